From an optimization exercise on the open Yosys and OpenROAD flow, aimed at small area, a short achievable clock period and few clock cycles per item; shortcuts taken in it are not production practice. Function was checked by simulation only, so behaviour that the tests miss may differ from the original. Order is by start time. A run may have started before the one above it ended, and the first run may already hold edits. Some runs may be left out. An edit can pass the tests and still lose a function that they never use.

`flow/run.sh`:
```
#!/bin/bash
# synth_recipe.tcl (not shown) runs the flow's synth.tcl, then flattens the netlist and writes it again
# the make line also repeats each setting of config.mk as NAME=value (left out here)
make -C /OpenROAD-flow-scripts/flow DESIGN_CONFIG=/design/flow/config.mk WORK_HOME=/design/flow/orfs CLKGATE_MAP_FILE= SYNTH_SCRIPT=/design/flow/synth_recipe.tcl finish
```
`flow/config.mk`:
```
export PLATFORM = sky130hd
export DESIGN_NAME = constrained_multi_queue_dispatcher_top
export DESIGN_NICKNAME = constrained_multi_queue_dispatcher_top
export VERILOG_FILES = /design/flow/design.v
export SDC_FILE = /design/flow/constraint.sdc
export NUM_CORES = 4
export LEC_CHECK = 0
export CAP_MARGIN = 20
export CORE_MARGIN = 2
export CORE_UTILIZATION = 40
export SLEW_MARGIN = 20
```
`flow/constraint.sdc`:
```
create_clock -name core_clock -period 6.0 [get_ports {clock}]
set_input_delay 1.2000 -clock core_clock [delete_from_list [all_inputs] [get_ports {clock}]]
set_output_delay 1.2000 -clock core_clock [all_outputs]
set_load 0.01 [all_outputs]
```
`flow/design.v`:
```
package cmqd_pkg;
   typedef enum logic [1:0] {
      MODE_SUBMIT   = 2'd0,
      MODE_FETCH    = 2'd1,
      MODE_COMPLETE = 2'd2
   } mode_type;
   typedef enum logic [2:0] {
      ST_ADDED      = 3'd0,
      ST_DROPPED    = 3'd1,
      ST_DISPATCHED = 3'd2,
      ST_NOTHING    = 3'd3,
      ST_COMPLETED  = 3'd4,
      ST_CERROR     = 3'd5
   } status_type;
   typedef enum logic [1:0] {
      DM_CLEAN = 2'd0,
      DM_DIRTY = 2'd1,
      DM_ANY   = 2'd2,
      DM_FREE  = 2'd3
   } dirty_mode_type;
   localparam int CSR_QUEUES_IN_USE         = 0;
   localparam int CSR_QUEUE_SETTINGS_FIRST  = 1;
   localparam int CSR_QUEUE_SETTINGS_COUNT  = 4;
   localparam int CSR_INDEX_W = 3;
   localparam int SETTINGS_W  = 20;
   localparam int QIU_W       = 3;
   localparam int TAG_W       = 16;
   localparam int ZOOM_W      = 5;
   localparam int QIDX_W      = 2;
   localparam int ACTIVE_W    = 8;
   localparam logic [QIU_W-1:0]      QUEUES_IN_USE_RESET = 3'd1;
   localparam logic [SETTINGS_W-1:0] SETTINGS_RESET      = 20'd19424;
   localparam int MINZ_LSB  = 0;
   localparam int MAXZ_LSB  = 5;
   localparam int DMODE_LSB = 10;
   localparam int LIMIT_LSB = 12;
   typedef struct packed {
      mode_type            mode;
      logic [TAG_W-1:0]    request_tag;
      logic [ZOOM_W-1:0]   zoom;
      logic                is_dirty_request;
      logic [QIDX_W-1:0]   queue_index;
   } item_type;
   typedef struct packed {
      status_type          status;
      logic [QIDX_W-1:0]   chosen_queue;
      logic                dispatched;
   } decision_type;
endpackage
module cmqd_ram #(
   parameter int WIDTH = 16,
   parameter int DEPTH = 128
) (
   input  logic                     clock,
   input  logic                     we,
   input  logic [$clog2(DEPTH)-1:0] waddr,
   input  logic [WIDTH-1:0]         wdata,
   input  logic [$clog2(DEPTH)-1:0] raddr,
   output logic [WIDTH-1:0]         rdata
);
   logic [WIDTH-1:0] mem_ff [DEPTH];
   logic [WIDTH-1:0] rdata_ff;
   always_ff @(posedge clock) begin
      if (we) begin
         mem_ff[waddr] <= wdata;
      end
      rdata_ff <= mem_ff[raddr];
   end
   assign rdata = rdata_ff;
endmodule
module cmqd_fifo #(
   parameter int WIDTH = 21,
   parameter int DEPTH = 4
) (
   input  logic                       clock,
   input  logic                       reset,
   input  logic                       push,
   input  logic [WIDTH-1:0]           push_data,
   input  logic                       pop,
   output logic                       head_valid,
   output logic [WIDTH-1:0]           head_data,
   output logic [$clog2(DEPTH+1)-1:0] count
);
   localparam int PW = $clog2(DEPTH);
   localparam int CW = $clog2(DEPTH+1);
   logic [WIDTH-1:0] data_ff [DEPTH];
   logic [PW-1:0]    wr_ptr_ff, wr_ptr_in;
   logic [PW-1:0]    rd_ptr_ff, rd_ptr_in;
   logic [CW-1:0]    count_ff, count_in;
   logic             do_pop;
   assign do_pop = pop && (count_ff != '0);
   always_comb begin
      wr_ptr_in = wr_ptr_ff;
      rd_ptr_in = rd_ptr_ff;
      count_in  = count_ff;
      if (push) begin
         wr_ptr_in = (wr_ptr_ff == PW'(DEPTH-1)) ? '0 : wr_ptr_ff + 1'b1;
      end
      if (do_pop) begin
         rd_ptr_in = (rd_ptr_ff == PW'(DEPTH-1)) ? '0 : rd_ptr_ff + 1'b1;
      end
      if (push && !do_pop) begin
         count_in = count_ff + 1'b1;
      end else if (!push && do_pop) begin
         count_in = count_ff - 1'b1;
      end
   end
   always_ff @(posedge clock) begin
      if (reset) begin
         wr_ptr_ff <= '0;
         rd_ptr_ff <= '0;
         count_ff  <= '0;
      end else begin
         wr_ptr_ff <= wr_ptr_in;
         rd_ptr_ff <= rd_ptr_in;
         count_ff  <= count_in;
      end
   end
   always_ff @(posedge clock) begin
      if (push) begin
         data_ff[wr_ptr_ff] <= push_data;
      end
   end
   assign head_valid = (count_ff != '0);
   assign head_data  = data_ff[rd_ptr_ff];
   assign count      = count_ff;
endmodule
module cmqd_sched #(
   parameter int NUM_QUEUES  = 4,
   parameter int QUEUE_DEPTH = 32,
   parameter int TAG_BITS    = 16,
   localparam int QW = (NUM_QUEUES > 1) ? $clog2(NUM_QUEUES) : 1,
   localparam int IDX_W = $clog2(QUEUE_DEPTH),
   localparam int AW = QW + IDX_W
) (
   input  logic                                   clock,
   input  logic                                   reset,
   input  logic                                   csr_write,
   input  logic [cmqd_pkg::CSR_INDEX_W-1:0]       csr_index,
   input  logic [cmqd_pkg::SETTINGS_W-1:0]        csr_data,
   input  logic                                   item_valid,
   input  cmqd_pkg::item_type                     item,
   output cmqd_pkg::decision_type                 decision,
   output logic                                   mem_we,
   output logic [AW-1:0]                          mem_waddr,
   output logic [TAG_BITS-1:0]                    mem_wdata,
   output logic [AW-1:0]                          mem_raddr
);
   localparam int CW = $clog2(QUEUE_DEPTH+1);
   logic [cmqd_pkg::QIU_W-1:0]      queues_in_use_ff;
   logic [cmqd_pkg::SETTINGS_W-1:0] settings_ff [NUM_QUEUES];
   logic [CW-1:0]                   pending_ff [NUM_QUEUES];
   logic [CW-1:0]                   pending_in [NUM_QUEUES];
   logic [cmqd_pkg::ACTIVE_W-1:0]   active_ff [NUM_QUEUES];
   logic [cmqd_pkg::ACTIVE_W-1:0]   active_in [NUM_QUEUES];
   logic [3:0]            n_enabled;
   logic [NUM_QUEUES-1:0] can_take;
   logic [NUM_QUEUES-1:0] can_serve;
   logic                  sub_hit, fet_hit, cpl_ok;
   logic [QW-1:0]         sub_q, fet_q, cpl_q;
   logic [CW-1:0]         top_idx;
   logic [31:0]           tag_wide;
   function automatic logic zoom_dirty_match(
      input logic [cmqd_pkg::SETTINGS_W-1:0] s,
      input logic [cmqd_pkg::ZOOM_W-1:0]     zoom,
      input logic                            dirty
   );
      logic [cmqd_pkg::ZOOM_W-1:0] minz;
      logic [cmqd_pkg::ZOOM_W-1:0] maxz;
      cmqd_pkg::dirty_mode_type    dm;
      logic                        ok;
      minz = s[cmqd_pkg::MINZ_LSB +: cmqd_pkg::ZOOM_W];
      maxz = s[cmqd_pkg::MAXZ_LSB +: cmqd_pkg::ZOOM_W];
      dm   = cmqd_pkg::dirty_mode_type'(s[cmqd_pkg::DMODE_LSB +: 2]);
      ok   = (zoom >= minz) && (zoom <= maxz);
      case (dm)
         cmqd_pkg::DM_CLEAN: ok = ok && !dirty;
         cmqd_pkg::DM_DIRTY: ok = ok && dirty;
         cmqd_pkg::DM_ANY:   ok = ok;
         cmqd_pkg::DM_FREE:  ok = 1'b1;
         default:            ok = 1'b0;
      endcase
      zoom_dirty_match = ok;
   endfunction
   assign n_enabled = (4'(queues_in_use_ff) > 4'(NUM_QUEUES)) ? 4'(NUM_QUEUES)
                                                              : 4'(queues_in_use_ff);
   always_comb begin
      for (int q = 0; q < NUM_QUEUES; q++) begin
         can_take[q]  = (4'(q) < n_enabled)
                     && (pending_ff[q] != CW'(QUEUE_DEPTH))
                     && zoom_dirty_match(settings_ff[q], item.zoom, item.is_dirty_request);
         can_serve[q] = (4'(q) < n_enabled)
                     && (pending_ff[q] != '0)
                     && (active_ff[q] <
                         settings_ff[q][cmqd_pkg::LIMIT_LSB +: cmqd_pkg::ACTIVE_W]);
      end
   end
   always_comb begin
      sub_hit = 1'b0;
      sub_q   = '0;
      fet_hit = 1'b0;
      fet_q   = '0;
      for (int q = NUM_QUEUES - 1; q >= 0; q--) begin
         if (can_take[q]) begin
            sub_hit = 1'b1;
            sub_q   = QW'(q);
         end
         if (can_serve[q]) begin
            fet_hit = 1'b1;
            fet_q   = QW'(q);
         end
      end
   end
   assign cpl_q    = QW'(item.queue_index);
   assign cpl_ok   = (int'(item.queue_index) < NUM_QUEUES) && (active_ff[cpl_q] != '0);
   assign top_idx  = pending_ff[fet_q] - 1'b1;
   assign tag_wide = 32'(item.request_tag);
   always_comb begin
      for (int q = 0; q < NUM_QUEUES; q++) begin
         pending_in[q] = pending_ff[q];
         active_in[q]  = active_ff[q];
      end
      mem_we     = 1'b0;
      mem_waddr  = {sub_q, pending_ff[sub_q][IDX_W-1:0]};
      mem_wdata  = tag_wide[TAG_BITS-1:0];
      mem_raddr  = {fet_q, top_idx[IDX_W-1:0]};
      decision.status       = cmqd_pkg::ST_NOTHING;
      decision.chosen_queue = '0;
      decision.dispatched   = 1'b0;
      case (item.mode)
         cmqd_pkg::MODE_SUBMIT: begin
            if (sub_hit) begin
               decision.status       = cmqd_pkg::ST_ADDED;
               decision.chosen_queue = 2'(sub_q);
               mem_we                = item_valid;
               pending_in[sub_q]     = pending_ff[sub_q] + 1'b1;
            end else begin
               decision.status = cmqd_pkg::ST_DROPPED;
            end
         end
         cmqd_pkg::MODE_FETCH: begin
            if (fet_hit) begin
               decision.status       = cmqd_pkg::ST_DISPATCHED;
               decision.chosen_queue = 2'(fet_q);
               decision.dispatched   = 1'b1;
               pending_in[fet_q]     = top_idx;
               active_in[fet_q]      = active_ff[fet_q] + 1'b1;
            end
         end
         cmqd_pkg::MODE_COMPLETE: begin
            decision.chosen_queue = item.queue_index;
            if (cpl_ok) begin
               decision.status  = cmqd_pkg::ST_COMPLETED;
               active_in[cpl_q] = active_ff[cpl_q] - 1'b1;
            end else begin
               decision.status = cmqd_pkg::ST_CERROR;
            end
         end
         default: begin
            decision.status = cmqd_pkg::ST_NOTHING;
         end
      endcase
   end
   always_ff @(posedge clock) begin
      if (reset) begin
         queues_in_use_ff <= cmqd_pkg::QUEUES_IN_USE_RESET;
         for (int q = 0; q < NUM_QUEUES; q++) begin
            settings_ff[q] <= cmqd_pkg::SETTINGS_RESET;
            pending_ff[q]  <= '0;
            active_ff[q]   <= '0;
         end
      end else begin
         if (csr_write &&
             csr_index == cmqd_pkg::CSR_INDEX_W'(cmqd_pkg::CSR_QUEUES_IN_USE)) begin
            queues_in_use_ff <= csr_data[cmqd_pkg::QIU_W-1:0];
         end
         for (int q = 0; q < NUM_QUEUES; q++) begin
            if (csr_write && q < cmqd_pkg::CSR_QUEUE_SETTINGS_COUNT &&
                csr_index ==
                   cmqd_pkg::CSR_INDEX_W'(cmqd_pkg::CSR_QUEUE_SETTINGS_FIRST + q)) begin
               settings_ff[q] <= csr_data;
            end
         end
         if (item_valid) begin
            for (int q = 0; q < NUM_QUEUES; q++) begin
               pending_ff[q] <= pending_in[q];
               active_ff[q]  <= active_in[q];
            end
         end
      end
   end
endmodule
module constrained_multi_queue_dispatcher_top #(
   parameter int NUM_QUEUES  = 4,
   parameter int QUEUE_DEPTH = 32,
   parameter int TAG_BITS    = 16
) (
   input  logic        clock,
   input  logic        reset,
   input  logic        req_tvalid,
   output logic        req_tready,
   input  logic [23:0] req_tdata,   
   input  logic [2:0]  req_tuser,   
   output logic        rsp_tvalid,
   input  logic        rsp_tready,
   output logic [23:0] rsp_tdata,   
   output logic [2:0]  rsp_tuser,   
   input  logic        csr_valid,
   output logic        csr_ready,
   input  logic [2:0]  csr_index,
   input  logic [19:0] csr_data
);
   localparam int QW        = (NUM_QUEUES > 1) ? $clog2(NUM_QUEUES) : 1;
   localparam int IDX_W     = $clog2(QUEUE_DEPTH);
   localparam int AW        = QW + IDX_W;
   localparam int OUT_DEPTH = 4;
   localparam int OUT_CW    = $clog2(OUT_DEPTH+1);
   localparam int RES_W     = 3 + cmqd_pkg::QIDX_W + cmqd_pkg::TAG_W;
   logic                   req_accept;
   logic                   s1_valid_ff;
   cmqd_pkg::item_type     s1_item_ff, s1_item_in;
   logic                   s2_valid_ff;
   cmqd_pkg::decision_type s2_dec_ff, s1_dec;
   logic                   mem_we;
   logic [AW-1:0]          mem_waddr, mem_raddr;
   logic [TAG_BITS-1:0]    mem_wdata, mem_rdata;
   logic [31:0]            rd_wide;
   logic [15:0]            result_tag;
   logic [RES_W-1:0]       push_data, head_data;
   logic [OUT_CW-1:0]      out_count;
   logic [OUT_CW:0]        in_flight;
   assign in_flight  = {1'b0, out_count} + (OUT_CW+1)'(s1_valid_ff)
                                         + (OUT_CW+1)'(s2_valid_ff);
   assign req_tready = (in_flight < (OUT_CW+1)'(OUT_DEPTH));
   assign req_accept = req_tvalid && req_tready;
   assign csr_ready  = 1'b1;
   always_comb begin
      s1_item_in.mode             = cmqd_pkg::mode_type'(req_tuser[1:0]);
      s1_item_in.is_dirty_request = req_tuser[2];
      s1_item_in.request_tag      = req_tdata[15:0];
      s1_item_in.zoom             = req_tdata[20:16];
      s1_item_in.queue_index      = req_tdata[22:21];
   end
   always_ff @(posedge clock) begin
      if (reset) begin
         s1_valid_ff <= 1'b0;
         s2_valid_ff <= 1'b0;
      end else begin
         s1_valid_ff <= req_accept;
         s2_valid_ff <= s1_valid_ff;
      end
   end
   always_ff @(posedge clock) begin
      if (req_accept) begin
         s1_item_ff <= s1_item_in;
      end
      s2_dec_ff <= s1_dec;
   end
   cmqd_sched #(
      .NUM_QUEUES  (NUM_QUEUES),
      .QUEUE_DEPTH (QUEUE_DEPTH),
      .TAG_BITS    (TAG_BITS)
   ) u_sched (
      .clock      (clock),
      .reset      (reset),
      .csr_write  (csr_valid && csr_ready),
      .csr_index  (csr_index),
      .csr_data   (csr_data),
      .item_valid (s1_valid_ff),
      .item       (s1_item_ff),
      .decision   (s1_dec),
      .mem_we     (mem_we),
      .mem_waddr  (mem_waddr),
      .mem_wdata  (mem_wdata),
      .mem_raddr  (mem_raddr)
   );
   cmqd_ram #(
      .WIDTH (TAG_BITS),
      .DEPTH (2**AW)
   ) u_tag_ram (
      .clock (clock),
      .we    (mem_we),
      .waddr (mem_waddr),
      .wdata (mem_wdata),
      .raddr (mem_raddr),
      .rdata (mem_rdata)
   );
   assign rd_wide    = 32'(mem_rdata);
   assign result_tag = s2_dec_ff.dispatched ? rd_wide[15:0] : 16'd0;
   assign push_data  = {s2_dec_ff.status, s2_dec_ff.chosen_queue, result_tag};
   cmqd_fifo #(
      .WIDTH (RES_W),
      .DEPTH (OUT_DEPTH)
   ) u_out_fifo (
      .clock      (clock),
      .reset      (reset),
      .push       (s2_valid_ff),
      .push_data  (push_data),
      .pop        (rsp_tready),
      .head_valid (rsp_tvalid),
      .head_data  (head_data),
      .count      (out_count)
   );
   assign rsp_tuser = head_data[RES_W-1 -: 3];
   assign rsp_tdata = {6'd0, head_data[15:0], head_data[17:16]};
endmodule
```
==> results of run 1 <==
-- cells in the final DEF, fill, tap and decap left out, drive strengths merged, types with 15 or more instances in the layout --
| master | Yosys | final |
|---|---|---|
| a211oi | 30 | 30 |
| a21oi | 122 | 122 |
| a22oi | 17 | 17 |
| a31oi | 35 | 35 |
| and2 | 35 | 35 |
| and3 | 41 | 41 |
| buf | 118 | 393 |
| bufinv | 0 | 24 |
| clkbuf | 140 | 297 |
| clkdlybuf4s50 | 0 | 75 |
| clkinv | 0 | 107 |
| dfxtp | 172 | 172 |
| edfxtp | 2158 | 2158 |
| ha | 79 | 79 |
| inv | 82 | 90 |
| mux2i | 119 | 119 |
| mux4 | 552 | 552 |
| nand2 | 518 | 518 |
| nand3 | 123 | 123 |
| nand3b | 27 | 27 |
| nand4 | 18 | 18 |
| nor2 | 252 | 252 |
| nor3 | 23 | 23 |
| o21ai | 33 | 33 |
| o22ai | 20 | 20 |
| xor2 | 15 | 15 |
-- final cells by class --
type	instances	area [sq um]	share of cell area [%]
Sequential cell	2330	68250	63.83
Multi-Input combinational cell	2283	22600	21.14
Clock buffer	296	6183	5.784
Timing Repair Buffer	469	4402	4.117
Tap cell	3026	3786	3.541
Clock inverter	141	1366	1.278
Inverter	82	310.3	0.2902
Antenna cell	9	22.52	0.02107
-- critical path, cell delays in order, from the launching register on --
cell and delay, ns:
dfxtp_1 0.33, inv_1 0.05, ha_1 0.28, a211oi_1 0.24, o21ai_0 0.27, and2_1 0.26, or4_1 0.51, a221o_1 0.39
nand2_1 0.14, ha_4 0.13, inv_1 0.06, or3_1 0.31, o32ai_1 0.40, buf_4 0.26, xor2_4 0.44, buf_4 0.30
nand3_1 0.47, a21oi_1 0.63, nor4_2 0.21, nand4_1 0.12
-- cells by family after synthesis --
kind of cell             synth area share, %
buffers and inverters                  1.757
adder cells (fa/ha/maj)                1.093
XOR/XNOR                              0.2535
AND/OR/NAND/NOR                        5.280
other                               0.008136
AO/OA/AOI/OAI                          2.861
flip-flops                             73.93
multiplexers                           14.82
-- metal layers --
layer  up-vias  track usage, %
li1      20780               -
met1     26330           30.04
met2      2094           32.34
met3       343           4.322
met4         6           5.992
met5         -               0
-- metrics by stage --
stage          hold WS [ns]  setup slack, ns  instance area (sq um)  utilization [%]
2_1_floorplan        0.4315           0.4251                  92330                -
3_3_place_gp         0.4399           0.2140                  99280            43.23
3_5_place_dp         0.4450           0.1372                  99290            43.23
4_1_cts              0.4531          0.08288                 106800            46.52
5_1_grt              0.4754          0.04653                 106900            46.54
6_report             0.4516           0.1431                 106900            46.55
-- state kept, by name, summed over array words and instances, names as in the netlist, named ones only --
register,count
s1_item_ff,26
u_out_fifo.data_ff,84
u_out_fifo.wr_ptr_ff,2
u_out_fifo.rd_ptr_ff,2
u_tag_ram.rdata_ff,16
s2_dec_ff,6
u_sched.settings_ff,80
s2_valid_ff,1
u_sched.pending_ff,24
u_out_fifo.count_ff,3
u_sched.queues_in_use_ff,3
u_sched.active_ff,32
u_tag_ram.mem_ff,2048
s1_valid_ff,1
-- worst paths after layout --
| path | startpoint | end | depth (start not counted) |
|---|---|---|---|
| setup / recovery | u_sched.settings_ff[3][14] | u_tag_ram.rdata_ff[15] | 19 |
| hold / removal | u_sched.settings_ff[1][12] | u_sched.settings_ff[1][12] | 2 |
| setup reg to reg | u_sched.settings_ff[3][14] | u_tag_ram.rdata_ff[15] | 19 |
| hold reg to reg | u_sched.settings_ff[1][12] | u_sched.settings_ff[1][12] | 2 |
-- synth_stat cells (7+ instances only) --
master and count:
mux4_2 550, o21ai_0 33, a311oi_1 9, buf_6 12, nor2b_1 14, clkbuf_1 140, nor2_1 252, a221oi_1 13
buf_2 25, dfxtp_1 172, ha_1 79, mux2i_1 119, xor2_1 14, a211oi_1 30, a31oi_1 35, edfxtp_1 2158
nor3b_1 8, o22ai_1 20, or3_1 8, or2_2 7, and2_1 32, o211ai_1 9, nand3_1 123, nand4_1 18
nand3b_1 27, nand2b_1 9, a21o_1 14, buf_4 59, a21oi_1 122, nor3_1 23, nand2_1 518, nor4_1 9
o31ai_1 11, a22oi_1 17, a211o_1 13, o21a_1 9, buf_1 22, and3_1 41, a22o_1 8, xnor2_1 9
inv_1 81, o32ai_1 7
-- repair_timing --
action,4_1_cts,5_1_grt
setup buffers,0,1
endpoints found under the setup margin,0,10
resized for setup,0,3
==> results.sh, run 1 <==
export IMPL_status="no timing/DRC/antenna violations"
export IMPL_yosysUniqueCellTypes=80
export IMPL_synth_warnings=9
export IMPL_wl_met2_mm=116.0
export IMPL_critPathMaxFanout=9
export IMPL_grt_pass1_vias=48810
export IMPL_num_rows=176
export IMPL_slew_headroom_pct=24.04
export IMPL_fmax_mhz=170.7
export IMPL_syn_area_sq_um=92310
export IMPL_drc=0
export IMPL_finalHoldViolCount=0
export IMPL_cp_end_kind="flop"
export IMPL_area_growth_pct=15.82
export IMPL_die_h_um=484.4
export IMPL_cts_htree_levels=4
export IMPL_io_pins=85
export IMPL_layout_drive_gt1_share_pct=23.21
export IMPL_clock_sinks=2330
export IMPL_dp_cells=8187
export IMPL_hp_class="reg -> reg"
export IMPL_r2r_slack_ns=0.14
export IMPL_worstMarginPinSlew_ns=1.135
export IMPL_numPortBuffers=76
export IMPL_path_class="reg -> reg"
export IMPL_hold_buffers=0
export IMPL_rsz0062_at_grt="false"
export IMPL_netlist_instances=4948
export IMPL_clkTransAtPathRegs_ns=0.06
export IMPL_hpwl_mm=156.2
export IMPL_ctsLongestPathBuffers=3
export IMPL_antenna_found_initial=14
export IMPL_final_cells=8636
export IMPL_nFillCells=19290
export IMPL_clock_latency_ns=0.89
export IMPL_grt_total_usage_pct=20.91
export IMPL_place_gp_congestion=0.8872
export IMPL_finalSetupTns_ns=0
export IMPL_coreArea_sq_um=229700
export IMPL_drtIter0Drc=6529
export IMPL_worstSetupStartpointType="flop"
export IMPL_slew_violations=0
export IMPL_grt_pass1_wl_mm=355.1
export IMPL_skew_ns=0.03092
export IMPL_vias=49560
export IMPL_setup_viol=0
export IMPL_synth_edf_count=2158
export IMPL_dr_pass1_iters=6
export IMPL_grt_ovfl_total=0
export IMPL_wl_per_cell_um=28.83
export IMPL_final_antenna_net_count=0
export IMPL_ys_seq_elements=2330
export IMPL_period_minus_slack_ns=5.857
export IMPL_vias_per_cell=5.738
export IMPL_synthDominantCellAreaShare_pct=70.20
export IMPL_dieWidth_um=484.4
export IMPL_grt_max_degree=92
export IMPL_cts_buffers_inserted=234
export IMPL_synth_largest_area_cell="edfxtp_1"
export IMPL_highest_layer="met5"
export IMPL_die_area_sq_um=234600
export IMPL_clockRootBuffer="clkbuf_16"
export IMPL_async_flop_share_pct=0
export IMPL_synth_top_flop_cell="edfxtp_1"
export IMPL_postRouteWirelength_mm=248.9
export IMPL_fin_crit_sh_pct=97.61
export IMPL_cp_required_ns=6.82
export IMPL_syn_avg_cell_area_sq_um=18.66
export IMPL_wl_met3_mm=21.42
export IMPL_met1_length_mm=105.0
export IMPL_max_cap_viol_count=0
export IMPL_arrival_ns=6.68
export IMPL_synth_area_leaders="edfxtp_1 (70%), mux4_2 (13%), dfxtp_1 (3.7%), nand2_1 (2.1%), mux2i_1 (1.3%)"
export IMPL_start_util_pct=40.19
export IMPL_final_nets=5535
export IMPL_ys_seq_area_share_pct=73.93
export IMPL_cts_tree="done"
Testbench counts, summed over its fixed seeds: cycles 22,217, items 20,000.
Power of run 1 is not shown: the default activity estimate is doubtful for this run.
==> run 2: changes to the inputs <==
==> flow/design.v (replaced) <==
module constrained_multi_queue_dispatcher_top (
   input  logic        clock,
   input  logic        reset,
   input  logic        req_tvalid,
   output logic        req_tready,
   input  logic [23:0] req_tdata,
   input  logic [2:0]  req_tuser,
   output logic        rsp_tvalid,
   input  logic        rsp_tready,
   output logic [23:0] rsp_tdata,
   output logic [2:0]  rsp_tuser,
   input  logic        csr_valid,
   output logic        csr_ready,
   input  logic [2:0]  csr_index,
   input  logic [19:0] csr_data
);
   localparam int NQ   = 4;
   localparam int FQ   = 3;           
   localparam int OWED = FQ + 1;      
   localparam int RW   = 21;          
   logic [2:0]          qiu_ff;
   logic [NQ-1:0][19:0] set_ff;
   logic [NQ-1:0]       en;
   always_ff @(posedge clock) begin
      if (reset) begin
         qiu_ff <= 3'd1;
         for (int q = 0; q < NQ; q++) set_ff[q] <= 20'd19424;
      end else if (csr_valid) begin
         if (csr_index == 3'd0) qiu_ff <= csr_data[2:0];
         for (int q = 0; q < NQ; q++)
            if (csr_index == 3'(q + 1)) set_ff[q] <= csr_data;
      end
   end
   always_comb
      for (int q = 0; q < NQ; q++) en[q] = (qiu_ff > 3'(q));
   assign csr_ready = 1'b1;
   logic       tready_ff;
   logic       acc;
   logic [2:0] owed_ff;
   logic       pop;
   assign req_tready = tready_ff;
   assign acc        = req_tvalid & tready_ff;
   logic [NQ-1:0] zmatch;
   for (genvar q = 0; q < NQ; q++) begin : g_match
      logic       inr, ok;
      logic [1:0] dm;
      assign dm  = set_ff[q][11:10];
      assign inr = (req_tdata[20:16] >= set_ff[q][4:0]) && (req_tdata[20:16] <= set_ff[q][9:5]);
      always_comb begin
         case (dm)
            2'd0:    ok = inr & ~req_tuser[2];
            2'd1:    ok = inr & req_tuser[2];
            2'd2:    ok = inr;
            default: ok = 1'b1;
         endcase
      end
      assign zmatch[q] = en[q] & ok;
   end
   logic          d_sub, d_fet, d_cpl, d_nop;
   logic [NQ-1:0] d_match;
   logic [15:0]   d_tag;
   logic [1:0]    d_qi;
   always_ff @(posedge clock) begin
      if (reset) begin
         d_sub <= 1'b0;
         d_fet <= 1'b0;
         d_cpl <= 1'b0;
         d_nop <= 1'b0;
      end else begin
         d_sub <= acc & (req_tuser[1:0] == 2'd0);
         d_fet <= acc & (req_tuser[1:0] == 2'd1);
         d_cpl <= acc & (req_tuser[1:0] == 2'd2);
         d_nop <= acc & (req_tuser[1:0] == 2'd3);
      end
      d_match <= zmatch;
      d_tag   <= req_tdata[15:0];
      d_qi    <= req_tdata[22:21];
   end
   logic [NQ-1:0][5:0] pend_ff;      
   logic [NQ-1:0][7:0] act_ff;       
   logic [NQ-1:0]      nempty_ff;    
   logic [NQ-1:0]      actnz_ff;     
   logic [NQ-1:0]      canact_ff;    
   logic [NQ-1:0] sub_c, fet_c, sub_sel, fet_sel, inc, dec, adec, cpl_oh;
   logic          sub_hit, fet_hit;
   logic [1:0]    sub_q, fet_q;
   always_comb begin
      for (int q = 0; q < NQ; q++) begin
         sub_c[q] = d_match[q] & ~pend_ff[q][5];
         fet_c[q] = en[q] & nempty_ff[q] & canact_ff[q];
      end
      sub_sel[0] = sub_c[0];
      sub_sel[1] = sub_c[1] & ~sub_c[0];
      sub_sel[2] = sub_c[2] & ~sub_c[1] & ~sub_c[0];
      sub_sel[3] = sub_c[3] & ~sub_c[2] & ~sub_c[1] & ~sub_c[0];
      fet_sel[0] = fet_c[0];
      fet_sel[1] = fet_c[1] & ~fet_c[0];
      fet_sel[2] = fet_c[2] & ~fet_c[1] & ~fet_c[0];
      fet_sel[3] = fet_c[3] & ~fet_c[2] & ~fet_c[1] & ~fet_c[0];
      sub_hit = |sub_c;
      fet_hit = |fet_c;
      sub_q   = {sub_sel[3] | sub_sel[2], sub_sel[3] | sub_sel[1]};
      fet_q   = {fet_sel[3] | fet_sel[2], fet_sel[3] | fet_sel[1]};
      for (int q = 0; q < NQ; q++) begin
         cpl_oh[q] = d_cpl & (d_qi == 2'(q));
         inc[q]    = d_sub & sub_sel[q];
         dec[q]    = d_fet & fet_sel[q];
         adec[q]   = cpl_oh[q] & actnz_ff[q];
      end
   end
   always_ff @(posedge clock) begin
      for (int q = 0; q < NQ; q++) begin
         if (reset) begin
            pend_ff[q]   <= 6'd0;
            act_ff[q]    <= 8'd0;
            nempty_ff[q] <= 1'b0;
            actnz_ff[q]  <= 1'b0;
            canact_ff[q] <= 1'b1;
         end else begin
            if (inc[q]) begin
               pend_ff[q]   <= pend_ff[q] + 6'd1;
               nempty_ff[q] <= 1'b1;
            end else if (dec[q]) begin
               pend_ff[q]   <= pend_ff[q] - 6'd1;
               nempty_ff[q] <= (pend_ff[q] != 6'd1);
            end
            if (dec[q]) begin
               act_ff[q]    <= act_ff[q] + 8'd1;
               actnz_ff[q]  <= 1'b1;
               canact_ff[q] <= ((act_ff[q] + 8'd1) < set_ff[q][19:12]);
            end else if (adec[q]) begin
               act_ff[q]    <= act_ff[q] - 8'd1;
               actnz_ff[q]  <= (act_ff[q] != 8'd1);
               canact_ff[q] <= ((act_ff[q] - 8'd1) < set_ff[q][19:12]);
            end else begin
               canact_ff[q] <= (act_ff[q] < set_ff[q][19:12]);
            end
         end
      end
   end
   logic [NQ*32-1:0][15:0] mem_ff;
   for (genvar q = 0; q < NQ; q++) begin : g_wq
      for (genvar s = 0; s < 32; s++) begin : g_ws
         always_ff @(posedge clock) begin
            if (inc[q] && pend_ff[q][4:0] == 5'(s)) mem_ff[q*32 + s] <= d_tag;
         end
      end
   end
   logic [NQ-1:0][7:0] pm1_lo;
   logic [NQ-1:0][3:0] pm1_hi;
   logic [7:0]         rd_lo;
   logic [3:0]         rd_hi;
   for (genvar q = 0; q < NQ; q++) begin : g_pm1
      logic [4:0] pm1;
      assign pm1 = pend_ff[q][4:0] - 5'd1;
      for (genvar i = 0; i < 8; i++) begin : g_lo
         assign pm1_lo[q][i] = (pm1[2:0] == 3'(i));
      end
      for (genvar i = 0; i < 4; i++) begin : g_hi
         assign pm1_hi[q][i] = (pm1[4:3] == 2'(i));
      end
   end
   always_comb begin
      rd_lo = '0;
      rd_hi = '0;
      for (int q = 0; q < NQ; q++) begin
         rd_lo = rd_lo | (pm1_lo[q] & {8{fet_sel[q]}});
         rd_hi = rd_hi | (pm1_hi[q] & {4{fet_sel[q]}});
      end
   end
   logic          r_v;
   logic [2:0]    r_st;
   logic [1:0]    r_q;
   logic [NQ-1:0] r_qoh;
   logic [7:0]    r_lo;
   logic [3:0]    r_hi;
   always_ff @(posedge clock) begin
      if (reset) begin
         r_v <= 1'b0;
      end else begin
         r_v <= d_sub | d_fet | d_cpl | d_nop;
      end
      r_qoh <= dec;
      r_lo  <= rd_lo;
      r_hi  <= rd_hi;
      if (d_sub) begin
         r_st <= sub_hit ? 3'd0 : 3'd1;
         r_q  <= sub_q;
      end else if (d_fet) begin
         r_st <= fet_hit ? 3'd2 : 3'd3;
         r_q  <= fet_q;
      end else if (d_cpl) begin
         r_st <= (|adec) ? 3'd4 : 3'd5;
         r_q  <= d_qi;
      end else begin
         r_st <= 3'd3;
         r_q  <= 2'd0;
      end
   end
   logic [15:0] grp [16];
   logic [15:0] r_tag;
   always_comb begin
      r_tag = '0;
      for (int g = 0; g < 16; g++) begin
         grp[g] = '0;
         for (int l = 0; l < 8; l++)
            grp[g] = grp[g] | (mem_ff[g*8 + l] & {16{r_lo[l]}});
         r_tag = r_tag | (grp[g] & {16{r_qoh[g/4] & r_hi[g%4]}});
      end
   end
   logic [RW-1:0] res;
   assign res = {r_st, r_q, r_tag};
   logic          out_v;
   logic [RW-1:0] out_d;
   logic [RW-1:0] fq_ff [FQ];
   logic [1:0]    fq_wr, fq_rd;
   logic [2:0]    fq_cnt;
   logic          load, fq_ne, fq_push, fq_pop;
   assign pop     = out_v & rsp_tready;
   assign load    = ~out_v | rsp_tready;
   assign fq_ne   = (fq_cnt != 3'd0);
   assign fq_pop  = load & fq_ne;
   assign fq_push = r_v & ~(load & ~fq_ne);
   always_ff @(posedge clock) begin
      if (reset) begin
         out_v  <= 1'b0;
         fq_wr  <= '0;
         fq_rd  <= '0;
         fq_cnt <= '0;
      end else begin
         if (load) out_v <= fq_ne | r_v;
         if (fq_push) fq_wr <= (fq_wr == 2'(FQ - 1)) ? 2'd0 : fq_wr + 2'd1;
         if (fq_pop)  fq_rd <= (fq_rd == 2'(FQ - 1)) ? 2'd0 : fq_rd + 2'd1;
         fq_cnt <= fq_cnt + 3'(fq_push) - 3'(fq_pop);
      end
      if (load) out_d <= fq_ne ? fq_ff[fq_rd] : res;
   end
   always_ff @(posedge clock) begin
      for (int i = 0; i < FQ; i++)
         if (r_v && fq_wr == 2'(i)) fq_ff[i] <= res;
   end
   assign rsp_tvalid = out_v;
   assign rsp_tuser  = out_d[20:18];
   assign rsp_tdata  = {6'd0, out_d[15:0], out_d[17:16]};
   logic [2:0] owed_nx;
   assign owed_nx = owed_ff + 3'(acc) - 3'(pop);
   always_ff @(posedge clock) begin
      if (reset) begin
         owed_ff   <= '0;
         tready_ff <= 1'b1;
      end else begin
         owed_ff   <= owed_nx;
         tready_ff <= (owed_nx < 3'(OWED));
      end
   end
endmodule
==> results.sh, run 2 <==
export IMPL_cts_tree="done"
export IMPL_start_util_pct=40.26
export IMPL_vias=54190
export IMPL_coreArea_sq_um=222500
export IMPL_ys_seq_area_share_pct=76.18
export IMPL_crit_slowest_cell="nor4_1"
export IMPL_netlist_instances=5614
export IMPL_cp_end_kind="flop"
export IMPL_max_cap_viol_count=0
export IMPL_rsz0062_at_grt="false"
export IMPL_worstMarginPinSlew_ns=1.255
export IMPL_hp_class="reg -> reg"
export IMPL_final_antenna_net_count=0
export IMPL_synth_edf_count=2132
export IMPL_ys_top_cells_by_count="edfxtp_1 (2,132), a22oi_1 (1,050), nand2_1 (316)"
export IMPL_numPortBuffers=76
export IMPL_skew_ns=0.05278
export IMPL_fin_hold_ws_ns=0.4546
export IMPL_clock_latency_ns=0.90
export IMPL_drc=0
export IMPL_io_pins=85
export IMPL_synth_most_common_cell="edfxtp_1"
export IMPL_grt_pass1_vias=51660
export IMPL_hold_path_end="set_ff[36]"
export IMPL_syn_area_sq_um=89580
export IMPL_synthDominantCellAreaShare_pct=71.47
export IMPL_setup_viol=0
export IMPL_grt_ovfl_total=0
export IMPL_arrival_ns=4.74
export IMPL_layout_common_cells="edfxtp_1 (2,132), a22oi_1 (1,050), nand2_1 (316)"
export IMPL_vias_per_cell=6.046
export IMPL_wl_per_cell_um=29.92
export IMPL_cts_htree_levels=4
export IMPL_synth_largest_area_cell="edfxtp_1"
export IMPL_post_cts_resized=0
export IMPL_grt_pass1_wl_mm=378.5
export IMPL_grt_total_usage_pct=22.92
export IMPL_slew_headroom_pct=15.24
export IMPL_ctsLongestPathBuffers=3
export IMPL_fin_crit_sh_pct=68.78
export IMPL_largest_register_ffs=2048
export IMPL_area_growth_pct=14.29
export IMPL_grt_max_degree=141
export IMPL_crit_path_max_incr_delay_ns=1.12
export IMPL_cts_setup_buffers=0
export IMPL_synth_area_leaders="edfxtp_1 (71%), a22oi_1 (8.8%), dfxtp_1 (4.7%), a41oi_1 (2.5%), ha_1 (2.5%)"
export IMPL_dr_pass1_iters=8
export IMPL_worstSetupStartpointType="flop"
export IMPL_syn_avg_cell_area_sq_um=15.96
export IMPL_dieWidth_um=477.2
export IMPL_worstRegToRegCells=7
export IMPL_largest_registers="mem_ff x2048, set_ff x80, fq_ff x63"
export IMPL_yosysUniqueCellTypes=75
export IMPL_timing_rr_start="r_lo[5]"
export IMPL_status="no timing/DRC/antenna violations"
export IMPL_synth_warnings=3
export IMPL_final_nets=6019
export IMPL_clock_sinks=2343
export IMPL_cp_required_ns=6.62
export IMPL_die_area_sq_um=227800
export IMPL_layout_drive_gt1_share_pct=11.23
export IMPL_ys_seq_elements=2343
export IMPL_fmax_mhz=242.3
export IMPL_min_from="set_ff[36]"
export IMPL_postRouteWirelength_mm=268.2
export IMPL_clockRootBuffer="clkbuf_16"
export IMPL_cts_buffers_inserted=226
export IMPL_final_common_cell="edfxtp_1"
export IMPL_hpwl_mm=161.4
export IMPL_finalSetupTns_ns=0
export IMPL_critPathMaxFanout=51
export IMPL_r2r_end="out_d[13]"
export IMPL_drtIter0Drc=7066
export IMPL_crit_chain="buf_12 -> a22oi_1 -> a41oi_1 -> nor4_1 -> nand4_1 -> nand2_1 -> o21ai_0"
export IMPL_r2r_slack_ns=1.87
export IMPL_hold_path_depth=2
export IMPL_die_h_um=477.2
export IMPL_path_class="reg -> reg"
export IMPL_num_rows=173
export IMPL_period_minus_slack_ns=4.127
export IMPL_hold_buffers=0
export IMPL_async_flop_share_pct=0
export IMPL_synth_top_flop_cell="edfxtp_1"
export IMPL_slew_violations=0
export IMPL_finalHoldViolCount=0
export IMPL_antenna_found_initial=11
export IMPL_clkTransAtPathRegs_ns=0.06
export IMPL_place_gp_congestion=0.8786
export IMPL_largest_register="mem_ff"
-- run 2: worst max-delay path, delay by kind of cell, from the launching register on --
| kind | cells | cell delay (ns) |
|---|---|---|
| simple gates | 3 | 2.01 |
| compound gates | 3 | 0.73 |
| flops | 1 | 0.62 |
| buf+inv | 1 | 0.34 |
-- run 2: layout make-up --
cell class                 count  area (sq um)
tap                         2975          3722
clock buffer                 281          5926
timing repair buffer         293          2695
sequential                  2343         68340
multi-input combinational   2819         19910
antenna                        6         15.01
fill                       19210        120100
inverter                     103         386.6
clock inverter               143          1390
-- run 2: worst max-delay path by stage --
stage / slack (ns) / from / endpoint
6_report: 1.87 / r_lo[5] / out_d[13]
5_1_grt: 1.89 / r_lo[7] / out_d[13]
4_1_cts: 1.97 / r_lo[5] / out_d[13]
3_5_place_dp: 1.93 / rsp_tready / fq_cnt[2]
3_3_place_gp: 1.95 / rsp_tready / fq_cnt[2]
2_1_floorplan: 2.64 / rsp_tready / fq_cnt[2]
-- run 2: cell families after synthesis --
kind of cell / share of synthesized area, %
DFF: 76.18
AOI/OAI and AO/OA: 13.65
and+or+nand+nor: 4.562
buffers and inverters: 1.989
adders and majority gates: 2.503
xor gates and xnor gates: 1.046
muxes: 0.05587
other: 0.008383
-- run 2: through the flow --
step	worst slack, ns	std cells	util (%)	cell area, sq um
finish	1.873	8963	46.01	102400
global route	1.888	8958	46.00	102400
global placement	1.950	8519	42.57	94740
CTS	1.971	8950	45.94	102200
detailed placement	1.932	8526	42.65	94910
floorplan	2.637	5619	-	89600
-- run 2: per-layer routing --
layer	up-vias	global-route usage [%]	share of wire (%)
met4	6	9.754	4.4
met5	-	0	0.016
met2	2711	36.08	46
met3	438	4.034	8.8
met1	27930	31.36	40
li1	23100	-	-
Testbench counts for the RTL of run 2, summed over its fixed seeds: cycles 22,217, items 20,000.
Power of run 2 is not shown: the default activity estimate is doubtful for this run.
==> run 3: changes to the inputs <==
--- a/flow/config.mk
+++ b/flow/config.mk
@@ -5,7 +5,9 @@
 export SDC_FILE = /design/flow/constraint.sdc
 export NUM_CORES = 4
 export LEC_CHECK = 0
+export ABC_CLOCK_PERIOD_IN_PS = 2800
 export CAP_MARGIN = 20
 export CORE_MARGIN = 2
-export CORE_UTILIZATION = 40
+export CORE_UTILIZATION = 60
+export SETUP_SLACK_MARGIN = 3.2
 export SLEW_MARGIN = 20
==> results.sh, run 3 <==
export IMPL_status="no timing/DRC/antenna violations"
export IMPL_clock_sinks=2343
export IMPL_die_h_um=390.4
export IMPL_area_growth_pct=15.87
export IMPL_yosysUniqueCellTypes=75
export IMPL_hp_class="reg -> reg"
export IMPL_cts_buffers_inserted=222
export IMPL_finalSetupTns_ns=0
export IMPL_antenna_found_initial=9
export IMPL_finalHoldViolCount=0
export IMPL_drc=0
export IMPL_ys_top_cells_by_count="edfxtp_1 (2,132), a22oi_1 (1,050), nand2_1 (316)"
export IMPL_largest_register="mem_ff"
export IMPL_layout_drive_gt1_share_pct=15.04
export IMPL_clkTransAtPathRegs_ns=0.06
export IMPL_worstSetupStartpointType="flop"
export IMPL_dr_pass1_iters=6
export IMPL_clockRootBuffer="clkbuf_16"
export IMPL_numPortBuffers=76
export IMPL_grt_ovfl_total=0
export IMPL_die_area_sq_um=152400
export IMPL_synthDominantCellAreaShare_pct=71.47
export IMPL_period_minus_slack_ns=2.897
export IMPL_coreArea_sq_um=148000
export IMPL_grt_max_degree=136
export IMPL_fmax_mhz=345.2
export IMPL_vias=54920
export IMPL_place_gp_congestion=0.8886
export IMPL_synth_top_flop_cell="edfxtp_1"
export IMPL_fin_crit_sh_pct=48.28
export IMPL_synth_edf_count=2132
export IMPL_hold_buffers=0
export IMPL_grt_pass1_wl_mm=378.4
export IMPL_vias_per_cell=6.866
export IMPL_async_flop_share_pct=0
export IMPL_skew_ns=0.03325
export IMPL_largest_registers="mem_ff x2048, set_ff x80, fq_ff x63"
export IMPL_r2r_slack_ns=3.10
export IMPL_nFillCells=9741
export IMPL_ctsLongestPathBuffers=3
export IMPL_grt_pass1_vias=51610
export IMPL_cp_required_ns=6.69
export IMPL_drtIter0Drc=7134
export IMPL_max_cap_viol_count=0
export IMPL_io_pins=85
export IMPL_netlist_instances=5614
export IMPL_hpwl_mm=158.1
export IMPL_dp_cells=7473
export IMPL_start_util_pct=60.52
export IMPL_syn_avg_cell_area_sq_um=15.96
export IMPL_largest_register_ffs=2048
export IMPL_syn_area_sq_um=89580
export IMPL_num_rows=141
export IMPL_grt_total_usage_pct=34.93
export IMPL_ys_seq_elements=2343
export IMPL_synth_most_common_cell="edfxtp_1"
export IMPL_dieWidth_um=390.4
export IMPL_slew_violations=0
export IMPL_clock_latency_ns=0.86
export IMPL_cts_htree_levels=4
export IMPL_worstMarginPinSlew_ns=1.206
export IMPL_synth_area_leaders="edfxtp_1 (71%), a22oi_1 (8.8%), dfxtp_1 (4.7%), a41oi_1 (2.5%), ha_1 (2.5%)"
export IMPL_wl_per_cell_um=33.50
export IMPL_rsz0062_at_grt="true"
export IMPL_path_class="reg -> reg"
export IMPL_setup_viol=0
export IMPL_critPathMaxFanout=10
export IMPL_final_antenna_net_count=0
export IMPL_ys_seq_area_share_pct=76.18
export IMPL_arrival_ns=3.59
export IMPL_final_nets=6110
export IMPL_cts_tree="done"
export IMPL_synth_largest_area_cell="edfxtp_1"
export IMPL_slew_headroom_pct=19.60
export IMPL_postRouteWirelength_mm=267.9
export IMPL_cp_end_kind="flop"
export IMPL_fin_hold_ws_ns=0.4513
export IMPL_layout_common_cells="edfxtp_1 (2,132), a22oi_1 (1,027), nand2_1 (302)"
export IMPL_synth_warnings=3
export IMPL_final_common_cell="edfxtp_1"
export IMPL_final_cells=7998
run 3: cell counts after synthesis:
No cell type changed its count.
run 3: critical path, cell delays in order, from the launching register on:
cell and delay, ns:
dfxtp_1 0.50, nand2_1 0.56, buf_4 0.41, a41oi_1 0.63
nor4_1 0.16, nand4_1 0.11, buf_4 0.18, nand2_1 0.07
o21ai_0 0.09
run 3: cells by family (layout without fill, tap and decap cells):
| group | Yosys count | after routing | synth area share [%] |
|---|---|---|---|
| buffers and inverters | 457 | 902 | 1.989 |
| multiplexers | 5 | 5 | 0.05587 |
| AND/OR/NAND/NOR | 879 | 879 | 4.562 |
| adder cells (fa/ha/maj) | 178 | 178 | 2.503 |
| flip-flops | 2343 | 2343 | 76.18 |
| XOR/XNOR | 107 | 107 | 1.046 |
| AO/OA/AOI/OAI | 1643 | 1643 | 13.65 |
| other | 2 | 11 | 0.008383 |
run 3: metrics by stage:
stage / util [%] / worst slack [ns] / instance area, sq um
after floorplan: - / 3.205 / 89630
after global placement: 63.13 / 1.983 / 93440
after detailed placement: 63.17 / 2.146 / 93500
after CTS: 69.40 / 2.962 / 102700
after global routing: 70.12 / 3.172 / 103800
final: 70.13 / 3.103 / 103800
run 3: layout make-up:
class	instances	area, sq um	area share [%]
flip-flops and latches	2343	68340	65.83
multi-input cells	2819	21600	20.81
clock buffers	294	5908	5.692
repair buffers	388	4088	3.938
well taps	1930	2415	2.326
clock inverters	117	1044	1.005
inverters	103	397.9	0.3833
diodes	4	10.01	0.009643
run 3: repair_timing:
action,4_1_cts,5_1_grt
pin swaps,49,51
setup buffers,85,22
setup endpoints to repair,1210,740
resized for setup,212,105
cloned,0,1
run 3: worst paths after layout:
check                   from          to  cells past startpoint
setup reg to reg     r_hi[3]    out_d[5]                      8
setup / recovery     r_hi[3]    out_d[5]                      8
hold reg to reg   set_ff[73]  set_ff[73]                      2
hold / removal    set_ff[73]  set_ff[73]                      2
run 3: layer usage:
| layer | vias up | GRT usage, % | share of wire [%] |
|---|---|---|---|
| li1 | 23280 | - | - |
| met1 | 27960 | 50.92 | 39 |
| met2 | 3214 | 52.23 | 46 |
| met3 | 452 | 7.460 | 11 |
| met4 | 8 | 13.25 | 4.0 |
| met5 | - | 0 | 0.023 |
Power of run 3 is not shown: the default activity estimate is doubtful for this run.
==> run 4: changes to the inputs <==
--- a/flow/design.v
+++ b/flow/design.v
@@ -138,11 +138,47 @@
          end
       end
    end
+   logic [NQ-1:0][7:0] p_lo;
+   logic [NQ-1:0][3:0] p_hi;
+   logic [7:0]         wr_lo;
+   logic [3:0]         wr_hi;
+   for (genvar q = 0; q < NQ; q++) begin : g_p
+      for (genvar i = 0; i < 8; i++) begin : g_lo
+         assign p_lo[q][i] = (pend_ff[q][2:0] == 3'(i));
+      end
+      for (genvar i = 0; i < 4; i++) begin : g_hi
+         assign p_hi[q][i] = (pend_ff[q][4:3] == 2'(i));
+      end
+   end
+   always_comb begin
+      wr_lo = '0;
+      wr_hi = '0;
+      for (int q = 0; q < NQ; q++) begin
+         wr_lo = wr_lo | (p_lo[q] & {8{sub_sel[q]}});
+         wr_hi = wr_hi | (p_hi[q] & {4{sub_sel[q]}});
+      end
+   end
+   logic [NQ-1:0] w_qoh;
+   logic [3:0]    w_hi;
+   logic [7:0]    w_lo;
+   logic [15:0]   w_tag;
+   always_ff @(posedge clock) begin
+      if (reset) begin
+         w_qoh <= '0;
+      end else begin
+         w_qoh <= inc;
+      end
+      w_hi  <= wr_hi;
+      w_lo  <= wr_lo;
+      w_tag <= d_tag;
+   end
    logic [NQ*32-1:0][15:0] mem_ff;
    for (genvar q = 0; q < NQ; q++) begin : g_wq
-      for (genvar s = 0; s < 32; s++) begin : g_ws
-         always_ff @(posedge clock) begin
-            if (inc[q] && pend_ff[q][4:0] == 5'(s)) mem_ff[q*32 + s] <= d_tag;
+      for (genvar h = 0; h < 4; h++) begin : g_wh
+         for (genvar l = 0; l < 8; l++) begin : g_wl
+            always_ff @(posedge clock) begin
+               if (w_qoh[q] && w_hi[h] && w_lo[l]) mem_ff[q*32 + h*8 + l] <= w_tag;
+            end
          end
       end
    end
@@ -221,6 +257,12 @@
    assign fq_ne   = (fq_cnt != 3'd0);
    assign fq_pop  = load & fq_ne;
    assign fq_push = r_v & ~(load & ~fq_ne);
+   logic [1:0] fq_wr_p1, fq_rd_p1;
+   logic [2:0] cnt_ld, cnt_hold;
+   assign fq_wr_p1 = (fq_wr == 2'(FQ - 1)) ? 2'd0 : fq_wr + 2'd1;
+   assign fq_rd_p1 = (fq_rd == 2'(FQ - 1)) ? 2'd0 : fq_rd + 2'd1;
+   assign cnt_ld   = fq_ne ? (r_v ? fq_cnt : fq_cnt - 3'd1) : 3'd0;
+   assign cnt_hold = r_v ? fq_cnt + 3'd1 : fq_cnt;
    always_ff @(posedge clock) begin
       if (reset) begin
          out_v  <= 1'b0;
@@ -229,9 +271,9 @@
          fq_cnt <= '0;
       end else begin
          if (load) out_v <= fq_ne | r_v;
-         if (fq_push) fq_wr <= (fq_wr == 2'(FQ - 1)) ? 2'd0 : fq_wr + 2'd1;
-         if (fq_pop)  fq_rd <= (fq_rd == 2'(FQ - 1)) ? 2'd0 : fq_rd + 2'd1;
-         fq_cnt <= fq_cnt + 3'(fq_push) - 3'(fq_pop);
+         if (fq_push) fq_wr <= fq_wr_p1;
+         if (fq_pop)  fq_rd <= fq_rd_p1;
+         fq_cnt <= load ? cnt_ld : cnt_hold;
       end
       if (load) out_d <= fq_ne ? fq_ff[fq_rd] : res;
    end
@@ -242,15 +284,31 @@
    assign rsp_tvalid = out_v;
    assign rsp_tuser  = out_d[20:18];
    assign rsp_tdata  = {6'd0, out_d[15:0], out_d[17:16]};
-   logic [2:0] owed_nx;
-   assign owed_nx = owed_ff + 3'(acc) - 3'(pop);
+   logic [2:0] owed_p1, owed_m1, owed_nx;
+   logic       t_p1, t_0, t_m1;
+   assign owed_p1 = owed_ff + 3'd1;
+   assign owed_m1 = owed_ff - 3'd1;
+   assign t_p1    = (owed_p1 < 3'(OWED));
+   assign t_0     = (owed_ff < 3'(OWED));
+   assign t_m1    = (owed_m1 < 3'(OWED));
+   always_comb begin
+      case ({acc, pop})
+         2'b10:   owed_nx = owed_p1;
+         2'b01:   owed_nx = owed_m1;
+         default: owed_nx = owed_ff;
+      endcase
+   end
    always_ff @(posedge clock) begin
       if (reset) begin
          owed_ff   <= '0;
          tready_ff <= 1'b1;
       end else begin
-         owed_ff   <= owed_nx;
-         tready_ff <= (owed_nx < 3'(OWED));
+         owed_ff <= owed_nx;
+         case ({acc, pop})
+            2'b10:   tready_ff <= t_p1;
+            2'b01:   tready_ff <= t_m1;
+            default: tready_ff <= t_0;
+         endcase
       end
    end
 endmodule
--- a/flow/config.mk
+++ b/flow/config.mk
@@ -5,9 +5,8 @@
 export SDC_FILE = /design/flow/constraint.sdc
 export NUM_CORES = 4
 export LEC_CHECK = 0
-export ABC_CLOCK_PERIOD_IN_PS = 2800
 export CAP_MARGIN = 20
 export CORE_MARGIN = 2
 export CORE_UTILIZATION = 60
-export SETUP_SLACK_MARGIN = 3.2
+export SETUP_SLACK_MARGIN = 3.3
 export SLEW_MARGIN = 20
==> results.sh, run 4 <==
export IMPL_hpwl_mm=156.8
export IMPL_grt_pass1_vias=52810
export IMPL_rsz0062_at_grt="true"
export IMPL_ys_seq_area_share_pct=75.72
export IMPL_io_pins=85
export IMPL_postRouteWirelength_mm=281.2
export IMPL_max_cap_viol_count=0
export IMPL_hold_buffers=0
export IMPL_slew_violations=0
export IMPL_cp_required_ns=6.58
export IMPL_worstRegToRegCells=9
export IMPL_synth_most_common_cell="edfxtp_1"
export IMPL_dieWidth_um=393.4
export IMPL_status="no timing/DRC/antenna violations"
export IMPL_final_common_cell="edfxtp_1"
export IMPL_r2r_end="out_d[6]"
export IMPL_clockRootBuffer="clkbuf_16"
export IMPL_cts_buffers_inserted=228
export IMPL_synth_top_flop_cell="edfxtp_1"
export IMPL_ys_top_cells_by_count="edfxtp_1 (2,132), a22oi_1 (1,052), clkbuf_1 (354)"
export IMPL_finalHoldViolCount=0
export IMPL_worstSetupStartpointType="flop"
export IMPL_synth_area_leaders="edfxtp_1 (70%), a22oi_1 (8.7%), dfxtp_1 (5.3%), a41oi_1 (2.5%), ha_1 (2.5%)"
export IMPL_die_area_sq_um=154800
export IMPL_coreArea_sq_um=150100
export IMPL_syn_avg_cell_area_sq_um=15.88
export IMPL_synth_edf_count=2132
export IMPL_num_rows=142
export IMPL_grt_ovfl_total=0
export IMPL_netlist_instances=5729
export IMPL_place_area_sq_um=94330
export IMPL_arrival_ns=3.53
export IMPL_critPathMaxFanout=53
export IMPL_period_minus_slack_ns=2.953
export IMPL_cts_tree="done"
export IMPL_synthDominantCellAreaShare_pct=70.37
export IMPL_worstMarginPinSlew_ns=1.227
export IMPL_layout_common_cells="edfxtp_1 (2,132), a22oi_1 (948), nand2_1 (310)"
export IMPL_drc=0
export IMPL_final_antenna_net_count=0
export IMPL_dr_pass1_iters=9
export IMPL_cp_end_kind="flop"
export IMPL_nFillCells=9809
export IMPL_final_nets=6141
export IMPL_hp_class="reg -> reg"
export IMPL_grt_max_degree=108
export IMPL_fmax_mhz=338.7
export IMPL_drtIter0Drc=8330
export IMPL_crit_path_start="r_lo[4]"
export IMPL_finalSetupTns_ns=0
export IMPL_vias=56660
export IMPL_numPortBuffers=76
export IMPL_largest_register_ffs=2048
export IMPL_synth_largest_area_cell="edfxtp_1"
export IMPL_ctsLongestPathBuffers=3
export IMPL_synth_warnings=3
export IMPL_slew_headroom_pct=18.08
export IMPL_fin_crit_sh_pct=49.22
export IMPL_start_util_pct=60.60
export IMPL_die_h_um=393.4
export IMPL_cts_htree_levels=4
export IMPL_place_gp_congestion=0.8703
export IMPL_clock_sinks=2375
export IMPL_largest_register="mem_ff"
export IMPL_timing_rr_start="r_lo[4]"
export IMPL_wl_per_cell_um=34.60
export IMPL_antenna_found_initial=15
export IMPL_final_area_sq_um=105800
export IMPL_largest_registers="mem_ff x2048, set_ff x80, fq_ff x63"
export IMPL_setup_viol=0
export IMPL_path_class="reg -> reg"
export IMPL_vias_per_cell=6.971
export IMPL_syn_area_sq_um=90970
export IMPL_endpoint="out_d[6]"
export IMPL_grt_pass1_wl_mm=392.8
export IMPL_clock_latency_ns=0.87
export IMPL_r2r_slack_ns=3.05
export IMPL_grt_total_usage_pct=35.44
export IMPL_async_flop_share_pct=0
export IMPL_area_growth_pct=16.27
export IMPL_layout_drive_gt1_share_pct=15.46
export IMPL_skew_ns=0.02556
export IMPL_clkTransAtPathRegs_ns=0.06
export IMPL_ys_seq_elements=2375
export IMPL_min_from="d_tag[14]"
export IMPL_yosysUniqueCellTypes=75
==> run 4: stage by stage <==
stage	utilization (%)	setup slack [ns]	hold slack, ns	std cells
2_1_floorplan	-	3.385	0.3096	5734
3_3_place_gp	62.83	1.874	0.3093	7583
3_5_place_dp	62.83	1.995	0.3118	7583
4_1_cts	69.22	3.193	0.3253	8082
5_1_grt	70.44	3.140	0.3271	8118
6_report	70.46	3.047	0.3241	8128
==> run 4: cells by family (layout without fill, tap and decap cells) <==
family / Yosys count / in the layout / share of synthesized area [%]
compound gates: 1675 / 1675 / 13.71
mux: 8 / 8 / 0.08940
buf+inv: 488 / 855 / 2.059
other cells: 2 / 18 / 0.008255
xor+xnor: 107 / 107 / 1.030
fa+ha+maj: 180 / 180 / 2.476
simple gates: 894 / 894 / 4.902
flops: 2375 / 2375 / 75.72
==> run 4: worst min path at each step <==
stage	endpoint	cells after the start
after detailed placement	w_tag[10]	0
final	w_tag[14]	0
after CTS	w_tag[8]	0
after global routing	w_tag[2]	0
after floorplan	w_tag[0]	0
after global placement	w_tag[8]	0
==> run 4: cell type report <==
type	count	area, sq um	area share [%]
Sequential cell	2375	68990	65.23
Multi-Input combinational cell	2871	22840	21.60
Clock buffer	298	6070	5.738
Timing Repair Buffer	322	3839	3.629
Tap cell	2016	2522	2.385
Clock inverter	127	1065	1.007
Inverter	107	412.9	0.3903
Antenna cell	11	27.53	0.02602
Timing Repair inverter	1	5.005	0.004731
==> run 4: timing repair <==
item	in CTS	in global routing
setup buffers	65	25
resized for setup	290	234
gates cloned	9	9
pin swaps	53	84
setup endpoints to repair	123	51
==> run 4: layer usage <==
layer  track usage, %  routed length (um)  vias to the layer above
li1                 -                   -                    23680
met1            50.32              105900                    28970
met2            54.67              129900                     3465
met3            6.849               32500                      535
met4            13.95               12950                        4
met5                0                  20                        -
==> run 4: critical path, stage by stage, from the launching register on <==
cell,delay [ns]
dfxtp_4,0.43
buf_12,0.17
buf_12,0.18
a22oi_2,0.27
a41oi_4,0.29
nor4_4,0.62
nand4_1,0.21
buf_6,0.21
nand2_1,0.06
o21ai_0,0.09
Testbench counts for the RTL of run 4, summed over its fixed seeds: cycles 22,217, items 20,000.
Power of run 4 is not shown: the default activity estimate is doubtful for this run.
==> run 5: changes to the inputs <==
--- a/flow/design.v
+++ b/flow/design.v
@@ -15,24 +15,42 @@
    input  logic [19:0] csr_data
 );
    localparam int NQ   = 4;
-   localparam int FQ   = 3;           
+   localparam int FQ   = 4;           
    localparam int OWED = FQ + 1;      
    localparam int RW   = 21;          
-   logic [2:0]          qiu_ff;
+   logic [NQ-1:0]       en;          
    logic [NQ-1:0][19:0] set_ff;
-   logic [NQ-1:0]       en;
    always_ff @(posedge clock) begin
       if (reset) begin
-         qiu_ff <= 3'd1;
+         en <= 4'b0001;
          for (int q = 0; q < NQ; q++) set_ff[q] <= 20'd19424;
       end else if (csr_valid) begin
-         if (csr_index == 3'd0) qiu_ff <= csr_data[2:0];
+         if (csr_index == 3'd0)
+            for (int q = 0; q < NQ; q++) en[q] <= (csr_data[2:0] > 3'(q));
          for (int q = 0; q < NQ; q++)
             if (csr_index == 3'(q + 1)) set_ff[q] <= csr_data;
       end
    end
-   always_comb
-      for (int q = 0; q < NQ; q++) en[q] = (qiu_ff > 3'(q));
+   function automatic logic ult5(input logic [4:0] a, input logic [4:0] b);
+      logic lt, eq;
+      lt = 1'b0;
+      eq = 1'b1;
+      for (int i = 4; i >= 0; i--) begin
+         lt = lt | (eq & ~a[i] & b[i]);
+         eq = eq & ~(a[i] ^ b[i]);
+      end
+      ult5 = lt;
+   endfunction
+   function automatic logic ult8(input logic [7:0] a, input logic [7:0] b);
+      logic lt, eq;
+      lt = 1'b0;
+      eq = 1'b1;
+      for (int i = 7; i >= 0; i--) begin
+         lt = lt | (eq & ~a[i] & b[i]);
+         eq = eq & ~(a[i] ^ b[i]);
+      end
+      ult8 = lt;
+   endfunction
    assign csr_ready = 1'b1;
    logic       tready_ff;
    logic       acc;
@@ -45,7 +63,7 @@
       logic       inr, ok;
       logic [1:0] dm;
       assign dm  = set_ff[q][11:10];
-      assign inr = (req_tdata[20:16] >= set_ff[q][4:0]) && (req_tdata[20:16] <= set_ff[q][9:5]);
+      assign inr = ~ult5(req_tdata[20:16], set_ff[q][4:0]) & ~ult5(set_ff[q][9:5], req_tdata[20:16]);
       always_comb begin
          case (dm)
             2'd0:    ok = inr & ~req_tuser[2];
@@ -108,6 +126,9 @@
          adec[q]   = cpl_oh[q] & actnz_ff[q];
       end
    end
+   logic [NQ-1:0][7:0] lim_m1;
+   always_comb
+      for (int q = 0; q < NQ; q++) lim_m1[q] = set_ff[q][19:12] - 8'd1;
    always_ff @(posedge clock) begin
       for (int q = 0; q < NQ; q++) begin
          if (reset) begin
@@ -127,13 +148,13 @@
             if (dec[q]) begin
                act_ff[q]    <= act_ff[q] + 8'd1;
                actnz_ff[q]  <= 1'b1;
-               canact_ff[q] <= ((act_ff[q] + 8'd1) < set_ff[q][19:12]);
+               canact_ff[q] <= (act_ff[q] != lim_m1[q]);
             end else if (adec[q]) begin
                act_ff[q]    <= act_ff[q] - 8'd1;
                actnz_ff[q]  <= (act_ff[q] != 8'd1);
-               canact_ff[q] <= ((act_ff[q] - 8'd1) < set_ff[q][19:12]);
+               canact_ff[q] <= ~ult8(set_ff[q][19:12], act_ff[q]);
             end else begin
-               canact_ff[q] <= (act_ff[q] < set_ff[q][19:12]);
+               canact_ff[q] <= ult8(act_ff[q], set_ff[q][19:12]);
             end
          end
       end
@@ -244,8 +265,16 @@
          r_tag = r_tag | (grp[g] & {16{r_qoh[g/4] & r_hi[g%4]}});
       end
    end
+   logic          res_v;
    logic [RW-1:0] res;
-   assign res = {r_st, r_q, r_tag};
+   always_ff @(posedge clock) begin
+      if (reset) begin
+         res_v <= 1'b0;
+      end else begin
+         res_v <= r_v;
+      end
+      res <= {r_st, r_q, r_tag};
+   end
    logic          out_v;
    logic [RW-1:0] out_d;
    logic [RW-1:0] fq_ff [FQ];
@@ -256,13 +285,13 @@
    assign load    = ~out_v | rsp_tready;
    assign fq_ne   = (fq_cnt != 3'd0);
    assign fq_pop  = load & fq_ne;
-   assign fq_push = r_v & ~(load & ~fq_ne);
+   assign fq_push = res_v & ~(load & ~fq_ne);
    logic [1:0] fq_wr_p1, fq_rd_p1;
    logic [2:0] cnt_ld, cnt_hold;
    assign fq_wr_p1 = (fq_wr == 2'(FQ - 1)) ? 2'd0 : fq_wr + 2'd1;
    assign fq_rd_p1 = (fq_rd == 2'(FQ - 1)) ? 2'd0 : fq_rd + 2'd1;
-   assign cnt_ld   = fq_ne ? (r_v ? fq_cnt : fq_cnt - 3'd1) : 3'd0;
-   assign cnt_hold = r_v ? fq_cnt + 3'd1 : fq_cnt;
+   assign cnt_ld   = fq_ne ? (res_v ? fq_cnt : fq_cnt - 3'd1) : 3'd0;
+   assign cnt_hold = res_v ? fq_cnt + 3'd1 : fq_cnt;
    always_ff @(posedge clock) begin
       if (reset) begin
          out_v  <= 1'b0;
@@ -270,7 +299,7 @@
          fq_rd  <= '0;
          fq_cnt <= '0;
       end else begin
-         if (load) out_v <= fq_ne | r_v;
+         if (load) out_v <= fq_ne | res_v;
          if (fq_push) fq_wr <= fq_wr_p1;
          if (fq_pop)  fq_rd <= fq_rd_p1;
          fq_cnt <= load ? cnt_ld : cnt_hold;
@@ -279,7 +308,7 @@
    end
    always_ff @(posedge clock) begin
       for (int i = 0; i < FQ; i++)
-         if (r_v && fq_wr == 2'(i)) fq_ff[i] <= res;
+         if (res_v && fq_wr == 2'(i)) fq_ff[i] <= res;
    end
    assign rsp_tvalid = out_v;
    assign rsp_tuser  = out_d[20:18];
--- a/flow/config.mk
+++ b/flow/config.mk
@@ -7,6 +7,8 @@
 export LEC_CHECK = 0
 export CAP_MARGIN = 20
 export CORE_MARGIN = 2
-export CORE_UTILIZATION = 60
+export CORE_UTILIZATION = 75
+export CTS_CLUSTER_DIAMETER = 70
+export CTS_CLUSTER_SIZE = 25
 export SETUP_SLACK_MARGIN = 3.3
 export SLEW_MARGIN = 20
==> results.sh, run 5 <==
export IMPL_grt_pass1_wl_mm=354.2
export IMPL_worstMarginPinSlew_ns=1.166
export IMPL_largest_registers="mem_ff x2048, fq_ff x84, set_ff x80"
export IMPL_synth_most_common_cell="edfxtp_1"
export IMPL_final_nets=5753
export IMPL_layout_drive_gt1_share_pct=7.150
export IMPL_synthDominantCellAreaShare_pct=70.69
export IMPL_fin_crit_sh_pct=49.06
export IMPL_path_class="reg -> reg"
export IMPL_start_util_pct=75.34
export IMPL_skew_ns=0.03308
export IMPL_slew_violations=0
export IMPL_hp_class="reg -> reg"
export IMPL_cp_required_ns=6.71
export IMPL_ys_top_cells_by_count="edfxtp_1 (2,153), a22oi_1 (1,028), clkbuf_1 (342)"
export IMPL_crit_path_max_incr_delay_ns=0.84
export IMPL_cp_end_kind="flop"
export IMPL_dr_pass1_iters=9
export IMPL_grt_max_degree=111
export IMPL_largest_register_ffs=2048
export IMPL_vias=55250
export IMPL_clockRootBuffer="clkbuf_16"
export IMPL_largest_register="mem_ff"
export IMPL_seq_area_sq_um=70080
export IMPL_numPortBuffers=76
export IMPL_critPathMaxFanout=91
export IMPL_crit_slowest_cell="a41oi_1"
export IMPL_hpwl_mm=141.2
export IMPL_setup_viol=0
export IMPL_place_gp_congestion=0.9265
export IMPL_postRouteWirelength_mm=247.5
export IMPL_multi_input_area_sq_um=20130
export IMPL_synth_edf_count=2153
export IMPL_drtIter0Drc=10110
export IMPL_grt_total_usage_pct=39.41
export IMPL_cts_tree="done"
export IMPL_clock_latency_ns=0.78
export IMPL_slew_headroom_pct=22.23
export IMPL_die_area_sq_um=124800
export IMPL_finalSetupTns_ns=0
export IMPL_cts_htree_levels=3
export IMPL_layout_common_cells="edfxtp_1 (2,153), a22oi_1 (1,028), nand2_1 (265)"
export IMPL_syn_avg_cell_area_sq_um=16.03
export IMPL_finalHoldViolCount=0
export IMPL_num_rows=128
export IMPL_nFillCells=6333
export IMPL_antenna_found_initial=20
export IMPL_area_growth_pct=7.463
export IMPL_worstSetupStartpointType="flop"
export IMPL_netlist_instances=5705
export IMPL_synth_warnings=3
export IMPL_ys_seq_area_share_pct=76.51
export IMPL_ctsLongestPathBuffers=3
export IMPL_ys_seq_elements=2419
export IMPL_syn_area_sq_um=91460
export IMPL_hold_buffers=0
export IMPL_cts_buffers_inserted=120
export IMPL_fmax_mhz=339.7
export IMPL_final_antenna_net_count=0
export IMPL_crit_chain="buf_12 -> a22oi_1 -> a41oi_1 -> nor4_2 -> nand4_1"
export IMPL_arrival_ns=3.65
export IMPL_final_common_cell="edfxtp_1"
export IMPL_synth_largest_area_cell="edfxtp_1"
export IMPL_yosysUniqueCellTypes=92
export IMPL_vias_per_cell=7.529
export IMPL_synth_top_flop_cell="edfxtp_1"
export IMPL_io_pins=85
export IMPL_drc=0
export IMPL_period_minus_slack_ns=2.944
export IMPL_grt_ovfl_total=0
export IMPL_wl_per_cell_um=33.73
export IMPL_clkTransAtPathRegs_ns=0.09
export IMPL_die_h_um=353.2
export IMPL_status="no timing/DRC/antenna violations"
export IMPL_coreArea_sq_um=121400
export IMPL_async_flop_share_pct=0
export IMPL_synth_area_leaders="edfxtp_1 (71%), a22oi_1 (8.4%), dfxtp_1 (5.8%), a41oi_1 (2.5%), clkbuf_1 (1.4%)"
export IMPL_dieWidth_um=353.2
export IMPL_max_cap_viol_count=0
export IMPL_clock_sinks=2419
export IMPL_rsz0062_at_grt="true"
export IMPL_grt_pass1_vias=51670
-- run 5: cell types whose count changed after synthesis, sizes merged, moves of 21 or more --
cell and delta:
a222oi +21, a22oi -24, nand2 -58, nor2 +35
nand2b +27, a21oi -25, o21ai -32, dfxtp +23
ha -100, edfxtp +21
-- run 5: kinds of logic after synthesis --
logic type      Yosys count  synth area share (%)
simple gates            960                 5.499
flops                  2419                 76.51
other cells               2              0.008211
compound gates         1635                 13.56
buf+inv                 481                 2.059
fa+ha+maj                97                 1.285
xor+xnor                 99                0.9480
mux                      12                0.1327
-- run 5: worst paths after layout --
check	from	endpoint	slack [ns]	depth (start not counted)
max	r_lo[1]	res[9]	3.06	5
min	d_tag[7]	w_tag[7]	0.33	0
max reg2reg	r_lo[1]	res[9]	3.06	5
min reg2reg	d_tag[7]	w_tag[7]	0.33	0
-- run 5: critical path, delay by kind of cell, from the launching register on --
kind	cells	cell delay (ns)
buffers and inverters	1	0.47
AND/OR/NAND/NOR	2	0.39
flip-flops	1	0.82
AO/OA/AOI/OAI	2	1.03
-- run 5: cell type report --
class                   instances  share of cell area (%)
clock inverters                53                  0.6467
multi-input cells            2810                   20.48
flip-flops and latches       2419                   71.30
diodes                          8                 0.02037
repair buffers                173                   1.767
well taps                    1625                   2.069
clock buffers                 157                   3.358
inverters                      94                  0.3603
-- run 5: layer usage --
metal	share of wire [%]	GRT usage (%)	vias up	routed length, um
li1	-	-	22960	-
met1	35	56.72	27340	86690
met2	45	58.56	4381	112300
met3	14	9.318	567	35860
met4	5.1	18.08	8	12580
met5	0.035	0	-	87
-- run 5: stage by stage --
step	worst slack [ns]	instance area [sq um]	hold WS (ns)	util (%)	std cells
floorplan	3.562	91480	0.3096	-	5710
global placement	2.739	93710	0.3115	77.19	7105
detailed placement	2.705	93710	0.3118	77.19	7105
CTS	3.146	98000	0.3293	80.73	7318
global route	3.226	98270	0.3347	80.95	7331
finish	3.056	98290	0.3283	80.96	7339
-- run 5: what timing repair did --
item / CTS / global route
resized for setup: 70 / 16
setup buffers: 3 / 12
pin swaps: 0 / 6
endpoints found under the setup margin: 39 / 16
Testbench counts for the RTL of run 5, summed over its fixed seeds: cycles 22,225, items 20,000.
Power of run 5 is not shown: the default activity estimate is doubtful for this run.
==> run 6: changes to the inputs <==
--- a/flow/config.mk
+++ b/flow/config.mk
@@ -10,5 +10,5 @@
 export CORE_UTILIZATION = 75
 export CTS_CLUSTER_DIAMETER = 70
 export CTS_CLUSTER_SIZE = 25
-export SETUP_SLACK_MARGIN = 3.3
+export SETUP_SLACK_MARGIN = 3.6
 export SLEW_MARGIN = 20
==> results.sh, run 6 <==
export IMPL_status="no timing/DRC/antenna violations"
export IMPL_dp_cells=7136
export IMPL_synth_area_leaders="edfxtp_1 (71%), a22oi_1 (8.4%), dfxtp_1 (5.8%), a41oi_1 (2.5%), clkbuf_1 (1.4%)"
export IMPL_setup_viol=0
export IMPL_clock_sinks=2419
export IMPL_ctsLongestPathBuffers=3
export IMPL_largest_registers="mem_ff x2048, fq_ff x84, set_ff x80"
export IMPL_cts_htree_levels=3
export IMPL_final_cells=7488
export IMPL_path_class="reg -> reg"
export IMPL_num_rows=128
export IMPL_clockRootBuffer="clkbuf_16"
export IMPL_final_antenna_net_count=0
export IMPL_hold_buffers=0
export IMPL_max_cap_viol_count=0
export IMPL_skew_ns=0.07619
export IMPL_syn_avg_cell_area_sq_um=16.03
export IMPL_layout_drive_gt1_share_pct=14.57
export IMPL_crit_top_cell="buf_4"
export IMPL_fin_crit_sh_pct=46.83
export IMPL_cp_end_kind="flop"
export IMPL_drc=0
export IMPL_grt_max_degree=116
export IMPL_crit_chain="buf_12 -> buf_4 -> buf_4 -> a22oi_1 -> a41oi_1 -> nor4_4 -> nand4_1"
export IMPL_place_gp_congestion=0.9182
export IMPL_vias=57860
export IMPL_ys_top_cells_by_count="edfxtp_1 (2,153), a22oi_1 (1,028), clkbuf_1 (342)"
export IMPL_crit_slowest_cell="nor4_4"
export IMPL_antenna_found_initial=19
export IMPL_synth_most_common_cell="edfxtp_1"
export IMPL_numPortBuffers=76
export IMPL_die_h_um=353.2
export IMPL_yosysUniqueCellTypes=92
export IMPL_worstMarginPinSlew_ns=1.157
export IMPL_ys_seq_elements=2419
export IMPL_netlist_instances=5705
export IMPL_rsz0062_at_grt="true"
export IMPL_largest_register_ffs=2048
export IMPL_die_area_sq_um=124800
export IMPL_synth_top_flop_cell="edfxtp_1"
export IMPL_final_nets=5884
export IMPL_dr_pass1_iters=10
export IMPL_worstSetupStartpointType="flop"
export IMPL_critPathBufInv=3
export IMPL_crit_family="simple AND/OR/NAND/NOR gates"
export IMPL_async_flop_share_pct=0
export IMPL_start_util_pct=75.34
export IMPL_slew_violations=0
export IMPL_hp_class="reg -> reg"
export IMPL_grt_pass1_vias=53050
export IMPL_highest_layer="met5"
export IMPL_cp_required_ns=6.49
export IMPL_vias_per_cell=7.727
export IMPL_grt_pass1_wl_mm=370.7
export IMPL_wl_met2_mm=121.0
export IMPL_wl_met3_mm=43.52
export IMPL_hpwl_mm=143.1
export IMPL_synth_largest_area_cell="edfxtp_1"
export IMPL_synthDominantCellAreaShare_pct=70.69
export IMPL_io_pins=85
export IMPL_arrival_ns=3.29
export IMPL_drtIter0Drc=11520
export IMPL_period_minus_slack_ns=2.810
export IMPL_postRouteWirelength_mm=269.5
export IMPL_synth_warnings=3
export IMPL_slew_headroom_pct=22.74
export IMPL_grt_total_usage_pct=41.45
export IMPL_finalHoldViolCount=0
export IMPL_critPathMaxFanout=11
export IMPL_grt_ovfl_total=0
export IMPL_crit_path_max_incr_delay_ns=0.50
export IMPL_area_growth_pct=11.73
export IMPL_clkTransAtPathRegs_ns=0.10
export IMPL_final_common_cell="edfxtp_1"
export IMPL_coreArea_sq_um=121400
export IMPL_layout_common_cells="edfxtp_1 (2,153), a22oi_1 (900), nand2_1 (260)"
export IMPL_finalSetupTns_ns=0
export IMPL_clock_latency_ns=0.79
export IMPL_largest_register="mem_ff"
export IMPL_syn_area_sq_um=91460
export IMPL_cts_buffers_inserted=119
export IMPL_dieWidth_um=353.2
export IMPL_synth_edf_count=2153
export IMPL_met1_length_mm=88.85
export IMPL_wl_per_cell_um=35.99
export IMPL_cts_tree="done"
export IMPL_fmax_mhz=355.9
export IMPL_ys_seq_area_share_pct=76.51
[run 6: cell count changes in the layout (fill, tap and decap cells not counted), moves of 23 or more]
cell | before | now
a22oi_1 | 1028 | 900
a22oi_2 | 0 | 128
a41oi_1 | 224 | 142
buf_4 | 75 | 129
a41oi_2 | 34 | 86
and3_1 | 146 | 105
and3_2 | 1 | 42
a41oi_4 | 0 | 30
diode_2 | 8 | 31
[run 6: timing repair]
action / CTS / global route
resized for setup: 367 / 207
setup buffers: 49 / 49
setup endpoints to repair: 1144 / 192
gates cloned: 9 / 8
pin swaps: 72 / 98
[run 6: final cells by class]
class                   count  area (sq um)
repair inverters            1         5.005
multi-input cells        2810         22140
inverters                  94         361.6
clock buffers             158          3344
flip-flops and latches   2419         70090
well taps                1625          2033
repair buffers            304          3606
clock inverters            46         538.0
diodes                     31         77.57
fillers                  5624         19210
[run 6: metal layers]
metal | global-route usage (%) | vias to the layer above
met1 | 58.40 | 28460
met2 | 60.73 | 5266
met5 | 0 | -
li1 | - | 23260
met3 | 10.98 | 856
met4 | 21.66 | 16
[run 6: per-stage QoR]
stage / util (%) / instance area (sq um) / worst slack (ns) / hold WS, ns
finish: 84.18 / 102200 / 3.190 / 0.3279
global placement: 77.41 / 93980 / 2.622 / 0.3111
detailed placement: 77.42 / 93990 / 2.575 / 0.3118
CTS: 82.57 / 100200 / 3.445 / 0.3282
floorplan: - / 91500 / 3.596 / 0.3096
global route: 84.13 / 102100 / 3.377 / 0.3297
[run 6: path summary, 6_finish.rpt]
check	startpoint	cells past startpoint	endpoint	slack, ns
max reg2reg	r_lo[3]	7	res[10]	3.19
min	d_tag[4]	0	w_tag[4]	0.33
min reg2reg	d_tag[4]	0	w_tag[4]	0.33
max	r_lo[3]	7	res[10]	3.19
[run 6: cells by family (layout without fill, tap and decap cells)]
family          count (synthesis)  count (layout)  share of synthesized area, %
simple gates                  960             960                         5.499
xor+xnor                       99              99                        0.9480
mux                            12              12                        0.1327
fa+ha+maj                      97              97                         1.285
buf+inv                       481             603                         2.059
flops                        2419            2419                         76.51
other cells                     2              38                      0.008211
compound gates               1635            1635                         13.56
Power of run 6 is not shown: the default activity estimate is doubtful for this run.
==> run 7: changes to the inputs <==
--- a/flow/design.v
+++ b/flow/design.v
@@ -32,14 +32,14 @@
       end
    end
    function automatic logic ult5(input logic [4:0] a, input logic [4:0] b);
-      logic lt, eq;
-      lt = 1'b0;
-      eq = 1'b1;
-      for (int i = 4; i >= 0; i--) begin
-         lt = lt | (eq & ~a[i] & b[i]);
-         eq = eq & ~(a[i] ^ b[i]);
-      end
-      ult5 = lt;
+      logic [4:0] lt, eq;
+      logic       lt_hi, eq_hi, lt_lo;
+      lt    = ~a & b;
+      eq    = ~(a ^ b);
+      lt_hi = lt[4] | (eq[4] & lt[3]);
+      eq_hi = eq[4] & eq[3];
+      lt_lo = lt[2] | (eq[2] & lt[1]) | (eq[2] & eq[1] & lt[0]);
+      ult5  = lt_hi | (eq_hi & lt_lo);
    endfunction
    function automatic logic ult8(input logic [7:0] a, input logic [7:0] b);
       logic lt, eq;
@@ -205,40 +205,34 @@
    end
    logic [NQ-1:0][7:0] pm1_lo;
    logic [NQ-1:0][3:0] pm1_hi;
-   logic [7:0]         rd_lo;
    logic [3:0]         rd_hi;
    for (genvar q = 0; q < NQ; q++) begin : g_pm1
-      logic [4:0] pm1;
-      assign pm1 = pend_ff[q][4:0] - 5'd1;
+      logic lo0;
+      assign lo0 = (pend_ff[q][2:0] == 3'd0);
       for (genvar i = 0; i < 8; i++) begin : g_lo
-         assign pm1_lo[q][i] = (pm1[2:0] == 3'(i));
+         assign pm1_lo[q][i] = (pend_ff[q][2:0] == 3'((i + 1) % 8));
       end
       for (genvar i = 0; i < 4; i++) begin : g_hi
-         assign pm1_hi[q][i] = (pm1[4:3] == 2'(i));
+         assign pm1_hi[q][i] = lo0 ? (pend_ff[q][4:3] == 2'((i + 1) % 4))
+                                   : (pend_ff[q][4:3] == 2'(i));
       end
    end
    always_comb begin
-      rd_lo = '0;
       rd_hi = '0;
-      for (int q = 0; q < NQ; q++) begin
-         rd_lo = rd_lo | (pm1_lo[q] & {8{fet_sel[q]}});
-         rd_hi = rd_hi | (pm1_hi[q] & {4{fet_sel[q]}});
-      end
+      for (int q = 0; q < NQ; q++) rd_hi = rd_hi | (pm1_hi[q] & {4{fet_sel[q]}});
    end
    logic          r_v;
    logic [2:0]    r_st;
    logic [1:0]    r_q;
-   logic [NQ-1:0] r_qoh;
-   logic [7:0]    r_lo;
-   logic [3:0]    r_hi;
+   logic [NQ-1:0][7:0] r_lo;    
+   logic [3:0]         r_hi;
    always_ff @(posedge clock) begin
       if (reset) begin
          r_v <= 1'b0;
       end else begin
          r_v <= d_sub | d_fet | d_cpl | d_nop;
       end
-      r_qoh <= dec;
-      r_lo  <= rd_lo;
+      for (int q = 0; q < NQ; q++) r_lo[q] <= pm1_lo[q] & {8{dec[q]}};
       r_hi  <= rd_hi;
       if (d_sub) begin
          r_st <= sub_hit ? 3'd0 : 3'd1;
@@ -254,27 +248,35 @@
          r_q  <= 2'd0;
       end
    end
-   logic [15:0] grp [16];
-   logic [15:0] r_tag;
-   always_comb begin
-      r_tag = '0;
-      for (int g = 0; g < 16; g++) begin
-         grp[g] = '0;
-         for (int l = 0; l < 8; l++)
-            grp[g] = grp[g] | (mem_ff[g*8 + l] & {16{r_lo[l]}});
-         r_tag = r_tag | (grp[g] & {16{r_qoh[g/4] & r_hi[g%4]}});
+   logic [NQ-1:0][15:0] qtag;
+   for (genvar q = 0; q < NQ; q++) begin : g_rd
+      logic [15:0] grp [4];
+      always_comb begin
+         qtag[q] = '0;
+         for (int h = 0; h < 4; h++) begin
+            grp[h] = '0;
+            for (int l = 0; l < 8; l++)
+               grp[h] = grp[h] | (mem_ff[q*32 + h*8 + l] & {16{r_lo[q][l]}});
+            qtag[q] = qtag[q] | (grp[h] & {16{r_hi[h]}});
+         end
       end
    end
-   logic          res_v;
-   logic [RW-1:0] res;
+   logic                res_v;
+   logic [2:0]          t_st;
+   logic [1:0]          t_q;
+   logic [NQ-1:0][15:0] t_qtag;
+   logic [RW-1:0]       res;
    always_ff @(posedge clock) begin
       if (reset) begin
          res_v <= 1'b0;
       end else begin
          res_v <= r_v;
       end
-      res <= {r_st, r_q, r_tag};
+      t_st   <= r_st;
+      t_q    <= r_q;
+      t_qtag <= qtag;
    end
+   assign res = {t_st, t_q, t_qtag[0] | t_qtag[1] | t_qtag[2] | t_qtag[3]};
    logic          out_v;
    logic [RW-1:0] out_d;
    logic [RW-1:0] fq_ff [FQ];
==> results.sh, run 7 <==
export IMPL_nFillCells=6390
export IMPL_clockRootBuffer="clkbuf_16"
export IMPL_yosysUniqueCellTypes=75
export IMPL_slew_headroom_pct=21.65
export IMPL_final_common_cell="edfxtp_1"
export IMPL_async_flop_share_pct=0
export IMPL_grt_max_degree=102
export IMPL_start_util_pct=75.30
export IMPL_cts_tree="done"
export IMPL_syn_area_sq_um=92860
export IMPL_synth_most_common_cell="edfxtp_1"
export IMPL_place_gp_congestion=0.8988
export IMPL_dieWidth_um=355.9
export IMPL_period_minus_slack_ns=2.693
export IMPL_synth_edf_count=2153
export IMPL_cp_end_kind="output port"
export IMPL_synth_compound_area_share_pct=11.95
export IMPL_largest_registers="mem_ff x2048, fq_ff x84, set_ff x80"
export IMPL_rsz0062_at_grt="true"
export IMPL_clock_latency_ns=0.79
export IMPL_layout_common_cells="edfxtp_1 (2,153), a22oi_1 (1,142), nand2_1 (323)"
export IMPL_ys_seq_area_share_pct=76.82
export IMPL_syn_avg_cell_area_sq_um=15.76
export IMPL_grt_total_usage_pct=37.96
export IMPL_synth_top_flop_cell="edfxtp_1"
export IMPL_critPathBufInv=1
export IMPL_worstSetupStartpointType="flop"
export IMPL_ys_seq_elements=2487
export IMPL_crit_path_max_incr_delay_ns=0.53
export IMPL_slew_violations=0
export IMPL_final_nets=5955
export IMPL_synth_area_leaders="edfxtp_1 (70%), a22oi_1 (9.3%), dfxtp_1 (7.2%), nand4_1 (2.0%), ha_1 (1.3%)"
export IMPL_antenna_found_initial=15
export IMPL_cts_htree_levels=4
export IMPL_io_pins=85
export IMPL_ctsLongestPathBuffers=3
export IMPL_crit_path_start="out_d[0]"
export IMPL_clkTransAtPathRegs_ns=0.09
export IMPL_wl_per_cell_um=31.81
export IMPL_synth_adder_area_share_pct=1.424
export IMPL_dp_slack_ns=2.471
export IMPL_multi_input_area_sq_um=19890
export IMPL_finalSetupTns_ns=0
export IMPL_synthDominantCellAreaShare_pct=69.62
export IMPL_max_cap_viol_count=0
export IMPL_skew_ns=0.03939
export IMPL_vias_per_cell=7.394
export IMPL_synth_comb_area_leader="compound AO/OA/AOI/OAI gates"
export IMPL_status="no timing/DRC/antenna violations"
export IMPL_worstMarginPinSlew_ns=1.175
export IMPL_synth_warnings=6
export IMPL_crit_chain="buf_2"
export IMPL_synth_mux_area_share_pct=0.08758
export IMPL_timing_rr_start="w_lo[3]"
export IMPL_coreArea_sq_um=123300
export IMPL_grt_pass1_vias=53210
export IMPL_layout_drive_gt1_share_pct=8.521
export IMPL_path_class="reg -> out"
export IMPL_netlist_instances=5893
export IMPL_synth_simple_area_share_pct=6.707
export IMPL_crit_slowest_cell="edfxtp_1"
export IMPL_synth_largest_area_cell="edfxtp_1"
export IMPL_critPathMaxFanout=1
export IMPL_largest_register="mem_ff"
export IMPL_drc=0
export IMPL_num_rows=129
export IMPL_fmax_mhz=371.3
export IMPL_final_antenna_net_count=0
export IMPL_area_growth_pct=7.062
export IMPL_cp_required_ns=4.80
export IMPL_clock_sinks=2487
export IMPL_setup_viol=0
export IMPL_hpwl_mm=135.5
export IMPL_seq_area_sq_um=71490
export IMPL_postRouteWirelength_mm=240.2
export IMPL_vias=55840
export IMPL_fin_crit_sh_pct=44.89
export IMPL_dr_pass1_iters=7
export IMPL_synth_xor_area_share_pct=0.9243
export IMPL_hp_class="reg -> reg"
export IMPL_die_h_um=355.9
export IMPL_die_area_sq_um=126600
export IMPL_cts_buffers_inserted=130
export IMPL_arrival_ns=1.49
export IMPL_finalHoldViolCount=0
export IMPL_min_from="d_tag[2]"
export IMPL_finalWorstSetupSlack_ns=3.307
export IMPL_crit_family="flip-flops"
export IMPL_grt_ovfl_total=0
export IMPL_largest_register_ffs=2048
export IMPL_ys_top_cells_by_count="edfxtp_1 (2,153), a22oi_1 (1,153), dfxtp_1 (334)"
export IMPL_grt_pass1_wl_mm=348.3
export IMPL_drtIter0Drc=9073
export IMPL_numPortBuffers=76
==> run 7: cell types whose count changed in the layout (fill, tap and decap cells not counted), sizes merged, moves of 63 or more <==
cell / delta
a41oi: -256
nand4: +248
a22oi: +125
buf: -122
dfxtp: +68
nor4: -63
==> run 7: timing repair <==
action | in CTS | in global routing
gates resized for setup | 139 | 89
pin swaps | 1 | 3
setup endpoints to repair | 806 | 954
setup buffers | 3 | 8
cloned | 2 | 0
hold buffers | 0 | 0
==> run 7: through the flow <==
stage                     hold slack [ns]  utilization (%)  cell area [sq um]  instances
after floorplan                    0.3096                -              92890       5898
after global placement             0.3109            76.95              94890       7291
after detailed placement           0.3118            76.96              94900       7291
after CTS                          0.3281            80.35              99080       7519
after global routing               0.3313            80.59              99370       7534
final                              0.3274            80.62              99420       7551
==> run 7: logic make-up after synthesis <==
kind of cell               Yosys count
DFF                               2487
AOI/OAI and AO/OA                 1512
and+or+nand+nor                   1178
buffers and inverters              501
adders and majority gates          107
xor gates and xnor gates            98
muxes                                8
other                                2
==> run 7: final timing paths <==
check            endpoint  slack [ns]  cells past startpoint
max          rsp_tdata[2]        3.31                      1
min              w_tag[2]        0.33                      0
max reg2reg   mem_ff[826]        3.57                      2
min reg2reg      w_tag[2]        0.33                      0
==> run 7: area by class of cell <==
cell class | instances | share of cell area (%)
well taps | 1637 | 2.060
clock inverters | 50 | 0.5399
repair buffers | 170 | 1.411
multi-input cells | 2911 | 20.01
flip-flops and latches | 2487 | 71.91
clock buffers | 173 | 3.627
repair inverters | 1 | 0.007551
inverters | 99 | 0.3813
diodes | 23 | 0.05789
==> run 7: per-layer routing <==
| metal | global-route usage [%] | routed length (um) | up-vias |
|---|---|---|---|
| met5 | 0 | 34 | - |
| met4 | 14.77 | 9154 | 6 |
| met3 | 7.421 | 31000 | 509 |
| met2 | 59.41 | 114300 | 4143 |
| met1 | 54.00 | 85700 | 27800 |
| li1 | - | - | 23380 |
Testbench counts for the RTL of run 7, summed over its fixed seeds: cycles 22,225, items 20,000.
Power of run 7 is not shown: the default activity estimate is doubtful for this run.
==> run 8: changes to the inputs <==
--- a/flow/design.v
+++ b/flow/design.v
@@ -15,8 +15,7 @@
    input  logic [19:0] csr_data
 );
    localparam int NQ   = 4;
-   localparam int FQ   = 4;           
-   localparam int OWED = FQ + 1;      
+   localparam int OWED = 5;           
    localparam int RW   = 21;          
    logic [NQ-1:0]       en;          
    logic [NQ-1:0][19:0] set_ff;
@@ -279,21 +278,18 @@
    assign res = {t_st, t_q, t_qtag[0] | t_qtag[1] | t_qtag[2] | t_qtag[3]};
    logic          out_v;
    logic [RW-1:0] out_d;
-   logic [RW-1:0] fq_ff [FQ];
-   logic [1:0]    fq_wr, fq_rd;
+   logic [RW-1:0] fq_ff [OWED];
+   logic [2:0]    fq_wr, fq_rd, fq_wr_p1, fq_rd_p1;
    logic [2:0]    fq_cnt;
-   logic          load, fq_ne, fq_push, fq_pop;
-   assign pop     = out_v & rsp_tready;
-   assign load    = ~out_v | rsp_tready;
-   assign fq_ne   = (fq_cnt != 3'd0);
-   assign fq_pop  = load & fq_ne;
-   assign fq_push = res_v & ~(load & ~fq_ne);
-   logic [1:0] fq_wr_p1, fq_rd_p1;
-   logic [2:0] cnt_ld, cnt_hold;
-   assign fq_wr_p1 = (fq_wr == 2'(FQ - 1)) ? 2'd0 : fq_wr + 2'd1;
-   assign fq_rd_p1 = (fq_rd == 2'(FQ - 1)) ? 2'd0 : fq_rd + 2'd1;
-   assign cnt_ld   = fq_ne ? (res_v ? fq_cnt : fq_cnt - 3'd1) : 3'd0;
-   assign cnt_hold = res_v ? fq_cnt + 3'd1 : fq_cnt;
+   logic [RW-1:0] x0, x1;
+   logic          v0, v1;
+   assign pop      = out_v & rsp_tready;
+   assign fq_wr_p1 = (fq_wr == 3'(OWED - 1)) ? 3'd0 : fq_wr + 3'd1;
+   assign fq_rd_p1 = (fq_rd == 3'(OWED - 1)) ? 3'd0 : fq_rd + 3'd1;
+   assign x0 = (fq_cnt == 3'd0) ? res : fq_ff[fq_rd];
+   assign x1 = (fq_cnt == 3'd1) ? res : fq_ff[fq_rd_p1];
+   assign v0 = (fq_cnt != 3'd0) | res_v;
+   assign v1 = (fq_cnt > 3'd1) | res_v;
    always_ff @(posedge clock) begin
       if (reset) begin
          out_v  <= 1'b0;
@@ -301,16 +297,17 @@
          fq_rd  <= '0;
          fq_cnt <= '0;
       end else begin
-         if (load) out_v <= fq_ne | res_v;
-         if (fq_push) fq_wr <= fq_wr_p1;
-         if (fq_pop)  fq_rd <= fq_rd_p1;
-         fq_cnt <= load ? cnt_ld : cnt_hold;
+         out_v <= pop ? v1 : v0;
+         if (res_v) fq_wr <= fq_wr_p1;
+         if (pop)   fq_rd <= fq_rd_p1;
+         fq_cnt <= pop ? (res_v ? fq_cnt : fq_cnt - 3'd1)
+                       : (res_v ? fq_cnt + 3'd1 : fq_cnt);
       end
-      if (load) out_d <= fq_ne ? fq_ff[fq_rd] : res;
+      out_d <= pop ? x1 : x0;
    end
    always_ff @(posedge clock) begin
-      for (int i = 0; i < FQ; i++)
-         if (res_v && fq_wr == 2'(i)) fq_ff[i] <= res;
+      for (int i = 0; i < OWED; i++)
+         if (res_v && fq_wr == 3'(i)) fq_ff[i] <= res;
    end
    assign rsp_tvalid = out_v;
    assign rsp_tuser  = out_d[20:18];
==> results.sh, run 8 <==
export IMPL_cts_tree="done"
export IMPL_hp_class="reg -> reg"
export IMPL_crit_slowest_cell="dfxtp_2"
export IMPL_num_rows=130
export IMPL_fmax_mhz=409.0
export IMPL_clock_sinks=2510
export IMPL_synth_compound_area_share_pct=12.44
export IMPL_max_cap_viol_count=0
export IMPL_coreArea_sq_um=125400
export IMPL_final_nets=6198
export IMPL_synthDominantCellAreaShare_pct=68.30
export IMPL_place_gp_congestion=0.8993
export IMPL_syn_area_sq_um=94660
export IMPL_drc=0
export IMPL_synth_xor_area_share_pct=0.9253
export IMPL_final_antenna_net_count=0
export IMPL_hpwl_mm=136.9
export IMPL_setup_viol=0
export IMPL_die_area_sq_um=129100
export IMPL_antenna_found_initial=8
export IMPL_ys_top_cells_by_count="edfxtp_1 (2,153), a22oi_1 (1,232), dfxtp_1 (357)"
export IMPL_hold_buffers=0
export IMPL_hold_path_depth=0
export IMPL_critPathBufInv=1
export IMPL_skew_ns=0.05256
export IMPL_worstRegToRegCells=1
export IMPL_final_common_cell="edfxtp_1"
export IMPL_numPortBuffers=76
export IMPL_wl_per_cell_um=31.63
export IMPL_synth_most_common_cell="edfxtp_1"
export IMPL_largest_register="mem_ff"
export IMPL_grt_total_usage_pct=37.71
export IMPL_die_h_um=359.3
export IMPL_finalHoldViolCount=0
export IMPL_worstMarginPinSlew_ns=1.144
export IMPL_largest_registers="mem_ff x2048, fq_ff x105, set_ff x80"
export IMPL_crit_path_start="out_d[6]"
export IMPL_finalSetupTns_ns=0
export IMPL_synth_warnings=6
export IMPL_arrival_ns=1.24
export IMPL_crit_family="flip-flops"
export IMPL_ys_seq_elements=2510
export IMPL_largest_register_ffs=2048
export IMPL_slew_headroom_pct=23.76
export IMPL_ys_seq_area_share_pct=75.85
export IMPL_vias_per_cell=7.428
export IMPL_path_class="reg -> out"
export IMPL_grt_ovfl_total=0
export IMPL_synth_largest_area_cell="edfxtp_1"
export IMPL_fin_crit_sh_pct=40.75
export IMPL_yosysUniqueCellTypes=87
export IMPL_rsz0062_at_grt="true"
export IMPL_grt_pass1_wl_mm=357.9
export IMPL_r2r_slack_ns=3.57
export IMPL_clockRootBuffer="clkbuf_16"
export IMPL_hold_path_end="w_tag[1]"
export IMPL_worstSetupStartpointType="flop"
export IMPL_async_flop_share_pct=0
export IMPL_postRouteWirelength_mm=246.4
export IMPL_synth_simple_area_share_pct=7.071
export IMPL_synth_adder_area_share_pct=1.454
export IMPL_clock_latency_ns=0.79
export IMPL_grt_pass1_vias=54830
export IMPL_cp_end_kind="output port"
export IMPL_layout_drive_gt1_share_pct=8.725
export IMPL_r2r_end="mem_ff[356]"
export IMPL_grt_max_degree=126
export IMPL_timing_rr_start="w_qoh[0]"
export IMPL_start_util_pct=75.48
export IMPL_nFillCells=6522
export IMPL_slew_violations=0
export IMPL_crit_path_max_incr_delay_ns=0.37
export IMPL_fin_util_pct=80.83
export IMPL_clkTransAtPathRegs_ns=0.10
export IMPL_netlist_instances=6134
export IMPL_status="no timing/DRC/antenna violations"
export IMPL_cp_required_ns=4.80
export IMPL_period_minus_slack_ns=2.445
export IMPL_dr_pass1_iters=8
export IMPL_min_from="d_tag[1]"
export IMPL_synth_area_leaders="edfxtp_1 (68%), a22oi_1 (9.8%), dfxtp_1 (7.6%), nand4_1 (1.9%), ha_1 (1.3%)"
export IMPL_critPathMaxFanout=1
export IMPL_cts_htree_levels=3
export IMPL_ctsLongestPathBuffers=3
export IMPL_synth_edf_count=2153
export IMPL_dieWidth_um=359.3
export IMPL_synth_comb_area_leader="compound AO/OA/AOI/OAI gates"
export IMPL_cts_buffers_inserted=121
export IMPL_area_growth_pct=7.084
export IMPL_synth_top_flop_cell="edfxtp_1"
export IMPL_layout_common_cells="edfxtp_1 (2,153), a22oi_1 (1,224), nand2_1 (328)"
export IMPL_vias=57870
export IMPL_io_pins=85
export IMPL_syn_avg_cell_area_sq_um=15.43
export IMPL_drtIter0Drc=9733
export IMPL_synth_mux_area_share_pct=0.08592
export IMPL_crit_chain="buf_6"
run 8: logic make-up (layout without fill, tap and decap cells):
kind of cell | Yosys count | count (layout)
AOI/OAI and AO/OA | 1617 | 1617
buffers and inverters | 528 | 517
other | 2 | 16
DFF | 2510 | 2510
adders and majority gates | 112 | 112
muxes | 8 | 8
and+or+nand+nor | 1257 | 1261
xor gates and xnor gates | 100 | 100
run 8: repair_timing:
action / 4_1_cts / 5_1_grt
setup buffers: 24 / 7
pin swaps: 8 / 4
setup endpoints to repair: 861 / 667
cloned: 5 / 2
resized for setup: 176 / 81
run 8: how the worst max path moves through the flow:
stage	end	depth (start not counted)	slack, ns
detailed placement	owed_ff[2]	8	2.49
CTS	rsp_tdata[8]	1	3.54
finish	rsp_tdata[8]	1	3.56
global route	set_ff[24]	5	3.45
floorplan	owed_ff[2]	6	3.60
global placement	owed_ff[2]	8	2.52
run 8: stage by stage:
step                instance area (sq um)  cells  hold WS (ns)  setup slack [ns]
CTS                                101000   7772        0.3117             3.536
finish                             101400   7791        0.2997             3.555
floorplan                           94710   6139        0.3096             3.600
global route                       101300   7785        0.3102             3.445
detailed placement                  96720   7529        0.3125             2.489
global placement                    96720   7529        0.3105             2.523
run 8: per-layer routing:
| metal | share of wire [%] | global-route usage, % | up-vias |
|---|---|---|---|
| li1 | - | - | 24330 |
| met1 | 36 | 53.88 | 28520 |
| met2 | 46 | 57.82 | 4413 |
| met3 | 13 | 7.422 | 616 |
| met4 | 4.7 | 16.42 | 0 |
| met5 | 0 | 0 | - |
run 8: area by class of cell:
cell class | instances | area (sq um) | share of cell area [%]
Antenna cell | 9 | 22.52 | 0.02222
Clock buffer | 173 | 3381 | 3.335
Sequential cell | 2510 | 71990 | 71.02
Tap cell | 1650 | 2064 | 2.037
Clock inverter | 41 | 523.0 | 0.5160
Timing Repair Buffer | 202 | 1799 | 1.775
Multi-Input combinational cell | 3105 | 21200 | 20.91
Inverter | 101 | 386.6 | 0.3814
Testbench counts for the RTL of run 8, summed over its fixed seeds: cycles 22,225, items 20,000.
Power of run 8 is not shown: the default activity estimate is doubtful for this run.
==> run 9: changes to the inputs <==
--- a/flow/config.mk
+++ b/flow/config.mk
@@ -8,7 +8,7 @@
 export CAP_MARGIN = 20
 export CORE_MARGIN = 2
 export CORE_UTILIZATION = 75
-export CTS_CLUSTER_DIAMETER = 70
-export CTS_CLUSTER_SIZE = 25
+export CTS_CLUSTER_DIAMETER = 60
+export CTS_CLUSTER_SIZE = 20
 export SETUP_SLACK_MARGIN = 3.6
 export SLEW_MARGIN = 20
==> results.sh, run 9 <==
export IMPL_status="no timing/DRC/antenna violations"
export IMPL_worstMarginPinSlew_ns=1.159
export IMPL_max_cap_viol_count=0
export IMPL_grt_pass1_vias=55770
export IMPL_crit_path_start="out_d[9]"
export IMPL_postRouteWirelength_mm=248.2
export IMPL_arrival_ns=1.27
export IMPL_grt_max_degree=126
export IMPL_slew_headroom_pct=22.71
export IMPL_cts_buffers_inserted=155
export IMPL_period_minus_slack_ns=2.471
export IMPL_clkTransAtPathRegs_ns=0.08
export IMPL_finalWorstSetupSlack_ns=3.529
export IMPL_finalHoldViolCount=0
export IMPL_critPathBufInv=1
export IMPL_ys_seq_area_share_pct=75.85
export IMPL_cp_required_ns=4.80
export IMPL_coreArea_sq_um=125400
export IMPL_numPortBuffers=76
export IMPL_layout_common_cells="edfxtp_1 (2,153), a22oi_1 (1,230), nand2_1 (328)"
export IMPL_wl_met2_mm=115.8
export IMPL_num_rows=130
export IMPL_timing_rr_start="r_lo[12]"
export IMPL_fmax_mhz=404.7
export IMPL_crit_family="flip-flops"
export IMPL_layout_drive_gt1_share_pct=9.041
export IMPL_crit_path_max_incr_delay_ns=0.36
export IMPL_wl_per_cell_um=31.68
export IMPL_grt_pass1_wl_mm=361.2
export IMPL_vias_per_cell=7.428
export IMPL_yosysUniqueCellTypes=87
export IMPL_grt_ovfl_total=0
export IMPL_drtIter0Drc=9258
export IMPL_finalSetupTns_ns=0
export IMPL_clockRootBuffer="clkbuf_16"
export IMPL_worstSetupStartpointType="flop"
export IMPL_hpwl_mm=136.9
export IMPL_cp_end_kind="output port"
export IMPL_dieWidth_um=359.3
export IMPL_synth_warnings=6
export IMPL_crit_slowest_cell="dfxtp_2"
export IMPL_synth_edf_count=2153
export IMPL_critPathMaxFanout=1
export IMPL_crit_chain="buf_6"
export IMPL_ys_top_cells_by_count="edfxtp_1 (2,153), a22oi_1 (1,232), dfxtp_1 (357)"
export IMPL_antenna_found_initial=10
export IMPL_wl_met3_mm=32.09
export IMPL_clock_latency_ns=0.83
export IMPL_final_nets=6232
export IMPL_drc=0
export IMPL_final_common_cell="edfxtp_1"
export IMPL_die_h_um=359.3
export IMPL_grt_total_usage_pct=38.16
export IMPL_highest_layer="met5"
export IMPL_synthDominantCellAreaShare_pct=68.30
export IMPL_ctsLongestPathBuffers=3
export IMPL_dr_pass1_iters=8
export IMPL_skew_ns=0.03576
export IMPL_largest_registers="mem_ff x2048, fq_ff x105, set_ff x80"
export IMPL_die_area_sq_um=129100
export IMPL_hp_class="reg -> reg"
export IMPL_met1_length_mm=88.62
export IMPL_fin_crit_sh_pct=41.19
export IMPL_syn_area_sq_um=94660
export IMPL_slew_violations=0
export IMPL_final_antenna_net_count=0
export IMPL_setup_viol=0
export IMPL_place_gp_congestion=0.8993
export IMPL_synth_area_leaders="edfxtp_1 (68%), a22oi_1 (9.8%), dfxtp_1 (7.6%), nand4_1 (1.9%), ha_1 (1.3%)"
export IMPL_path_class="reg -> out"
export IMPL_rsz0062_at_grt="true"
export IMPL_cts_tree="done"
export IMPL_start_util_pct=75.48
export IMPL_largest_register_ffs=2048
export IMPL_netlist_instances=6134
export IMPL_largest_register="mem_ff"
export IMPL_synth_most_common_cell="edfxtp_1"
export IMPL_clock_sinks=2510
export IMPL_vias=58180
export IMPL_dp_slack_ns=2.489
export IMPL_synth_top_flop_cell="edfxtp_1"
export IMPL_synth_largest_area_cell="edfxtp_1"
export IMPL_io_pins=85
export IMPL_cts_htree_levels=4
export IMPL_min_from="d_tag[3]"
export IMPL_async_flop_share_pct=0
export IMPL_syn_avg_cell_area_sq_um=15.43
export IMPL_area_growth_pct=7.878
export IMPL_ys_seq_elements=2510
run 9: cell counts after synthesis:
No cell type changed its count.
run 9: cells by family after synthesis:
logic type      count (synthesis)  share of synthesized area (%)
buf+inv                       528                          2.165
fa+ha+maj                     112                          1.454
xor+xnor                      100                         0.9253
simple gates                 1257                          7.071
mux                             8                        0.08592
other cells                     2                       0.007934
compound gates               1617                          12.44
flops                        2510                          75.85
run 9: metal layers:
layer / vias up / GRT usage [%]
li1: 24400 / -
met1: 28590 / 53.76
met2: 4532 / 58.33
met3: 651 / 8.506
met4: 10 / 17.05
met5: - / 0
run 9: cell type report:
cell class / count / area (sq um)
Clock inverter: 49 / 488.0
Multi-Input combinational cell: 3105 / 21130
Sequential cell: 2510 / 71990
Fill cell: 6422 / 23290
Antenna cell: 11 / 27.53
Clock buffer: 205 / 4257
Tap cell: 1650 / 2064
Timing Repair Buffer: 202 / 1777
Inverter: 101 / 386.6
run 9: repair_timing:
item	in CTS	in global routing
gates resized for setup	167	76
cloned	5	1
endpoints found under the hold margin	0	0
setup endpoints to repair	666	636
hold buffers	0	0
pin swaps	8	1
setup buffers	28	4
run 9: final timing paths:
kind	endpoint	slack (ns)	depth (start not counted)
min reg2reg	w_tag[3]	0.32	0
max	rsp_tdata[11]	3.53	1
min	w_tag[3]	0.32	0
max reg2reg	t_qtag[31]	3.58	5
run 9: per-stage QoR:
step,instance area [sq um],instances,hold slack (ns),utilization [%]
CTS,101800,7816,0.3264,81.20
global route,102100,7822,0.3336,81.40
floorplan,94710,6139,0.3096,-
global placement,96720,7529,0.3105,77.13
detailed placement,96720,7529,0.3125,77.13
finish,102100,7833,0.3215,81.42
Power of run 9 is not shown: the default activity estimate is doubtful for this run.
==> run 10: changes to the inputs <==
--- a/flow/config.mk
+++ b/flow/config.mk
@@ -8,7 +8,7 @@
 export CAP_MARGIN = 20
 export CORE_MARGIN = 2
 export CORE_UTILIZATION = 75
-export CTS_CLUSTER_DIAMETER = 60
-export CTS_CLUSTER_SIZE = 20
-export SETUP_SLACK_MARGIN = 3.6
+export CTS_CLUSTER_DIAMETER = 70
+export CTS_CLUSTER_SIZE = 25
+export SETUP_SLACK_MARGIN = 3.45
 export SLEW_MARGIN = 20
==> results.sh, run 10 <==
export IMPL_wl_per_cell_um=31.22
export IMPL_cts_htree_levels=4
export IMPL_drtIter0Drc=9444
export IMPL_place_gp_congestion=0.8707
export IMPL_multi_input_area_sq_um=21000
export IMPL_cp_required_ns=6.68
export IMPL_finalHoldViolCount=0
export IMPL_io_pins=85
export IMPL_clock_sinks=2510
export IMPL_rsz0062_at_grt="true"
export IMPL_skew_ns=0.04184
export IMPL_final_nets=6207
export IMPL_crit_path_start="r_lo[28]"
export IMPL_largest_register="mem_ff"
export IMPL_async_flop_share_pct=0
export IMPL_slew_violations=0
export IMPL_vias=57730
export IMPL_seq_area_sq_um=71950
export IMPL_ys_top_cells_by_count="edfxtp_1 (2,153), a22oi_1 (1,232), dfxtp_1 (357)"
export IMPL_numPortBuffers=76
export IMPL_cts_buffers_inserted=133
export IMPL_grt_pass1_wl_mm=355.9
export IMPL_drc=0
export IMPL_setup_viol=0
export IMPL_area_growth_pct=7.242
export IMPL_period_minus_slack_ns=2.558
export IMPL_timing_rr_start="r_lo[28]"
export IMPL_synthDominantCellAreaShare_pct=68.30
export IMPL_clockRootBuffer="clkbuf_16"
export IMPL_fin_hold_ws_ns=0.3130
export IMPL_dr_pass1_iters=8
export IMPL_synth_edf_count=2153
export IMPL_hp_class="reg -> reg"
export IMPL_final_antenna_net_count=0
export IMPL_clock_latency_ns=0.80
export IMPL_syn_area_sq_um=94660
export IMPL_ys_seq_elements=2510
export IMPL_yosysUniqueCellTypes=87
export IMPL_fin_crit_sh_pct=42.63
export IMPL_layout_common_cells="edfxtp_1 (2,153), a22oi_1 (1,229), nand2_1 (329)"
export IMPL_min_from="d_tag[12]"
export IMPL_nFillCells=6429
export IMPL_cp_end_kind="flop"
export IMPL_synth_top_flop_cell="edfxtp_1"
export IMPL_slew_headroom_pct=21.67
export IMPL_ctsLongestPathBuffers=3
export IMPL_die_area_sq_um=129100
export IMPL_final_common_cell="edfxtp_1"
export IMPL_max_cap_viol_count=0
export IMPL_largest_registers="mem_ff x2048, fq_ff x105, set_ff x80"
export IMPL_grt_ovfl_total=0
export IMPL_ys_seq_area_share_pct=75.85
export IMPL_arrival_ns=3.24
export IMPL_cts_tree="done"
export IMPL_grt_total_usage_pct=37.61
export IMPL_antenna_found_initial=16
export IMPL_worstRegToRegCells=5
export IMPL_postRouteWirelength_mm=244.1
export IMPL_fmax_mhz=391.0
export IMPL_synth_largest_area_cell="edfxtp_1"
export IMPL_hpwl_mm=136.6
export IMPL_worstSetupStartpointType="flop"
export IMPL_grt_pass1_vias=54430
export IMPL_grt_max_degree=121
export IMPL_path_class="reg -> reg"
export IMPL_status="no timing/DRC/antenna violations"
export IMPL_coreArea_sq_um=125400
export IMPL_worstMarginPinSlew_ns=1.175
export IMPL_synth_most_common_cell="edfxtp_1"
export IMPL_hold_path_depth=0
export IMPL_syn_avg_cell_area_sq_um=15.43
export IMPL_finalSetupTns_ns=0
export IMPL_layout_drive_gt1_share_pct=7.677
export IMPL_clkTransAtPathRegs_ns=0.09
export IMPL_netlist_instances=6134
export IMPL_vias_per_cell=7.384
export IMPL_synth_area_leaders="edfxtp_1 (68%), a22oi_1 (9.8%), dfxtp_1 (7.6%), nand4_1 (1.9%), ha_1 (1.3%)"
export IMPL_largest_register_ffs=2048
export IMPL_num_rows=130
export IMPL_critPathMaxFanout=28
export IMPL_dieWidth_um=359.3
export IMPL_hold_buffers=0
export IMPL_start_util_pct=75.48
export IMPL_synth_warnings=6
export IMPL_die_h_um=359.3
[run 10: changes by cell type in the layout (fill, tap and decap cells not counted), sizes merged, moves of 2 or more]
cell,before,now
clkbuf,206,188
diode,11,21
inv,116,112
clkinv,24,22
bufinv,4,6
[run 10: final timing paths]
kind | endpoint | slack [ns]
worst max register to register | t_qtag[57] | 3.44
worst min-delay path | w_tag[12] | 0.31
worst min register to register | w_tag[12] | 0.31
worst max-delay path | t_qtag[57] | 3.44
[run 10: metrics by stage]
stage               instance area, sq um  utilization [%]  worst slack [ns]  std cells
CTS                               101300            80.77             3.444       7785
finish                            101500            80.94             3.442       7819
detailed placement                 96840            77.22             2.505       7537
global route                      101500            80.90             3.406       7798
global placement                   96840            77.22             2.551       7537
floorplan                          94690                -             3.480       6139
[run 10: metal layers]
metal,vias to the layer above,global-route usage (%),share of wire (%)
met5,-,0,0.014
met4,6,16.85,4.7
met3,599,7.964,13
met2,4291,57.98,47
met1,28510,52.83,36
li1,24330,-,-
[run 10: critical path: stages (launching register included)]
cell and delay [ns]:
dfxtp_2 0.97, buf_4 0.49, a22oi_1 0.14, nand4_1 0.25, a22oi_1 0.20, nand2_1 0.37
[run 10: cell families (layout without fill, tap and decap cells)]
family	after synthesis	after routing	synth area share [%]
flip-flops	2510	2510	75.85
other	2	28	0.007934
XOR/XNOR	100	100	0.9253
AO/OA/AOI/OAI	1617	1617	12.44
adder cells (fa/ha/maj)	112	112	1.454
multiplexers	8	8	0.08592
buffers and inverters	528	536	2.165
AND/OR/NAND/NOR	1257	1258	7.071
[run 10: cell type report]
class | instances | area share [%]
sequential | 2510 | 70.88
multi-input combinational | 3102 | 20.69
clock buffer | 187 | 3.757
tap | 1650 | 2.034
timing repair buffer | 202 | 1.710
clock inverter | 46 | 0.5054
inverter | 101 | 0.3809
antenna | 21 | 0.05177
[run 10: repair_timing]
| action | CTS | global route |
|---|---|---|
| setup buffers | 12 | 13 |
| pin swaps | 5 | 4 |
| gates resized for setup | 122 | 20 |
| endpoints found under the setup margin | 396 | 48 |
| cloned | 3 | 0 |
Power of run 10 is not shown: the default activity estimate is doubtful for this run.
==> run 11: changes to the inputs <==
--- a/flow/design.v
+++ b/flow/design.v
@@ -125,9 +125,9 @@
          adec[q]   = cpl_oh[q] & actnz_ff[q];
       end
    end
-   logic [NQ-1:0][7:0] lim_m1;
+   logic [NQ-1:0][7:0] act_p1;
    always_comb
-      for (int q = 0; q < NQ; q++) lim_m1[q] = set_ff[q][19:12] - 8'd1;
+      for (int q = 0; q < NQ; q++) act_p1[q] = act_ff[q] + 8'd1;
    always_ff @(posedge clock) begin
       for (int q = 0; q < NQ; q++) begin
          if (reset) begin
@@ -145,9 +145,9 @@
                nempty_ff[q] <= (pend_ff[q] != 6'd1);
             end
             if (dec[q]) begin
-               act_ff[q]    <= act_ff[q] + 8'd1;
+               act_ff[q]    <= act_p1[q];
                actnz_ff[q]  <= 1'b1;
-               canact_ff[q] <= (act_ff[q] != lim_m1[q]);
+               canact_ff[q] <= (act_p1[q] != set_ff[q][19:12]);
             end else if (adec[q]) begin
                act_ff[q]    <= act_ff[q] - 8'd1;
                actnz_ff[q]  <= (act_ff[q] != 8'd1);
--- a/flow/config.mk
+++ b/flow/config.mk
@@ -8,7 +8,7 @@
 export CAP_MARGIN = 20
 export CORE_MARGIN = 2
 export CORE_UTILIZATION = 75
-export CTS_CLUSTER_DIAMETER = 70
-export CTS_CLUSTER_SIZE = 25
-export SETUP_SLACK_MARGIN = 3.45
+export CTS_CLUSTER_DIAMETER = 60
+export CTS_CLUSTER_SIZE = 20
+export SETUP_SLACK_MARGIN = 3.6
 export SLEW_MARGIN = 20
==> results.sh, run 11 <==
export IMPL_cp_required_ns=6.72
export IMPL_io_pins=85
export IMPL_worstRegToRegCells=8
export IMPL_synth_simple_area_share_pct=6.826
export IMPL_cts_tree="done"
export IMPL_critPathMaxFanout=25
export IMPL_largest_register="mem_ff"
export IMPL_grt_pass1_wl_mm=357.2
export IMPL_synth_warnings=6
export IMPL_synth_compound_area_share_pct=12.41
export IMPL_crit_path_start="fq_rd[0]"
export IMPL_async_flop_share_pct=0
export IMPL_slew_violations=0
export IMPL_fin_crit_sh_pct=41.18
export IMPL_synth_comb_area_leader="compound AO/OA/AOI/OAI gates"
export IMPL_num_rows=129
export IMPL_largest_register_ffs=2048
export IMPL_hp_class="reg -> reg"
export IMPL_rsz0062_at_grt="true"
export IMPL_dieWidth_um=358.3
export IMPL_crit_chain="buf_4 -> ha_1 -> ha_4 -> buf_4 -> or4_4 -> a31oi_1 -> mux2i_1 -> a21oi_1"
export IMPL_cp_end_kind="flop"
export IMPL_synth_top_flop_cell="edfxtp_1"
export IMPL_final_antenna_net_count=0
export IMPL_synth_most_common_cell="edfxtp_1"
export IMPL_grt_total_usage_pct=38.31
export IMPL_final_common_cell="edfxtp_1"
export IMPL_setup_viol=0
export IMPL_final_nets=6158
export IMPL_worstSetupStartpointType="flop"
export IMPL_ys_seq_elements=2510
export IMPL_worstMarginPinSlew_ns=1.216
export IMPL_use_met3_pct=9.188
export IMPL_path_class="reg -> reg"
export IMPL_syn_avg_cell_area_sq_um=15.57
export IMPL_status="no timing/DRC/antenna violations"
export IMPL_vias=57770
export IMPL_finalHoldViolCount=0
export IMPL_crit_top_cell="buf_4"
export IMPL_ys_top_cells_by_count="edfxtp_1 (2,153), a22oi_1 (1,196), dfxtp_1 (357)"
export IMPL_gr_usage_met1_pct=53.67
export IMPL_r2r_slack_ns=3.53
export IMPL_endpoint="out_d[3]"
export IMPL_synth_area_leaders="edfxtp_1 (69%), a22oi_1 (9.5%), dfxtp_1 (7.6%), nand4_1 (1.9%), clkbuf_1 (1.3%)"
export IMPL_clock_latency_ns=0.81
export IMPL_grt_pass1_vias=55430
export IMPL_clockRootBuffer="clkbuf_16"
export IMPL_largest_registers="mem_ff x2048, fq_ff x105, set_ff x80"
export IMPL_synth_adder_area_share_pct=1.419
export IMPL_drtIter0Drc=9527
export IMPL_layout_common_cells="edfxtp_1 (2,153), a22oi_1 (1,192), nand2_1 (324)"
export IMPL_drc=0
export IMPL_die_h_um=358.3
export IMPL_crit_path_max_incr_delay_ns=0.71
export IMPL_dr_pass1_iters=9
export IMPL_period_minus_slack_ns=2.471
export IMPL_cts_buffers_inserted=154
export IMPL_syn_area_sq_um=94150
export IMPL_ys_seq_area_share_pct=76.26
export IMPL_antenna_found_initial=21
export IMPL_ctsLongestPathBuffers=3
export IMPL_clock_sinks=2510
export IMPL_synth_mux_area_share_pct=0.1289
export IMPL_clkTransAtPathRegs_ns=0.08
export IMPL_die_area_sq_um=128400
export IMPL_layout_drive_gt1_share_pct=8.498
export IMPL_finalSetupTns_ns=0
export IMPL_synthDominantCellAreaShare_pct=68.67
export IMPL_grt_ovfl_total=0
export IMPL_timing_rr_start="fq_rd[0]"
export IMPL_r2r_end="out_d[3]"
export IMPL_hpwl_mm=136.5
export IMPL_fmax_mhz=404.7
export IMPL_busiest_layer="met2"
export IMPL_max_cap_viol_count=0
export IMPL_cts_htree_levels=4
export IMPL_synth_edf_count=2153
export IMPL_numPortBuffers=76
export IMPL_coreArea_sq_um=124100
export IMPL_vias_per_cell=7.418
export IMPL_arrival_ns=3.19
export IMPL_postRouteWirelength_mm=246.7
export IMPL_use_met2_pct=58.67
export IMPL_synth_largest_area_cell="edfxtp_1"
export IMPL_grt_max_degree=113
export IMPL_skew_ns=0.03793
export IMPL_crit_slowest_cell="or4_4"
export IMPL_hold_buffers=0
export IMPL_synth_xor_area_share_pct=0.8838
export IMPL_slew_headroom_pct=18.91
export IMPL_area_growth_pct=8.187
export IMPL_start_util_pct=75.85
export IMPL_netlist_instances=6045
export IMPL_place_gp_congestion=0.8882
export IMPL_wl_per_cell_um=31.67
export IMPL_yosysUniqueCellTypes=78
[run 11: per-stage QoR]
step	hold slack [ns]	worst slack [ns]	util [%]	area, sq um	std cells
6_report	0.3083	3.529	82.06	101900	7788
3_3_place_gp	0.3091	2.512	77.60	96310	7445
4_1_cts	0.3089	3.503	81.69	101400	7748
5_1_grt	0.3271	3.439	82.02	101800	7768
2_1_floorplan	0.3096	3.603	-	94180	6050
3_5_place_dp	0.3118	2.352	77.60	96320	7445
[run 11: layout make-up]
type	count	area (sq um)
multi-input cells	3039	20740
diodes	20	50.05
inverters	90	345.3
clock buffers	247	4362
clock inverters	35	346.6
flip-flops and latches	2510	71980
repair buffers	210	1987
fillers	6275	22270
well taps	1637	2048
[run 11: logic make-up after synthesis]
| logic type | count (synthesis) |
|---|---|
| AOI/OAI and AO/OA | 1606 |
| xor gates and xnor gates | 95 |
| adders and majority gates | 109 |
| buffers and inverters | 507 |
| DFF | 2510 |
| muxes | 12 |
| other | 2 |
| and+or+nand+nor | 1204 |
[run 11: per-layer routing]
| layer | wire, um | vias to the layer above |
|---|---|---|
| met4 | 11260 | 14 |
| met1 | 87810 | 28390 |
| li1 | - | 24210 |
| met2 | 114400 | 4476 |
| met3 | 33140 | 682 |
| met5 | 82 | - |
[run 11: worst max-delay path, delay by kind of cell, from the launching register on]
family | cells | cell delay, ns
AND/OR/NAND/NOR | 1 | 0.71
flip-flops | 1 | 0.37
buffers and inverters | 2 | 0.38
AO/OA/AOI/OAI | 2 | 0.41
adder cells (fa/ha/maj) | 2 | 0.40
multiplexers | 1 | 0.11
[run 11: worst min path at each step]
stage	startpoint	depth (start not counted)	slack, ns	endpoint
floorplan	r_q[0]	0	0.31	t_q[0]
global placement	d_tag[14]	0	0.31	w_tag[14]
detailed placement	d_tag[2]	0	0.31	w_tag[2]
CTS	d_tag[6]	0	0.31	w_tag[6]
global route	d_tag[3]	0	0.33	w_tag[3]
finish	d_tag[6]	0	0.31	w_tag[6]
[run 11: what timing repair did]
action / CTS / global route
setup buffers: 14 / 15
pin swaps: 10 / 13
setup endpoints to repair: 79 / 479
endpoints found under the hold margin: 0 / 0
gates resized for setup: 157 / 84
gates cloned: 7 / 4
Testbench counts for the RTL of run 11, summed over its fixed seeds: cycles 22,225, items 20,000.
Power of run 11 is not shown: the default activity estimate is doubtful for this run.
==> run 12: changes to the inputs <==
--- a/flow/config.mk
+++ b/flow/config.mk
@@ -10,5 +10,5 @@
 export CORE_UTILIZATION = 75
 export CTS_CLUSTER_DIAMETER = 60
 export CTS_CLUSTER_SIZE = 20
-export SETUP_SLACK_MARGIN = 3.6
+export SETUP_SLACK_MARGIN = 3.8
 export SLEW_MARGIN = 20
==> results.sh, run 12 <==
export IMPL_drtIter0Drc=9615
export IMPL_synth_xor_area_share_pct=0.8838
export IMPL_hpwl_mm=136.3
export IMPL_synth_mux_area_share_pct=0.1289
export IMPL_netlist_instances=6045
export IMPL_clock_sinks=2510
export IMPL_worstSetupStartpointType="flop"
export IMPL_cts_tree="done"
export IMPL_num_rows=129
export IMPL_cts_buffers_inserted=153
export IMPL_dp_cells=7433
export IMPL_coreArea_sq_um=124100
export IMPL_dieWidth_um=358.3
export IMPL_die_h_um=358.3
export IMPL_dp_slack_ns=2.418
export IMPL_synthDominantCellAreaShare_pct=68.67
export IMPL_ys_seq_area_share_pct=76.26
export IMPL_grt_ovfl_total=0
export IMPL_dr_pass1_iters=10
export IMPL_ys_seq_elements=2510
export IMPL_synth_largest_area_cell="edfxtp_1"
export IMPL_grt_total_usage_pct=38.99
export IMPL_status="no timing/DRC/antenna violations"
export IMPL_postRouteWirelength_mm=251.8
export IMPL_cp_required_ns=6.67
export IMPL_io_pins=85
export IMPL_crit_family="compound AO/OA/AOI/OAI gates"
export IMPL_crit_slowest_cell="a222oi_1"
export IMPL_arrival_ns=3.25
export IMPL_start_util_pct=75.85
export IMPL_final_cells=7793
export IMPL_worstMarginPinSlew_ns=1.106
export IMPL_final_antenna_net_count=0
export IMPL_clkTransAtPathRegs_ns=0.09
export IMPL_async_flop_share_pct=0
export IMPL_setup_viol=0
export IMPL_grt_pass1_vias=55750
export IMPL_slew_violations=0
export IMPL_syn_avg_cell_area_sq_um=15.57
export IMPL_syn_area_sq_um=94150
export IMPL_synth_simple_area_share_pct=6.826
export IMPL_slew_headroom_pct=26.28
export IMPL_layout_common_cells="edfxtp_1 (2,153), a22oi_1 (1,170), nand2_1 (323)"
export IMPL_clock_latency_ns=0.81
export IMPL_skew_ns=0.02795
export IMPL_finalSetupTns_ns=0
export IMPL_finalWorstSetupSlack_ns=3.429
export IMPL_final_common_cell="edfxtp_1"
export IMPL_area_growth_pct=9.025
export IMPL_fmax_mhz=388.9
export IMPL_period_minus_slack_ns=2.571
export IMPL_crit_chain="buf_6 -> ha_4 -> ha_4 -> buf_6 -> buf_4 -> and4b_4 -> a222oi_1 -> a21oi_2 -> a211oi_2 -> a21oi_2"
export IMPL_ys_top_cells_by_count="edfxtp_1 (2,153), a22oi_1 (1,196), dfxtp_1 (357)"
export IMPL_synth_comb_area_leader="compound AO/OA/AOI/OAI gates"
export IMPL_synth_top_flop_cell="edfxtp_1"
export IMPL_synth_compound_area_share_pct=12.41
export IMPL_critPathBufInv=3
export IMPL_critPathMaxFanout=6
export IMPL_synth_edf_count=2153
export IMPL_synth_most_common_cell="edfxtp_1"
export IMPL_die_area_sq_um=128400
export IMPL_numPortBuffers=76
export IMPL_wl_per_cell_um=32.31
export IMPL_grt_pass1_wl_mm=361.8
export IMPL_largest_register_ffs=2048
export IMPL_finalHoldViolCount=0
export IMPL_largest_registers="mem_ff x2048, fq_ff x105, set_ff x80"
export IMPL_rsz0062_at_grt="true"
export IMPL_largest_register="mem_ff"
export IMPL_antenna_found_initial=10
export IMPL_ctsLongestPathBuffers=3
export IMPL_hp_class="reg -> reg"
export IMPL_max_cap_viol_count=0
export IMPL_layout_drive_gt1_share_pct=11.68
export IMPL_clockRootBuffer="clkbuf_16"
export IMPL_cts_htree_levels=4
export IMPL_synth_area_leaders="edfxtp_1 (69%), a22oi_1 (9.5%), dfxtp_1 (7.6%), nand4_1 (1.9%), clkbuf_1 (1.3%)"
export IMPL_synth_warnings=6
export IMPL_synth_adder_area_share_pct=1.419
export IMPL_grt_max_degree=113
export IMPL_vias_per_cell=7.489
export IMPL_yosysUniqueCellTypes=78
export IMPL_drc=0
export IMPL_cp_end_kind="flop"
export IMPL_path_class="reg -> reg"
export IMPL_vias=58360
export IMPL_final_nets=6187
export IMPL_crit_path_max_incr_delay_ns=0.48
export IMPL_place_gp_congestion=0.9189
export IMPL_fin_crit_sh_pct=42.86
[run 12: worst paths after layout]
path | cells after the start | end | start | slack, ns
min reg2reg | 0 | w_tag[14] | d_tag[14] | 0.32
max | 10 | out_d[12] | fq_rd[0] | 3.43
min | 0 | w_tag[14] | d_tag[14] | 0.32
max reg2reg | 10 | out_d[12] | fq_rd[0] | 3.43
[run 12: cell type report]
type	instances	area [sq um]
fill	6080	21480
clock buffer	228	4268
antenna	18	45.04
tap	1637	2048
timing repair buffer	235	2273
inverter	90	357.8
sequential	2510	72010
multi-input combinational	3044	21310
clock inverter	31	331.6
[run 12: worst register-to-register path, cell delays in order, from the launching register on]
cell      delay (ns)
dfxtp_4         0.35
buf_6           0.13
ha_4            0.16
ha_4            0.26
buf_6           0.14
buf_4           0.13
and4b_4         0.24
a222oi_1        0.48
a21oi_2         0.11
a211oi_2        0.32
a21oi_2         0.11
[run 12: what timing repair did]
item,CTS,global route
gates resized for setup,364,118
pin swaps,35,44
hold buffers,0,0
cloned,14,3
setup endpoints to repair,1883,512
setup buffers,42,24
[run 12: cell families (layout without fill, tap and decap cells)]
group	count (synthesis)	in the layout
mux	12	12
xor+xnor	95	95
flops	2510	2510
other cells	2	25
buf+inv	507	584
compound gates	1606	1606
fa+ha+maj	109	109
simple gates	1204	1215
[run 12: routing by layer]
| metal | vias up | track usage [%] | share of wire [%] |
|---|---|---|---|
| li1 | 24250 | - | - |
| met1 | 28680 | 54.63 | 35 |
| met2 | 4688 | 59.66 | 46 |
| met3 | 737 | 9.010 | 14 |
| met4 | 6 | 17.56 | 4.8 |
| met5 | - | 0 | 0.016 |
[run 12: stage by stage]
step,hold WS [ns],util [%],area (sq um)
detailed placement,0.3121,77.53,96230
floorplan,0.3095,-,94230
CTS,0.3186,82.19,102000
finish,0.3206,82.70,102600
global route,0.3202,82.66,102600
global placement,0.3089,77.53,96230
Power of run 12 is not shown: the default activity estimate is doubtful for this run.

==> afterwards: timing with drivers on the ports <==
Ports are ideal in the flow. The routed layouts listed here were re-timed in OpenROAD. Step 1 assumes that a clkbuf_16 drives the clock port and a buf_2 every other input. Step 2 moves the port delays by t, midway between the first and last clock arrival at a register: inputs arrive t later, outputs are due t later. That takes back most of the time a late clock gives input paths. Slacks: ideal / step 1 / step 2; pairs: ideal / step 1.
run	t, ns	setup WS [ns]	worst hold slack (ns)
run 1	0.962	0.143 / 0.143 / 0.143	0.452 / 0.452 / 0.452
run 2	0.949	1.873 / 1.873 / 1.873	0.455 / 0.455 / 0.455
run 3	0.924	3.103 / 3.103 / 2.459	0.451 / 0.451 / 0.451
run 4	0.951	3.047 / 3.047 / 2.546	0.324 / 0.324 / 0.324
run 5	0.841	3.056 / 3.056 / 2.693	0.328 / 0.328 / 0.328
run 6	0.830	3.190 / 3.190 / 2.918	0.328 / 0.328 / 0.328
run 7	0.849	3.307 / 3.223 / 2.959	0.327 / 0.327 / 0.327
run 8	0.847	3.555 / 3.477 / 2.788	0.300 / 0.300 / 0.300
run 9	0.896	3.529 / 3.451 / 2.786	0.322 / 0.322 / 0.322
run 10	0.848	3.442 / 3.418 / 2.717	0.313 / 0.313 / 0.313
run 11	0.875	3.529 / 3.448 / 2.741	0.308 / 0.308 / 0.308
run 12	0.887	3.429 / 3.400 / 2.986	0.321 / 0.321 / 0.321
After both steps setup and hold are still met in every run listed. For run 11, which loses most, drivers alone change the setup slack by -0.081 ns; drivers and shift together by -0.788 ns.
